What follows belongs to an exercise in optimizing a design on an open flow for a short achievable clock period and few clock cycles; a production flow would make more cautious choices. At most, simulation tests tie the RTL to the original design; equivalence was not proved. The runs stand in the order in which they began. Some may have run side by side, so a run need not build on the results above it, and the first need not be the original design. Not every run is shown, and edits may drop behaviour that the tests do not exercise. Function not checked in runs 1 to 3 and 5: the RTL went through the layout flow alone. Power and IR drop assume default switching activity.

$ cat config.mk
export PLATFORM = sky130hd
export DESIGN_NAME = rtos_ctx
export DESIGN_NICKNAME = rtos_ctx
export VERILOG_FILES = /design/flow/design.v
export SDC_FILE = /design/flow/constraint.sdc
export NUM_CORES = 4
export LEC_CHECK = 0
export CAP_MARGIN = 20
export CORE_MARGIN = 2
export CORE_UTILIZATION = 40
export SLEW_MARGIN = 20
$ cat constraint.sdc
create_clock -name core_clock -period 11.0 [get_ports {clk_i}]
set_input_delay 2.2000 -clock core_clock [delete_from_list [all_inputs] [get_ports {clk_i}]]
set_output_delay 2.2000 -clock core_clock [all_outputs]
set_load 0.01 [all_outputs]
$ cat design.v
`timescale 1ns/1ps
package rtos_cfg_pkg;
    localparam int XLEN       = 32;   
    localparam int ADDR_W     = 32;   
    localparam int TASK_ID_W  = 3;    
    localparam int PRIO_W     = 4;    
    localparam int REG_ADDR_W = 5;    
    localparam int CSR_WORDS   = 2;
    localparam int MEPC_OFS    = 0;   
    localparam int MSTATUS_OFS = 1;
    localparam int WORD_SHIFT  = 2;   
    typedef enum logic [2:0] {
        OP_CREATE  = 3'd0,   
        OP_DELETE  = 3'd1,   
        OP_GET_CUR = 3'd2    
    } cust_op_e;
    function automatic integer frame_words(input integer num_cold);
        frame_words = num_cold + CSR_WORDS;
    endfunction
endpackage
`timescale 1ns/1ps
package rtos_if_pkg;
    localparam int XLEN       = 32;
    localparam int ADDR_W     = 32;
    localparam int TASK_ID_W  = 3;
    localparam int PRIO_W     = 4;
    localparam int REG_ADDR_W = 5;
    typedef struct packed {
        logic [XLEN-1:0] mepc;
        logic [XLEN-1:0] mstatus;
    } trap_csr_t;
    typedef struct packed {
        logic [2:0]                         funct3;   
        logic [TASK_ID_W-1:0] id;     
        logic [PRIO_W-1:0]    prio;   
    } cust_inst_t;
    typedef struct packed {
        logic [ADDR_W-1:0] addr;    
        logic [XLEN-1:0]   wdata;   
        logic                            we;
    } mem_req_t;
    typedef struct packed {
        logic [REG_ADDR_W-1:0] addr;
        logic [XLEN-1:0]       data;
    } rf_wr_t;
endpackage
`timescale 1ns/1ps
module cold_regfile #(
    parameter int NUM_COLD_REGS = 8
) (
    input  logic                                clk_i,
    input  logic                                rst_n_i,
    input  logic [rtos_cfg_pkg::REG_ADDR_W-1:0] raddr_i,
    output logic [rtos_cfg_pkg::XLEN-1:0]       rdata_o,
    input  rtos_if_pkg::rf_wr_t                 wr_i,
    input  logic                                we_i,
    input  logic [rtos_cfg_pkg::REG_ADDR_W-1:0] ctl_raddr_i,
    output logic [rtos_cfg_pkg::XLEN-1:0]       ctl_rdata_o,
    input  rtos_if_pkg::rf_wr_t                 ctl_wr_i,
    input  logic                                ctl_we_i,
    input  logic                                busy_i
);
    localparam int RIDX_W = $clog2(NUM_COLD_REGS);
    logic [rtos_cfg_pkg::XLEN-1:0] regs_q [NUM_COLD_REGS];
    assign rdata_o     = (int'(raddr_i) < NUM_COLD_REGS) ? regs_q[raddr_i[RIDX_W-1:0]] : '0;
    assign ctl_rdata_o = (int'(ctl_raddr_i) < NUM_COLD_REGS) ?
                         regs_q[ctl_raddr_i[RIDX_W-1:0]] : '0;
    always_ff @(posedge clk_i) begin
        if (!rst_n_i) begin
            for (int i = 0; i < NUM_COLD_REGS; i++) begin
                regs_q[i] <= '0;
            end
        end else begin
            if (we_i && !busy_i && int'(wr_i.addr) < NUM_COLD_REGS) begin   
                regs_q[wr_i.addr[RIDX_W-1:0]] <= wr_i.data;
            end
            if (ctl_we_i && int'(ctl_wr_i.addr) < NUM_COLD_REGS) begin
                regs_q[ctl_wr_i.addr[RIDX_W-1:0]] <= ctl_wr_i.data;
            end
        end
    end
endmodule
`timescale 1ns/1ps
module task_sched #(
    parameter int NUM_TASKS = 8
) (
    input  logic                               clk_i,
    input  logic                               rst_n_i,
    input  logic                               inst_en_i,
    input  rtos_if_pkg::cust_inst_t            inst_i,
    output logic [rtos_cfg_pkg::XLEN-1:0]      inst_rd_o,
    output logic                               inst_done_o,
    input  logic [rtos_cfg_pkg::TASK_ID_W-1:0] cur_id_i,
    input  logic                               sel_go_i,
    output logic                               sel_done_o,
    output logic [rtos_cfg_pkg::TASK_ID_W-1:0] next_id_o
);
    logic [NUM_TASKS-1:0] vld_q;              
    logic [rtos_cfg_pkg::PRIO_W-1:0]    prio_q [NUM_TASKS];
    logic                 id_ok;              
    logic                 best_hit;
    logic [rtos_cfg_pkg::TASK_ID_W-1:0] best_id;
    logic [rtos_cfg_pkg::PRIO_W-1:0]    best_prio;
    assign id_ok = int'(inst_i.id) < NUM_TASKS;
    always_ff @(posedge clk_i) begin
        if (!rst_n_i) begin
            vld_q       <= '0;
            inst_done_o <= 1'b0;
            sel_done_o  <= 1'b0;
        end else begin
            inst_done_o <= inst_en_i;   
            sel_done_o  <= sel_go_i;
            if (inst_en_i && id_ok) begin
                if (inst_i.funct3 == rtos_cfg_pkg::OP_CREATE) vld_q[inst_i.id] <= 1'b1;
                if (inst_i.funct3 == rtos_cfg_pkg::OP_DELETE) vld_q[inst_i.id] <= 1'b0;
            end
        end
    end
    always_ff @(posedge clk_i) begin
        if (inst_en_i) begin
            inst_rd_o <= '0;
            case (inst_i.funct3)
                rtos_cfg_pkg::OP_CREATE: begin
                    if (id_ok) begin
                        prio_q[inst_i.id] <= inst_i.prio;
                        inst_rd_o         <= rtos_cfg_pkg::XLEN'(1);
                    end
                end
                rtos_cfg_pkg::OP_GET_CUR: inst_rd_o <= rtos_cfg_pkg::XLEN'(cur_id_i);
                default: inst_rd_o <= '0;   
            endcase
        end
        if (sel_go_i) next_id_o <= best_id;
    end
    always_comb begin
        best_hit  = 1'b0;
        best_id   = cur_id_i;   
        best_prio = '0;
        for (int i = 0; i < NUM_TASKS; i++) begin
            if (vld_q[i] && (!best_hit || prio_q[i] > best_prio)) begin
                best_hit  = 1'b1;
                best_id   = rtos_cfg_pkg::TASK_ID_W'(i);
                best_prio = prio_q[i];
            end
        end
    end
endmodule
`timescale 1ns/1ps
module ctx_mem_port #(
    parameter int  NUM_COLD_REGS = 8,
    localparam int FRAME_WORDS   = rtos_cfg_pkg::frame_words(NUM_COLD_REGS),
    localparam int IDX_W         = $clog2(FRAME_WORDS)
) (
    input  logic                               clk_i,
    input  logic                               rst_n_i,
    input  logic                               word_go_i,
    input  logic                               word_we_i,
    input  logic [IDX_W-1:0]                   word_idx_i,
    input  logic [rtos_cfg_pkg::TASK_ID_W-1:0] word_task_i,
    input  logic [rtos_cfg_pkg::XLEN-1:0]      word_wdata_i,
    output logic                               word_done_o,
    output logic [rtos_cfg_pkg::XLEN-1:0]      word_rdata_o,
    output rtos_if_pkg::mem_req_t              mem_req_o,
    output logic                               mem_valid_o,
    input  logic                               mem_ready_i,
    input  logic                               mem_rvalid_i,
    input  logic [rtos_cfg_pkg::XLEN-1:0]      mem_rdata_i
);
    typedef enum logic [1:0] {P_IDLE, P_REQ, P_RESP} port_st_e;
    port_st_e          st_q;
    logic [rtos_cfg_pkg::ADDR_W-1:0] word_addr;
    logic              rd_ret;   
    assign word_addr = (rtos_cfg_pkg::ADDR_W'(word_task_i) * rtos_cfg_pkg::ADDR_W'(FRAME_WORDS) + rtos_cfg_pkg::ADDR_W'(word_idx_i))
                       << rtos_cfg_pkg::WORD_SHIFT;
    assign mem_valid_o = (st_q == P_REQ);
    assign rd_ret = mem_rvalid_i &&
                    (st_q == P_RESP || (st_q == P_REQ && mem_ready_i && !mem_req_o.we));
    always_ff @(posedge clk_i) begin
        if (!rst_n_i) begin
            st_q        <= P_IDLE;
            word_done_o <= 1'b0;
        end else begin
            word_done_o <= 1'b0;
            case (st_q)
                P_IDLE: if (word_go_i) st_q <= P_REQ;
                P_REQ: begin
                    if (mem_ready_i) begin
                        st_q        <= (mem_req_o.we || rd_ret) ? P_IDLE : P_RESP;
                        word_done_o <= mem_req_o.we || rd_ret;   
                    end
                end
                P_RESP: begin
                    if (rd_ret) begin
                        st_q        <= P_IDLE;
                        word_done_o <= 1'b1;
                    end
                end
                default: st_q <= P_IDLE;
            endcase
        end
    end
    always_ff @(posedge clk_i) begin
        if (st_q == P_IDLE && word_go_i) begin
            mem_req_o.addr  <= word_addr;
            mem_req_o.wdata <= word_wdata_i;
            mem_req_o.we    <= word_we_i;
        end
        if (rd_ret) word_rdata_o <= mem_rdata_i;
    end
endmodule
`timescale 1ns/1ps
module ctx_ctrl #(
    parameter int  NUM_COLD_REGS = 8,
    localparam int FRAME_WORDS   = rtos_cfg_pkg::frame_words(NUM_COLD_REGS),
    localparam int IDX_W         = $clog2(FRAME_WORDS)
) (
    input  logic                                clk_i,
    input  logic                                rst_n_i,
    input  logic                                trap_i,
    input  rtos_if_pkg::trap_csr_t              trap_csr_i,
    output logic                                busy_o,
    output rtos_if_pkg::trap_csr_t              restore_o,
    output logic                                restore_valid_o,
    output logic [rtos_cfg_pkg::TASK_ID_W-1:0]  cur_id_o,
    input  logic [rtos_cfg_pkg::TASK_ID_W-1:0]  next_id_i,
    output logic                                sel_go_o,
    input  logic                                sel_done_i,
    output logic                                word_go_o,
    output logic                                word_we_o,
    output logic [IDX_W-1:0]                    word_idx_o,
    output logic [rtos_cfg_pkg::TASK_ID_W-1:0]  word_task_o,
    output logic [rtos_cfg_pkg::XLEN-1:0]       word_wdata_o,
    input  logic                                word_done_i,
    input  logic [rtos_cfg_pkg::XLEN-1:0]       word_rdata_i,
    output logic [rtos_cfg_pkg::REG_ADDR_W-1:0] rf_raddr_o,
    input  logic [rtos_cfg_pkg::XLEN-1:0]       rf_rdata_i,
    output rtos_if_pkg::rf_wr_t                 rf_wr_o,
    output logic                                rf_we_o
);
    typedef enum logic [2:0] {IDLE, SAVE, SELECT, LOAD, DONE} ctx_st_e;
    localparam logic [IDX_W-1:0] LAST_IDX = IDX_W'(FRAME_WORDS - 1);
    ctx_st_e              st_q;
    logic                 wait_q;     
    logic [IDX_W-1:0]     idx_q;      
    logic [rtos_cfg_pkg::TASK_ID_W-1:0] cur_id_q;
    logic [rtos_cfg_pkg::TASK_ID_W-1:0] nxt_id_q;   
    rtos_if_pkg::trap_csr_t            csr_q;      
    rtos_if_pkg::trap_csr_t            restore_q;
    logic                 accept;
    logic                 is_cold;    
    logic                 is_mepc;
    logic                 is_mstat;
    logic                 last_word;
    assign busy_o          = (st_q == SAVE || st_q == SELECT || st_q == LOAD);   
    assign restore_valid_o = (st_q == DONE);
    assign restore_o       = restore_q;
    assign cur_id_o        = cur_id_q;
    assign accept          = trap_i && !busy_o;
    assign is_cold   = int'(idx_q) < NUM_COLD_REGS;
    assign is_mepc   = int'(idx_q) == NUM_COLD_REGS + rtos_cfg_pkg::MEPC_OFS;
    assign is_mstat  = int'(idx_q) == NUM_COLD_REGS + rtos_cfg_pkg::MSTATUS_OFS;
    assign last_word = (idx_q == LAST_IDX);
    assign word_go_o    = (st_q == SAVE || st_q == LOAD) && !wait_q;
    assign word_we_o    = (st_q == SAVE);
    assign word_idx_o   = idx_q;
    assign word_task_o  = (st_q == SAVE) ? cur_id_q : nxt_id_q;
    assign word_wdata_o = is_cold ? rf_rdata_i : (is_mepc ? csr_q.mepc : csr_q.mstatus);
    assign sel_go_o     = (st_q == SELECT) && !wait_q;
    assign rf_raddr_o   = rtos_cfg_pkg::REG_ADDR_W'(idx_q);
    assign rf_wr_o.addr = rtos_cfg_pkg::REG_ADDR_W'(idx_q);
    assign rf_wr_o.data = word_rdata_i;
    assign rf_we_o      = (st_q == LOAD) && word_done_i && is_cold;
    always_ff @(posedge clk_i) begin
        if (!rst_n_i) begin
            st_q     <= IDLE;
            wait_q   <= 1'b0;
            idx_q    <= '0;
            cur_id_q <= '0;
        end else begin
            case (st_q)
                IDLE, DONE: begin
                    st_q   <= accept ? SAVE : IDLE;   
                    idx_q  <= '0;
                    wait_q <= 1'b0;
                end
                SAVE, LOAD: begin
                    if (word_go_o) wait_q <= 1'b1;
                    if (word_done_i) begin
                        wait_q <= 1'b0;
                        idx_q  <= last_word ? '0 : idx_q + 1'b1;
                        if (last_word) begin
                            st_q <= (st_q == SAVE) ? SELECT : DONE;
                            if (st_q == LOAD) cur_id_q <= nxt_id_q;   
                        end
                    end
                end
                SELECT: begin
                    if (sel_go_o) wait_q <= 1'b1;
                    if (sel_done_i) begin
                        wait_q <= 1'b0;
                        st_q   <= LOAD;
                    end
                end
                default: st_q <= IDLE;
            endcase
        end
    end
    always_ff @(posedge clk_i) begin
        if (accept) csr_q <= trap_csr_i;
        if (sel_done_i) nxt_id_q <= next_id_i;
        if (st_q == LOAD && word_done_i) begin
            if (is_mepc) restore_q.mepc <= word_rdata_i;
            if (is_mstat) restore_q.mstatus <= word_rdata_i;
        end
    end
endmodule
`timescale 1ns/1ps
module rtos_ctx_top #(
    parameter int NUM_TASKS     = 8,
    parameter int NUM_COLD_REGS = 8
) (
    input  logic                                clk_i,
    input  logic                                rst_n_i,
    input  logic [rtos_cfg_pkg::REG_ADDR_W-1:0] raddr_i,
    output logic [rtos_cfg_pkg::XLEN-1:0]       rdata_o,
    input  rtos_if_pkg::rf_wr_t                 wr_i,
    input  logic                                we_i,
    input  logic                                trap_i,
    input  rtos_if_pkg::trap_csr_t              trap_csr_i,
    input  logic                                mret_i,
    output logic                                mret_ready_o,
    output logic                                busy_o,
    output rtos_if_pkg::trap_csr_t              restore_o,
    output logic                                restore_valid_o,
    input  logic                                inst_en_i,
    input  rtos_if_pkg::cust_inst_t             inst_i,
    output logic [rtos_cfg_pkg::XLEN-1:0]       inst_rd_o,
    output logic                                inst_done_o,
    output rtos_if_pkg::mem_req_t               mem_req_o,
    output logic                                mem_valid_o,
    input  logic                                mem_ready_i,
    input  logic                                mem_rvalid_i,
    input  logic [rtos_cfg_pkg::XLEN-1:0]       mem_rdata_i
);
    localparam int IDX_W = $clog2(rtos_cfg_pkg::frame_words(NUM_COLD_REGS));
    logic [rtos_cfg_pkg::TASK_ID_W-1:0]  cur_id;
    logic [rtos_cfg_pkg::TASK_ID_W-1:0]  next_id;
    logic                  sel_go;
    logic                  sel_done;
    logic                  word_go;
    logic                  word_we;
    logic [IDX_W-1:0]      word_idx;
    logic [rtos_cfg_pkg::TASK_ID_W-1:0]  word_task;
    logic [rtos_cfg_pkg::XLEN-1:0]       word_wdata;
    logic                  word_done;
    logic [rtos_cfg_pkg::XLEN-1:0]       word_rdata;
    logic [rtos_cfg_pkg::REG_ADDR_W-1:0] rf_raddr;
    logic [rtos_cfg_pkg::XLEN-1:0]       rf_rdata;
    rtos_if_pkg::rf_wr_t                rf_wr;
    logic                  rf_we;
    assign mret_ready_o = ~busy_o;   
    ctx_ctrl #(.NUM_COLD_REGS(NUM_COLD_REGS)) ctrl0 (
        .clk_i, .rst_n_i, .trap_i, .trap_csr_i, .busy_o, .restore_o, .restore_valid_o,
        .cur_id_o(cur_id), .next_id_i(next_id), .sel_go_o(sel_go), .sel_done_i(sel_done),
        .word_go_o(word_go), .word_we_o(word_we), .word_idx_o(word_idx),
        .word_task_o(word_task), .word_wdata_o(word_wdata), .word_done_i(word_done),
        .word_rdata_i(word_rdata), .rf_raddr_o(rf_raddr), .rf_rdata_i(rf_rdata),
        .rf_wr_o(rf_wr), .rf_we_o(rf_we)
    );
    task_sched #(.NUM_TASKS(NUM_TASKS)) sched0 (
        .clk_i, .rst_n_i, .inst_en_i, .inst_i, .inst_rd_o, .inst_done_o,
        .cur_id_i(cur_id), .sel_go_i(sel_go), .sel_done_o(sel_done), .next_id_o(next_id)
    );
    cold_regfile #(.NUM_COLD_REGS(NUM_COLD_REGS)) rf0 (
        .clk_i, .rst_n_i, .raddr_i, .rdata_o, .wr_i, .we_i,
        .ctl_raddr_i(rf_raddr), .ctl_rdata_o(rf_rdata), .ctl_wr_i(rf_wr), .ctl_we_i(rf_we),
        .busy_i(busy_o)
    );
    ctx_mem_port #(.NUM_COLD_REGS(NUM_COLD_REGS)) mem0 (
        .clk_i, .rst_n_i, .word_go_i(word_go), .word_we_i(word_we), .word_idx_i(word_idx),
        .word_task_i(word_task), .word_wdata_i(word_wdata), .word_done_o(word_done),
        .word_rdata_o(word_rdata), .mem_req_o, .mem_valid_o, .mem_ready_i, .mem_rvalid_i,
        .mem_rdata_i
    );
endmodule
`timescale 1ns/1ps
module rtos_ctx (
    input  logic        clk_i,
    input  logic        rst_n_i,
    input  logic [4:0]  raddr_i,
    output logic [31:0] rdata_o,
    input  logic [4:0]  wr_addr_i,
    input  logic [31:0] wr_data_i,
    input  logic        we_i,
    input  logic        trap_i,
    input  logic [31:0] trap_mepc_i,
    input  logic [31:0] trap_mstatus_i,
    input  logic        mret_i,
    output logic        mret_ready_o,
    output logic        busy_o,
    output logic [31:0] restore_mepc_o,
    output logic [31:0] restore_mstatus_o,
    output logic        restore_valid_o,
    input  logic        inst_en_i,
    input  logic [2:0]  inst_funct3_i,
    input  logic [2:0]  inst_id_i,
    input  logic [3:0]  inst_prio_i,
    output logic [31:0] inst_rd_o,
    output logic        inst_done_o,
    output logic [31:0] mem_addr_o,
    output logic [31:0] mem_wdata_o,
    output logic        mem_we_o,
    output logic        mem_valid_o,
    input  logic        mem_ready_i,
    input  logic        mem_rvalid_i,
    input  logic [31:0] mem_rdata_i
);
    localparam int NT = 8;    
    localparam int NC = 8;    
    localparam int FW = 10;   
    logic [31:0] regs_q [NC];
    logic [NT-1:0] vld_q;
    logic [3:0]  prio_q [NT];
    logic [2:0]  cur_q;         
    logic [2:0]  nxt_q;         
    logic        busy_q;
    logic        rv_q;          
    logic        same_q;        
    logic [FW-1:0] wsel_q;      
    logic [FW-1:0] rsel_q;      
    logic        inst_done_q;
    logic [2:0]  inst_rd_q;
    logic        mvalid_q;
    logic        mwe_q;
    logic [6:0]  maddr_q;       
    logic [31:0] mwdata_q;
    logic [31:0] rmepc_q;       
    logic [31:0] rmstatus_q;
    assign rdata_o           = (raddr_i[4:3] == 2'b00) ? regs_q[raddr_i[2:0]] : 32'd0;
    assign busy_o            = busy_q;
    assign mret_ready_o      = ~busy_q;
    assign restore_valid_o   = rv_q;
    assign restore_mepc_o    = rmepc_q;
    assign restore_mstatus_o = rmstatus_q;
    assign inst_done_o       = inst_done_q;
    assign inst_rd_o         = {29'd0, inst_rd_q};
    assign mem_valid_o       = mvalid_q;
    assign mem_we_o          = mwe_q;
    assign mem_addr_o        = {23'd0, maddr_q, 2'b00};
    assign mem_wdata_o       = mwdata_q;
    logic [4:0] key [NT];
    logic [4:0] k1 [4];
    logic [2:0] i1 [4];
    logic [4:0] k2 [2];
    logic [2:0] i2 [2];
    logic [4:0] k3;
    logic [2:0] i3;
    logic [2:0] best_id;
    always_comb begin
        for (int t = 0; t < NT; t++) key[t] = vld_q[t] ? {1'b1, prio_q[t]} : 5'd0;
        for (int p = 0; p < 4; p++) begin
            if (key[2*p] >= key[2*p+1]) begin
                k1[p] = key[2*p];   i1[p] = 3'(2*p);
            end else begin
                k1[p] = key[2*p+1]; i1[p] = 3'(2*p+1);
            end
        end
        for (int p = 0; p < 2; p++) begin
            if (k1[2*p] >= k1[2*p+1]) begin
                k2[p] = k1[2*p];   i2[p] = i1[2*p];
            end else begin
                k2[p] = k1[2*p+1]; i2[p] = i1[2*p+1];
            end
        end
        if (k2[0] >= k2[1]) begin
            k3 = k2[0]; i3 = i2[0];
        end else begin
            k3 = k2[1]; i3 = i2[1];
        end
        best_id = k3[4] ? i3 : cur_q;   
    end
    logic accept;
    logic xfer;
    logic rd_ret;
    logic wr_last;
    logic rd_last;
    logic [31:0] wd0;           
    logic [31:0] wnext;         
    assign accept  = trap_i && !busy_q;
    assign xfer    = mvalid_q && mem_ready_i;
    assign rd_ret  = busy_q && !mwe_q && mem_rvalid_i;
    assign wr_last = wsel_q[FW-1];
    assign rd_last = rsel_q[FW-1];
    assign wd0     = (we_i && wr_addr_i == 5'd0) ? wr_data_i : regs_q[0];
    always_comb begin
        wnext = '0;
        for (int w = 0; w < NC - 1; w++) if (wsel_q[w]) wnext = wnext | regs_q[w+1];
        if (wsel_q[NC-1]) wnext = wnext | rmepc_q;
        if (wsel_q[NC])   wnext = wnext | rmstatus_q;
    end
    always_ff @(posedge clk_i) begin
        if (!rst_n_i) begin
            busy_q      <= 1'b0;
            rv_q        <= 1'b0;
            mvalid_q    <= 1'b0;
            cur_q       <= '0;
            vld_q       <= '0;
            inst_done_q <= 1'b0;
        end else begin
            rv_q        <= 1'b0;
            inst_done_q <= inst_en_i;
            if (inst_en_i) begin
                if (inst_funct3_i == 3'd0) vld_q[inst_id_i] <= 1'b1;
                if (inst_funct3_i == 3'd1) vld_q[inst_id_i] <= 1'b0;
            end
            if (accept) begin
                busy_q   <= 1'b1;
                mvalid_q <= 1'b1;
            end else if (busy_q) begin
                if (mwe_q) begin
                    if (xfer && wr_last) begin
                        if (same_q) begin
                            busy_q   <= 1'b0;
                            rv_q     <= 1'b1;
                            mvalid_q <= 1'b0;
                        end
                    end
                end else begin
                    if (xfer && wr_last) mvalid_q <= 1'b0;
                    if (rd_ret && rd_last) begin
                        busy_q <= 1'b0;
                        rv_q   <= 1'b1;
                        cur_q  <= nxt_q;
                    end
                end
            end
        end
    end
    always_ff @(posedge clk_i) begin
        if (inst_en_i) begin
            if (inst_funct3_i == 3'd0) prio_q[inst_id_i] <= inst_prio_i;
            inst_rd_q <= (inst_funct3_i == 3'd0) ? 3'd1 :
                         (inst_funct3_i == 3'd2) ? cur_q : 3'd0;
        end
        if (accept) begin
            nxt_q      <= best_id;
            same_q     <= (best_id == cur_q);
            mwe_q      <= 1'b1;
            maddr_q    <= 7'(cur_q) * 7'(FW);
            mwdata_q   <= wd0;
            wsel_q     <= FW'(1);
            rsel_q     <= FW'(1);
            rmepc_q    <= trap_mepc_i;
            rmstatus_q <= trap_mstatus_i;
        end else if (busy_q) begin
            if (xfer) begin
                wsel_q   <= {wsel_q[FW-2:0], wsel_q[FW-1]};
                mwdata_q <= wnext;
                if (mwe_q && wr_last) begin
                    mwe_q   <= 1'b0;
                    maddr_q <= 7'(nxt_q) * 7'(FW);
                end else begin
                    maddr_q <= maddr_q + 7'd1;
                end
            end
            if (rd_ret) begin
                rsel_q <= {rsel_q[FW-2:0], rsel_q[FW-1]};
                if (rsel_q[FW-2]) rmepc_q    <= mem_rdata_i;
                if (rsel_q[FW-1]) rmstatus_q <= mem_rdata_i;
            end
        end
    end
    always_ff @(posedge clk_i) begin
        for (int r = 0; r < NC; r++) begin
            if (!rst_n_i) regs_q[r] <= '0;
            else if (rd_ret && rsel_q[r]) regs_q[r] <= mem_rdata_i;
            else if (!busy_q && we_i && wr_addr_i == 5'(r)) regs_q[r] <= wr_data_i;
        end
    end
endmodule
$ cat run.sh
#!/bin/bash
# synth_recipe.tcl (not shown) runs the flow's synth.tcl, then flattens the netlist and writes it again
# the make line also repeats each setting of config.mk as NAME=value (left out here)
make -C /OpenROAD-flow-scripts/flow DESIGN_CONFIG=/design/flow/config.mk WORK_HOME=/design/flow/orfs CLKGATE_MAP_FILE= SYNTH_SCRIPT=/design/flow/synth_recipe.tcl finish
==> reports/qor.csv, run 1 <==
metric,value,unit
pin count of the biggest net entering global routing,115,
DR DRC count,0,
clock network latency to the later pin of the worst-skew pair,620,ps
Worst EP arrival,5610,ps
post-layout util,48.3,%
clk root buf,clkbuf_16,
DR WL/cell,26.3,um
pwr dens,136,nW/um2
Final ANT Viol Nets,0,
Max Root-Sink Buffers,3,
sequential element share of the synthesized area,42.3,%
Comb pwr share,11.1,%
total power,3.88,mW
crit path kind,input port to primary output,
"flops & latches, synth",434,
syn_area_per_cell,8.19,um2
I/O Pins,354,
skew final,33.9,ps
Max Cap Viol,0,
"Clk pin slew, worst setup/hold paths",60,ps
worst-path maximum fanout,52,
cell family with most CP delay,buffers and inverters,
Post-DP HPWL,56800,um
CP Data Required Time,8800,ps
Worst path max stage delay,1020,ps
Die H,248,um
switching power,1.01,mW
maximum vdd ir drop,120,uV
Syn Inst Count,2913,
non-filler instance count after layout,3799,
Slew @ Worst Pin,1240,ps
CTS tree,done,
Netlist cell types,72,
"Critical Path, Cell by Cell",buf_4 > buf_4 > nor2b_1 > a221oi_1 > o22a_1 > nor2_1 > clkdlybuf4s50_1,
Pint,2.86,mW
RePlAce Congestion,0.866,
clock network power share,44.0,%
first-pass GRT wire length,146000,um
fraction of layout cells with a size suffix above 1,6.81,%
CP Launch Type,input port,
Main synth FF type,dfxtp_1,
Post-CTS Setup Bufs,0,
first-iteration detailed-routing DRC count,3132,
Nets,3184,
via count,24100,
FMAX,128,MHz
die width,248,um
"Cell Area, Synth",23900,um2
Yosys warnings,7,
Hold Path Class,flip-flop to flip-flop,
total gr overflow,0,
unrepaired setup endpoints after global routing,no,
leakage,10.1,nW
cts repair resizes,0,
initial core utilization,40.4,%
Finish-stage setup viols,0,
CP bufs+invs,3,
worst rel slew slack,17.4,%
vias in the first global route,23400,
Fin Setup TNS,0,ps
total clock sinks,434,
fin. max-slew vios,0,
CP endpoint kind,primary output,
CTS buffer count,50,
Core Region,59000,um2
outcome,"complete, no violations",
part of the power in registers,44.9,%
GR Util All Layers,31.4,%
# rows,89,
Post-synth EDFFs,141,
Area growth syn-to-layout,19.3,%
most frequent cells in the layout,"nand2_1, nor2_1, clkdlybuf4s50_1",
switching share of total power,26.1,%
Hold Fails Final Rpt,0,
initial antenna violation count,1,
final WL,100000,um
"Period Utilization, post-route",71.0,%
Async SR Flop Fraction,0,%
Placed Cells,3706,
CP dominant cell by count,buf_4,
slowest CP cell,nor2b_1,
PortBufs,298,
H-tree Lvls,2,
die area,61700,um2
"most common cell after layout, fill and taps aside",nand2_1,
Vias/cell,6.35,
# hold bufs at CTS,0,
drt pass-1 iters,7,
minimum clock period,7810,ps
Fin Hold WS,463,ps
[power by group through the flow]
stage / logic (mW) / registers, mW / clock network, mW
final: 0.429 / 1.74 / 1.71
after CTS: 0.425 / 1.74 / 1.72
after floorplan: 0.217 / 1.77 / 0
after detailed placement: 0.423 / 1.77 / 0
after global placement: 0.418 / 1.77 / 0
after global routing: 0.460 / 1.74 / 1.78
[cell usage after synthesis, types with 6 or more instances]
| master | count | area, um2 |
|---|---|---|
| nand2_1 | 537 | 2020 |
| nor2_1 | 383 | 1440 |
| dfxtp_1 | 293 | 5870 |
| clkbuf_1 | 273 | 1020 |
| nand3_1 | 257 | 1290 |
| a311oi_1 | 193 | 1690 |
| edfxtp_1 | 141 | 4230 |
| a21oi_1 | 86 | 430 |
| o21ai_0 | 71 | 355 |
| a22oi_1 | 64 | 480 |
| o221ai_1 | 63 | 552 |
| buf_4 | 55 | 413 |
| a31oi_1 | 50 | 313 |
| a22o_1 | 44 | 385 |
| ha_1 | 43 | 538 |
| mux2i_1 | 36 | 360 |
| nor3_1 | 36 | 180 |
| a222oi_1 | 32 | 320 |
| inv_1 | 31 | 116 |
| a211oi_1 | 25 | 188 |
| buf_2 | 25 | 125 |
| buf_1 | 19 | 71.3 |
| mux4_2 | 17 | 383 |
| nand2b_1 | 15 | 93.8 |
| o22ai_1 | 12 | 75.1 |
| and2_1 | 9 | 56.3 |
| mux2_2 | 9 | 101 |
| nor2b_1 | 8 | 50.1 |
| a21o_1 | 6 | 45.0 |
[worst min-delay path: stages (launching register included)]
cell and delay, ps:
dfxtp_1 310, nand2_1 50, a21oi_1 50
[flip-flops by register name (all words and copies together), names as in the netlist, 8 cells and up]
name / cells
mwdata_q: 32
prio_q: 32
regs_q: 256
rmepc_q: 32
rmstatus_q: 32
rsel_q: 10
vld_q: 8
wsel_q: 10
[metrics by stage]
step	worst slack, ps	instance area (um2)
after CTS	3370	28500
after floorplan	5060	24100
after global routing	3230	28500
final	3190	28500
after detailed placement	3380	26800
after global placement	3380	26800
[final timing paths]
kind,start,end,slack [ps],cells past startpoint
setup / recovery,raddr_i[1],rdata_o[26],3190,7
hold / removal,rsel_q[8],rsel_q[8],460,2
setup reg to reg,vld_q[7],same_q,5170,22
hold reg to reg,rsel_q[8],rsel_q[8],460,2
[cells by family (layout without fill, tap and decap cells)]
group           count (synthesis)  after routing  synth area share, %
simple gates                 1269           1269                 22.2
compound gates                687            687                 21.8
flops                         434            434                 42.3
buf+inv                       406            465                 7.38
mux                            63             63                 3.60
fa+ha+maj                      44             44                 2.30
xor+xnor                        9              9                0.330
other cells                     1             55               0.0157
[layer usage]
| layer | vias to the layer above | track usage [%] | wire length (um) |
|---|---|---|---|
| li1 | 10700 | - | - |
| met1 | 11500 | 39.0 | 37800 |
| met2 | 1553 | 51.1 | 46000 |
| met3 | 393 | 6.80 | 10900 |
| met4 | 0 | 16.4 | 5310 |
| met5 | - | 0 | 0 |
[cell type report]
type / count / area [um2]
clock inverters: 16 / 163
well taps: 773 / 967
fillers: 5618 / 30500
repair buffers: 339 / 3280
multi-input cells: 2126 / 12300
inverters: 34 / 138
diodes: 1 / 2.50
clock buffers: 76 / 1470
flip-flops and latches: 434 / 10100
==> inputs of run 2 (changes only) <==
--- a/design.v
+++ b/design.v
@@ -426,7 +426,11 @@
     logic        busy_q;
     logic        rv_q;          
     logic        same_q;        
+    logic [FW-1:0] wpend_q;     
     logic [FW-1:0] wsel_q;      
+    logic [6:0]  base_q;        
+    logic [NC-1:0] dirty_q;     
+    logic [NC-1:0] dirty_d;
     logic [FW-1:0] rsel_q;      
     logic        inst_done_q;
     logic [2:0]  inst_rd_q;
@@ -480,23 +484,45 @@
         best_id = k3[4] ? i3 : cur_q;   
     end
     logic accept;
+    logic rv_d;                 
     logic xfer;
     logic rd_ret;
     logic wr_last;
     logic rd_last;
-    logic [31:0] wd0;           
+    logic [FW-1:0] wrem;        
+    logic [FW-1:0] wnsel;       
     logic [31:0] wnext;         
+    logic [3:0]  wnidx;         
     assign accept  = trap_i && !busy_q;
     assign xfer    = mvalid_q && mem_ready_i;
     assign rd_ret  = busy_q && !mwe_q && mem_rvalid_i;
-    assign wr_last = wsel_q[FW-1];
     assign rd_last = rsel_q[FW-1];
-    assign wd0     = (we_i && wr_addr_i == 5'd0) ? wr_data_i : regs_q[0];
+    assign rv_d    = busy_q && (mwe_q ? (xfer && wr_last && same_q) : (rd_ret && rd_last));
+    assign wrem    = wpend_q & ~wsel_q;
+    assign wnsel   = wrem & (~wrem + FW'(1));   
+    assign wr_last = (wrem == '0);
     always_comb begin
         wnext = '0;
-        for (int w = 0; w < NC - 1; w++) if (wsel_q[w]) wnext = wnext | regs_q[w+1];
-        if (wsel_q[NC-1]) wnext = wnext | rmepc_q;
-        if (wsel_q[NC])   wnext = wnext | rmstatus_q;
+        wnidx = '0;
+        if (wnsel[1]) begin
+            wnext = wnext | rmstatus_q;
+            wnidx = wnidx | 4'd9;
+        end
+        for (int r = 0; r < NC; r++) begin
+            if (wnsel[2+r]) begin
+                wnext = wnext | regs_q[r];
+                wnidx = wnidx | 4'(r);
+            end
+        end
+    end
+    always_comb begin
+        dirty_d = dirty_q;
+        if (!busy_q && we_i && wr_addr_i[4:3] == 2'b00) dirty_d[wr_addr_i[2:0]] = 1'b1;
+    end
+    always_ff @(posedge clk_i) begin
+        if (!rst_n_i) dirty_q <= '1;   
+        else if (rv_d) dirty_q <= '0;
+        else dirty_q <= dirty_d;
     end
     always_ff @(posedge clk_i) begin
         if (!rst_n_i) begin
@@ -526,7 +552,7 @@
                         end
                     end
                 end else begin
-                    if (xfer && wr_last) mvalid_q <= 1'b0;
+                    if (xfer && wsel_q[FW-1]) mvalid_q <= 1'b0;
                     if (rd_ret && rd_last) begin
                         busy_q <= 1'b0;
                         rv_q   <= 1'b1;
@@ -546,20 +572,29 @@
             nxt_q      <= best_id;
             same_q     <= (best_id == cur_q);
             mwe_q      <= 1'b1;
-            maddr_q    <= 7'(cur_q) * 7'(FW);
-            mwdata_q   <= wd0;
+            base_q     <= 7'(cur_q) * 7'(FW);
+            maddr_q    <= 7'(cur_q) * 7'(FW) + 7'd8;
+            mwdata_q   <= trap_mepc_i;
+            wpend_q    <= {dirty_d, 2'b11};
             wsel_q     <= FW'(1);
             rsel_q     <= FW'(1);
             rmepc_q    <= trap_mepc_i;
             rmstatus_q <= trap_mstatus_i;
         end else if (busy_q) begin
             if (xfer) begin
-                wsel_q   <= {wsel_q[FW-2:0], wsel_q[FW-1]};
-                mwdata_q <= wnext;
-                if (mwe_q && wr_last) begin
-                    mwe_q   <= 1'b0;
-                    maddr_q <= 7'(nxt_q) * 7'(FW);
+                if (mwe_q) begin
+                    wsel_q   <= wnsel;
+                    wpend_q  <= wrem;
+                    mwdata_q <= wnext;
+                    if (wr_last) begin
+                        wsel_q  <= FW'(1);
+                        mwe_q   <= 1'b0;
+                        maddr_q <= 7'(nxt_q) * 7'(FW);
+                    end else begin
+                        maddr_q <= base_q + 7'(wnidx);
+                    end
                 end else begin
+                    wsel_q  <= {wsel_q[FW-2:0], wsel_q[FW-1]};
                     maddr_q <= maddr_q + 7'd1;
                 end
             end
--- a/config.mk
+++ b/config.mk
@@ -5,7 +5,10 @@
 export SDC_FILE = /design/flow/constraint.sdc
 export NUM_CORES = 4
 export LEC_CHECK = 0
+export ABC_CLOCK_PERIOD_IN_PS = 5000
 export CAP_MARGIN = 20
 export CORE_MARGIN = 2
 export CORE_UTILIZATION = 40
+export SETUP_SLACK_MARGIN = 5
 export SLEW_MARGIN = 20
+export TNS_END_PERCENT = 100
==> run 2 against run 1 <==
  * Clock power up 5%
  * First-iteration DRC count up 6.6%
  * Routed wire length down 0.69%
  * Largest power group unchanged
==> reports/qor.csv, run 2 <==
metric,value,unit,change
H-tree Lvls,2,,unchanged
Synth top area share,25.2,%,was 24.6%
Hold Path Class,flip-flop to flip-flop,,unchanged
Hold Fails Final Rpt,0,,unchanged
reg2reg setup slack,5430,ps,was 5170 ps
initial antenna violation count,9,,was 1
CTS buffer count,51,,was 50
post-synthesis mux area share,3.94,%,was 3.60%
RePlAce Congestion,0.868,,was 0.866
PortBufs,298,,unchanged
"Period Utilization, post-route",54.6,%,was 71.0%
Pint,3.13,mW,was 2.86 mW
switching power,1.12,mW,was 1.01 mW
outcome,"complete, no violations",,unchanged
Yosys warnings,7,,unchanged
"most common cell after layout, fill and taps aside",nor2_1,,was nand2_1
CTS tree,done,,unchanged
GR Util All Layers,30.8,%,was 31.4%
max reg flops,256,,unchanged
adder-cell share of the synthesized area,2.79,%,was 2.30%
DP Worst Slack,3410,ps,was 3380 ps
largest area contributor in the netlist,dfxtp_1,,unchanged
Largest Register,regs_q,,unchanged
CP Data Required Time,8800,ps,about the same
Slew @ Worst Pin,1190,ps,was 1240 ps
Max Cap Viol,0,,unchanged
clock network power share,42.4,%,was 44.0%
part of the power in registers,43.6,%,was 44.9%
FMAX,166,MHz,was 128 MHz
Worst path max stage delay,480,ps,was 1020 ps
Syn Inst Count,2789,,"was 2,913"
placed inst area,27100,um2,"was 26,800 um2"
initial core utilization,40.5,%,was 40.4%
Worst EP arrival,3810,ps,was 5610 ps
sequential element share of the synthesized area,44.8,%,was 42.3%
Netlist cell types,71,,was 72
xor/xnor cell area share of the yosys netlist,0.548,%,was 0.330%
"Critical Path, Cell by Cell",buf_16 > buf_16 > buf_4 > or3_4 > buf_4 > o21ai_1 > nor2_1 > dlygate4sd2_1,,was buf_4 > buf_4 > nor2b_1 > a221oi_1 > o22a_1 > nor2_1 > clkdlybuf4s50_1
fill count,5419,,"was 5,618"
maximum vdd ir drop,112,uV,was 120 uV
post-route cell area,29800,um2,"was 28,500 um2"
crit path kind,input port to primary output,,unchanged
leakage,11.3,nW,was 10.1 nW
FF-to-FF path depth,20,,was 22
DR WL/cell,26.3,um,about the same
pwr dens,142,nW/um2,was 136 nW/um2
top-count cell post-synth,nor2_1,,was nand2_1
total power,4.25,mW,was 3.88 mW
Post-synth EDFFs,156,,was 141
main combinational cell family by area after synthesis,compound AO/OA/AOI/OAI gates,,was simple AND/OR/NAND/NOR gates
Main synth FF type,dfxtp_1,,unchanged
clock network latency to the later pin of the worst-skew pair,620,ps,about the same
CP bufs+invs,5,,was 3
PnR worst setup slack,4990,ps,was 3190 ps
Finish-stage setup viols,0,,unchanged
Min-Delay Path Depth,2,,unchanged
DR DRC count,0,,unchanged
Async SR Flop Fraction,0,%,unchanged
cell family with most CP delay,buffers and inverters,,unchanged
Die H,249,um,was 248 um
die area,61900,um2,"was 61,700 um2"
"Cell Area, Synth",24000,um2,"was 23,900 um2"
# rows,89,,unchanged
Multi-input gate area,12100,um2,"was 12,300 um2"
final WL,99300,um,"was 100,000 um"
register area,10700,um2,"was 10,100 um2"
Final ANT Viol Nets,0,,unchanged
I/O Pins,354,,unchanged
most frequent cells in the layout,"nor2_1, nand2_1, dfxtp_1",,"was nand2_1, nor2_1, clkdlybuf4s50_1"
clk root buf,clkbuf_16,,unchanged
fraction of layout cells with a size suffix above 1,10.3,%,was 6.81%
worst rel slew slack,20.3,%,was 17.4%
Max Root-Sink Buffers,3,,unchanged
Area growth syn-to-layout,24.4,%,was 19.3%
CP Launch Type,input port,,unchanged
die width,249,um,was 248 um
Core Region,59100,um2,"was 59,000 um2"
Comb pwr share,14.0,%,was 11.1%
worst-path maximum fanout,12,,was 52
first-pass GRT wire length,145000,um,"was 146,000 um"
"flops & latches, synth",458,,was 434
syn_area_per_cell,8.59,um2,was 8.19 um2
CP endpoint kind,primary output,,unchanged
complex-gate fraction of the synthesized area,22.8,%,was 21.8%
"Clk pin slew, worst setup/hold paths",60,ps,about the same
Post-DP HPWL,53900,um,"was 56,800 um"
first-iteration detailed-routing DRC count,3339,,"was 3,132"
vias in the first global route,23000,,"was 23,400"
unrepaired setup endpoints after global routing,yes,,was no
Post-synth top cells,"nor2_1, nand2_1, dfxtp_1, o221ai_1, clkbuf_1",,"was nand2_1, nor2_1, dfxtp_1, clkbuf_1, nand3_1"
total gr overflow,0,,unchanged
via count,23800,,"was 24,100"
Nets,3170,,"was 3,184"
switching share of total power,26.3,%,was 26.1%
Fin Setup TNS,0,ps,unchanged
drt pass-1 iters,7,,unchanged
skew final,18.3,ps,was 33.9 ps
simple-gate share of the synthesized area,18.2,%,was 22.2%
slowest CP cell,or3_4,,was nor2b_1
minimum clock period,6010,ps,was 7810 ps
main area contributors after synthesis,"dfxtp_1, edfxtp_1, nor2_1, o221ai_1, nand2_1",,"was dfxtp_1, edfxtp_1, nand2_1, a311oi_1, nor2_1"
total clock sinks,458,,was 434
WP depth,8,,was 7
fin. max-slew vios,0,,unchanged
Vias/cell,6.31,,was 6.35
non-filler instance count after layout,3779,,"was 3,799"
pin count of the biggest net entering global routing,106,,was 115
Placed Cells,3630,,"was 3,706"
[run 2: worst reg2reg max path: cells and delay by family, from the launching register on]
kind | cells | cell delay (ps)
AOI/OAI and AO/OA | 11 | 2590
xor gates and xnor gates | 1 | 140
adders and majority gates | 4 | 1330
DFF | 1 | 430
muxes | 2 | 670
and+or+nand+nor | 2 | 300
[run 2: cell families after synthesis]
group,Yosys count
AND/OR/NAND/NOR,1088
AO/OA/AOI/OAI,725
flip-flops,458
buffers and inverters,372
multiplexers,77
adder cells (fa/ha/maj),53
XOR/XNOR,15
other,1
[run 2: final cells by class]
type                    count  area share [%]
multi-input cells        2015            40.6
inverters                  49           0.680
well taps                 773            3.24
clock buffers              76            5.18
repair buffers            387            13.6
flip-flops and latches    458            36.0
diodes                      2          0.0168
clock inverters            19           0.646
[run 2: final timing paths]
kind | startpoint | endpoint
worst min register to register | wpend_q[0] | wpend_q[0]
worst max register to register | vld_q[7] | same_q
worst min-delay path | wpend_q[0] | wpend_q[0]
worst max-delay path | raddr_i[0] | rdata_o[5]
[run 2: stage by stage]
stage	util (%)	hold WS [ps]
5_1_grt	50.4	475
6_report	50.4	436
2_1_floorplan	-	415
4_1_cts	50.2	439
3_3_place_gp	45.8	424
3_5_place_dp	45.8	429
[run 2: metal layers]
metal / wire length, um / global-route usage, % / vias up / part of all wire (%)
met5: 115 / 0 / - / 0.12
met3: 12100 / 8.67 / 363 / 12
li1: - / - / 10400 / -
met1: 38500 / 38.8 / 11400 / 39
met2: 43400 / 47.4 / 1685 / 44
met4: 5240 / 17.1 / 12 / 5.3
[run 2: power by group through the flow]
stage                     registers (mW)  clock network, mW  logic [mW]
after floorplan                     1.89                  0       0.287
after global placement              1.89                  0       0.530
after detailed placement            1.89                  0       0.537
after CTS                           1.85               1.81       0.581
after global routing                1.86               1.88       0.632
final                               1.85               1.80       0.596
[run 2: what timing repair did]
action                                  in CTS  in global routing
cloned                                      12                  1
resized for setup                          101                 29
setup buffers                               30                  9
endpoints found under the setup margin      32                 25
hold buffers                                 0                  0
pin swaps                                   11                  7
endpoints found under the hold margin        0                  0
==> inputs of run 3 (changes only) <==
==> design.v: back to that of run 1 <==
==> run 3 against run 2 <==
  * Sequential cell count shrank 24
  * Still clean on timing, DRC and antenna
  * Area after synthesis fell by 0.41%
  * Largest power group unchanged
  * Global-route usage up 2.2 points
  * Fmax down 1.3%
  * Combinational power decreased by about 20%
  * First-iteration DRC count rose by 8.6%
  * Die area is 0.41% lower
  * Register-to-register slack worse by 110 ps
  * Critical path depth fell by 1
  * Total power fell by 7.5%
  * Worst hold slack improved by 23 ps
==> reports/qor.csv, run 3 <==
metric,value,unit,change
outcome,"complete, no violations",,unchanged
skew final,26.4,ps,was 18.3 ps
sequential element share of the synthesized area,42.3,%,was 44.8%
clock network power share,43.5,%,was 42.4%
top-count cell post-synth,nand2_1,,was nor2_1
Final ANT Viol Nets,0,,unchanged
via count,24700,,"was 23,800"
Area growth syn-to-layout,23.0,%,was 24.4%
"Period Utilization, post-route",55.4,%,was 54.6%
PortBufs,298,,unchanged
vias in the first global route,23700,,"was 23,000"
fraction of layout cells with a size suffix above 1,8.87,%,was 10.3%
pwr dens,134,nW/um2,was 142 nW/um2
worst rel slew slack,15.2,%,was 20.3%
Fin Setup TNS,0,ps,unchanged
syn_area_per_cell,8.19,um2,was 8.59 um2
part of the power in registers,44.3,%,was 43.6%
final WL,105000,um,"was 99,300 um"
Largest Register,regs_q,,unchanged
CTS tree,done,,unchanged
Core Region,59000,um2,"was 59,100 um2"
pin count of the biggest net entering global routing,115,,was 106
Placed Cells,3706,,"was 3,630"
first-iteration detailed-routing DRC count,3625,,"was 3,339"
GR Util All Layers,33.0,%,was 30.8%
"most common cell after layout, fill and taps aside",nand2_1,,was nor2_1
Post-synth top cells,"nand2_1, nor2_1, dfxtp_1, clkbuf_1, nand3_1",,"was nor2_1, nand2_1, dfxtp_1, o221ai_1, clkbuf_1"
initial core utilization,40.4,%,was 40.5%
worst-path maximum fanout,8,,was 12
FMAX,164,MHz,was 166 MHz
CP Data Required Time,8800,ps,about the same
Nets,3226,,"was 3,170"
most frequent cells in the layout,"nand2_1, nor2_1, dfxtp_1",,"was nor2_1, nand2_1, dfxtp_1"
fin. max-slew vios,0,,unchanged
clk root buf,clkbuf_16,,unchanged
switching power,1.04,mW,was 1.12 mW
Hold Path Class,flip-flop to flip-flop,,unchanged
minimum clock period,6090,ps,was 6010 ps
maximum vdd ir drop,117,uV,was 112 uV
die width,248,um,was 249 um
"Cell Area, Synth",23900,um2,"was 24,000 um2"
# rows,89,,unchanged
Synth top area share,24.6,%,was 25.2%
DR WL/cell,27.4,um,was 26.3 um
"Clk pin slew, worst setup/hold paths",60,ps,about the same
total clock sinks,434,,was 458
Worst EP arrival,3890,ps,was 3810 ps
Hold Fails Final Rpt,0,,unchanged
total gr overflow,0,,unchanged
CP endpoint kind,primary output,,unchanged
post-layout util,49.7,%,was 50.4%
DR DRC count,0,,unchanged
fill count,5537,,"was 5,419"
Netlist cell types,72,,was 71
Finish-stage setup viols,0,,unchanged
switching share of total power,26.4,%,was 26.3%
Slew @ Worst Pin,1270,ps,was 1190 ps
crit path kind,input port to primary output,,unchanged
drt pass-1 iters,10,,was 7
CP Launch Type,input port,,unchanged
Syn Inst Count,2913,,"was 2,789"
Vias/cell,6.43,,was 6.31
max reg flops,256,,unchanged
I/O Pins,354,,unchanged
DP Worst Slack,3380,ps,was 3410 ps
die area,61700,um2,"was 61,900 um2"
Post-synth EDFFs,141,,was 156
initial antenna violation count,4,,was 9
Pint,2.89,mW,was 3.13 mW
Main synth FF type,dfxtp_1,,unchanged
"flops & latches, synth",434,,was 458
Max Cap Viol,0,,unchanged
H-tree Lvls,2,,unchanged
Fin Hold WS,459,ps,was 436 ps
Yosys warnings,7,,unchanged
largest area contributor in the netlist,dfxtp_1,,unchanged
CTS buffer count,50,,was 51
Post-DP HPWL,56800,um,"was 53,900 um"
Comb pwr share,12.2,%,was 14.0%
PnR worst setup slack,4910,ps,was 4990 ps
Max Root-Sink Buffers,3,,unchanged
unrepaired setup endpoints after global routing,yes,,unchanged
RePlAce Congestion,0.866,,was 0.868
non-filler instance count after layout,3843,,"was 3,779"
main area contributors after synthesis,"dfxtp_1, edfxtp_1, nand2_1, a311oi_1, nor2_1",,"was dfxtp_1, edfxtp_1, nor2_1, o221ai_1, nand2_1"
leakage,10.7,nW,was 11.3 nW
Async SR Flop Fraction,0,%,unchanged
clock network latency to the later pin of the worst-skew pair,620,ps,about the same
Die H,248,um,was 249 um
first-pass GRT wire length,152000,um,"was 145,000 um"
==> run 3: cell count changes after synthesis, sizes merged, moves of 41 or more <==
| cell | change |
|---|---|
| nor2 | -205 |
| nand2 | +147 |
| nand3 | +217 |
| clkbuf | +86 |
| a221oi | -41 |
| o221ai | -187 |
| a311oi | +193 |
==> run 3: worst max-delay path, stage by stage <==
cell             delay [ps]
buf_8                   140
buf_16                  160
or3_4                   500
buf_4                   180
o21ai_1                 140
nor2_2                   70
clkdlybuf4s50_1         480
==> run 3: what timing repair did <==
item | 4_1_cts | 5_1_grt
endpoints found under the setup margin | 32 | 15
hold endpoints to repair | 0 | 0
gates resized for setup | 95 | 17
pin swaps | 4 | 2
setup buffers | 23 | 6
hold buffers | 0 | 0
gates cloned | 13 | 0
==> run 3: area by class of cell <==
type                    instances  area (um2)  share of cell area (%)
flip-flops and latches        434       10100                    34.5
well taps                     773         967                    3.30
clock inverters                16         163                   0.554
inverters                      34         143                   0.486
clock buffers                  76        1470                    5.02
repair buffers                379        4020                    13.7
multi-input cells            2128       12500                    42.4
diodes                          3        7.51                  0.0256
==> run 3: final timing paths <==
kind / cells past startpoint / from / slack, ps / endpoint
worst max-delay path: 7 / raddr_i[2] / 4910 / rdata_o[30]
worst min-delay path: 2 / rsel_q[8] / 460 / rsel_q[8]
worst max register to register: 22 / vld_q[7] / 5320 / same_q
worst min register to register: 2 / rsel_q[8] / 460 / rsel_q[8]
==> run 3: layer usage <==
metal	wire [um]	vias up	track usage (%)	part of all wire [%]
li1	-	10800	-	-
met1	39000	11800	41.0	37
met2	47500	1708	52.2	45
met3	12500	443	7.98	12
met4	6290	2	18.9	6.0
met5	13	-	0	0.012
==> run 3: stage by stage <==
step / power, mW / cell area (um2)
floorplan: 1.99 / 24100
global placement: 2.19 / 26800
detailed placement: 2.20 / 26800
CTS: 3.92 / 29300
global route: 4.03 / 29300
finish: 3.93 / 29400
==> run 3: cell families after synthesis <==
| family | share of synthesized area, % |
|---|---|
| other | 0.0157 |
| xor gates and xnor gates | 0.330 |
| muxes | 3.60 |
| buffers and inverters | 7.38 |
| adders and majority gates | 2.30 |
| DFF | 42.3 |
| AOI/OAI and AO/OA | 21.8 |
| and+or+nand+nor | 22.2 |
==> run 3: power groups by stage <==
stage                     Combinational [mW]  Clock, mW  Sequential, mW
after global routing                   0.505       1.78            1.74
after detailed placement               0.423          0            1.77
final                                  0.477       1.71            1.74
after CTS                              0.466       1.72            1.74
after global placement                 0.418          0            1.77
after floorplan                        0.217          0            1.77
==> inputs of run 4 (changes only) <==
--- a/design.v
+++ b/design.v
@@ -426,7 +426,11 @@
     logic        busy_q;
     logic        rv_q;          
     logic        same_q;        
+    logic [FW-1:0] wpend_q;     
     logic [FW-1:0] wsel_q;      
+    logic [6:0]  base_q;        
+    logic [NC-1:0] dirty_q;     
+    logic [NC-1:0] dirty_d;
     logic [FW-1:0] rsel_q;      
     logic        inst_done_q;
     logic [2:0]  inst_rd_q;
@@ -448,55 +452,66 @@
     assign mem_we_o          = mwe_q;
     assign mem_addr_o        = {23'd0, maddr_q, 2'b00};
     assign mem_wdata_o       = mwdata_q;
-    logic [4:0] key [NT];
-    logic [4:0] k1 [4];
-    logic [2:0] i1 [4];
-    logic [4:0] k2 [2];
-    logic [2:0] i2 [2];
-    logic [4:0] k3;
-    logic [2:0] i3;
-    logic [2:0] best_id;
+    logic [NT-1:0] win;
+    logic [2:0]    win_id;
+    logic [2:0]    best_id;
+    logic          best_same;   
     always_comb begin
-        for (int t = 0; t < NT; t++) key[t] = vld_q[t] ? {1'b1, prio_q[t]} : 5'd0;
-        for (int p = 0; p < 4; p++) begin
-            if (key[2*p] >= key[2*p+1]) begin
-                k1[p] = key[2*p];   i1[p] = 3'(2*p);
-            end else begin
-                k1[p] = key[2*p+1]; i1[p] = 3'(2*p+1);
+        for (int t = 0; t < NT; t++) begin
+            win[t] = vld_q[t];
+            for (int u = 0; u < NT; u++) begin
+                if (u < t) win[t] = win[t] & (!vld_q[u] || prio_q[t] >  prio_q[u]);
+                if (u > t) win[t] = win[t] & (!vld_q[u] || prio_q[t] >= prio_q[u]);
             end
         end
-        for (int p = 0; p < 2; p++) begin
-            if (k1[2*p] >= k1[2*p+1]) begin
-                k2[p] = k1[2*p];   i2[p] = i1[2*p];
-            end else begin
-                k2[p] = k1[2*p+1]; i2[p] = i1[2*p+1];
-            end
-        end
-        if (k2[0] >= k2[1]) begin
-            k3 = k2[0]; i3 = i2[0];
-        end else begin
-            k3 = k2[1]; i3 = i2[1];
-        end
-        best_id = k3[4] ? i3 : cur_q;   
+        win_id = '0;
+        for (int t = 0; t < NT; t++) if (win[t]) win_id = win_id | 3'(t);
+        best_id   = (vld_q == '0) ? cur_q : win_id;
+        best_same = (vld_q == '0) || win[cur_q];
     end
     logic accept;
+    logic rv_d;                 
     logic xfer;
     logic rd_ret;
     logic wr_last;
     logic rd_last;
-    logic [31:0] wd0;           
+    logic [FW-1:0] wrem;        
+    logic [FW-1:0] wnsel;       
     logic [31:0] wnext;         
+    logic [3:0]  wnidx;         
     assign accept  = trap_i && !busy_q;
     assign xfer    = mvalid_q && mem_ready_i;
     assign rd_ret  = busy_q && !mwe_q && mem_rvalid_i;
-    assign wr_last = wsel_q[FW-1];
     assign rd_last = rsel_q[FW-1];
-    assign wd0     = (we_i && wr_addr_i == 5'd0) ? wr_data_i : regs_q[0];
+    assign rv_d    = busy_q && (mwe_q ? (xfer && wr_last && same_q) : (rd_ret && rd_last));
+    assign wrem    = wpend_q & ~wsel_q;
+    assign wr_last = (wrem == '0);
+    always_comb begin
+        wnsel = '0;
+        for (int j = FW - 1; j >= 0; j--) if (wrem[j]) wnsel = FW'(1) << j;
+    end
     always_comb begin
         wnext = '0;
-        for (int w = 0; w < NC - 1; w++) if (wsel_q[w]) wnext = wnext | regs_q[w+1];
-        if (wsel_q[NC-1]) wnext = wnext | rmepc_q;
-        if (wsel_q[NC])   wnext = wnext | rmstatus_q;
+        wnidx = '0;
+        if (wnsel[1]) begin
+            wnext = wnext | rmstatus_q;
+            wnidx = wnidx | 4'd9;
+        end
+        for (int r = 0; r < NC; r++) begin
+            if (wnsel[2+r]) begin
+                wnext = wnext | regs_q[r];
+                wnidx = wnidx | 4'(r);
+            end
+        end
+    end
+    always_comb begin
+        dirty_d = dirty_q;
+        if (!busy_q && we_i && wr_addr_i[4:3] == 2'b00) dirty_d[wr_addr_i[2:0]] = 1'b1;
+    end
+    always_ff @(posedge clk_i) begin
+        if (!rst_n_i) dirty_q <= '1;   
+        else if (rv_d) dirty_q <= '0;
+        else dirty_q <= dirty_d;
     end
     always_ff @(posedge clk_i) begin
         if (!rst_n_i) begin
@@ -526,7 +541,7 @@
                         end
                     end
                 end else begin
-                    if (xfer && wr_last) mvalid_q <= 1'b0;
+                    if (xfer && wsel_q[FW-1]) mvalid_q <= 1'b0;
                     if (rd_ret && rd_last) begin
                         busy_q <= 1'b0;
                         rv_q   <= 1'b1;
@@ -544,22 +559,31 @@
         end
         if (accept) begin
             nxt_q      <= best_id;
-            same_q     <= (best_id == cur_q);
+            same_q     <= best_same;
             mwe_q      <= 1'b1;
-            maddr_q    <= 7'(cur_q) * 7'(FW);
-            mwdata_q   <= wd0;
+            base_q     <= 7'(cur_q) * 7'(FW);
+            maddr_q    <= 7'(cur_q) * 7'(FW) + 7'd8;
+            mwdata_q   <= trap_mepc_i;
+            wpend_q    <= {dirty_d, 2'b11};
             wsel_q     <= FW'(1);
             rsel_q     <= FW'(1);
             rmepc_q    <= trap_mepc_i;
             rmstatus_q <= trap_mstatus_i;
         end else if (busy_q) begin
             if (xfer) begin
-                wsel_q   <= {wsel_q[FW-2:0], wsel_q[FW-1]};
-                mwdata_q <= wnext;
-                if (mwe_q && wr_last) begin
-                    mwe_q   <= 1'b0;
-                    maddr_q <= 7'(nxt_q) * 7'(FW);
+                if (mwe_q) begin
+                    wsel_q   <= wnsel;
+                    wpend_q  <= wrem;
+                    mwdata_q <= wnext;
+                    if (wr_last) begin
+                        wsel_q  <= FW'(1);
+                        mwe_q   <= 1'b0;
+                        maddr_q <= 7'(nxt_q) * 7'(FW);
+                    end else begin
+                        maddr_q <= base_q + 7'(wnidx);
+                    end
                 end else begin
+                    wsel_q  <= {wsel_q[FW-2:0], wsel_q[FW-1]};
                     maddr_q <= maddr_q + 7'd1;
                 end
             end
==> flow/run.sh (new file) <==
#!/bin/bash
set -euo pipefail
bash standard.sh SETUP_SLACK_MARGIN=6.0 finish > standard_flow.log 2>&1
==> standard.sh (new file) <==
#!/bin/bash
# synth_recipe.tcl (not shown) runs the flow's synth.tcl, then flattens the netlist and writes it again
# the make line also repeats each setting of config.mk as NAME=value (left out here)
make -C /OpenROAD-flow-scripts/flow DESIGN_CONFIG=/design/flow/config.mk WORK_HOME=/design/flow/orfs CLKGATE_MAP_FILE= SYNTH_SCRIPT=/design/flow/synth_recipe.tcl "${@:-finish}"
removed: run.sh
==> run 4 against run 3 <==
  * Area after synthesis up 7.2%
  * Clock skew up 5.9 ps
  * Largest power group unchanged
  * Design area up 10%
  * Cell count up 5.8%
  * Die area up 7.1%
  * Still clean on timing, DRC and antenna
  * Worst setup slack better by 350 ps
  * Routed wire length up 4.8%
  * Fmax up 6.1%
  * Critical path depth up 1
  * Sequential share of layout area down 1.3 points
  * Sequential cell count up 24
==> reports/qor.csv, run 4 <==
metric,value,unit,change
CTS buffer count,51,,was 50
skew final,32.4,ps,was 26.4 ps
worst r2r src,wsel_q[2],,was vld_q[7]
maximum vdd ir drop,120,uV,was 117 uV
Final ANT Viol Nets,0,,unchanged
PortBufs,298,,unchanged
RR Endpoint,maddr_q[4],,was same_q
Finish-stage setup viols,0,,unchanged
part of the power in registers,43.9,%,was 44.3%
I/O Pins,354,,unchanged
top-count cell post-synth,nor2_1,,was nand2_1
leakage,12.3,nW,was 10.7 nW
Post-synth EDFFs,156,,was 141
"flops & latches, synth",458,,was 434
fill count,5742,,"was 5,537"
"Period Utilization, post-route",52.2,%,was 55.4%
reg2reg setup slack,7180,ps,was 5320 ps
CTS tree,done,,unchanged
clock network power share,41.5,%,was 43.5%
Largest Register,regs_q,,unchanged
Post-DP HPWL,62700,um,"was 56,800 um"
Max Root-Sink Buffers,3,,unchanged
outcome,"complete, no violations",,unchanged
pwr dens,130,nW/um2,was 134 nW/um2
met1 WL,42600,um,"was 39,000 um"
first-iteration detailed-routing DRC count,3513,,"was 3,625"
GR Util All Layers,31.8,%,was 33.0%
largest area contributor in the netlist,dfxtp_1,,unchanged
metal3 WL,13100,um,"was 12,500 um"
syn_area_per_cell,8.59,um2,was 8.19 um2
Fin Setup TNS,0,ps,unchanged
DR WL/cell,27.1,um,was 27.4 um
FMAX,174,MHz,was 164 MHz
"Clk pin slew, worst setup/hold paths",60,ps,about the same
sequential element share of the synthesized area,41.9,%,was 42.3%
minimum clock period,5740,ps,was 6090 ps
slowest CP cell,or3_4,,unchanged
unrepaired setup endpoints after global routing,yes,,unchanged
PnR worst setup slack,5260,ps,was 4910 ps
clock network latency to the later pin of the worst-skew pair,640,ps,was 620 ps
Nets,3461,,"was 3,226"
DP Worst Slack,3700,ps,was 3380 ps
Hold Fails Final Rpt,0,,unchanged
Main synth FF type,dfxtp_1,,unchanged
initial core utilization,40.5,%,was 40.4%
vias in the first global route,24900,,"was 23,700"
crit path kind,input port to primary output,,unchanged
die width,257,um,was 248 um
first-pass GRT wire length,160000,um,"was 152,000 um"
worst-path maximum fanout,7,,was 8
H-tree Lvls,2,,unchanged
Max Used Layer,met5,,unchanged
Post-synth top cells,"nor2_1, nand2_1, dfxtp_1, o221ai_1, clkbuf_1",,"was nand2_1, nor2_1, dfxtp_1, clkbuf_1, nand3_1"
switching share of total power,27.1,%,was 26.4%
drt pass-1 iters,8,,was 10
# rows,92,,was 89
RePlAce Congestion,0.956,,was 0.866
cell family with most CP delay,buffers and inverters,,unchanged
Max Cap Viol,0,,unchanged
worst rel slew slack,19.5,%,was 15.2%
CP Launch Type,input port,,unchanged
DR DRC count,0,,unchanged
pin count of the biggest net entering global routing,112,,was 115
final WL,110000,um,"was 105,000 um"
total gr overflow,0,,unchanged
fin. max-slew vios,0,,unchanged
Worst EP arrival,3540,ps,was 3890 ps
Min-Delay Path Depth,2,,unchanged
CP Data Required Time,8800,ps,about the same
CP bufs+invs,5,,was 4
Netlist cell types,78,,was 72
Synth top area share,23.6,%,was 24.6%
Core Region,63200,um2,"was 59,000 um2"
most frequent cells in the layout,"nor2_1, dfxtp_1, nand2_1",,"was nand2_1, nor2_1, dfxtp_1"
Hold Path Class,flip-flop to flip-flop,,unchanged
max reg flops,256,,unchanged
"Critical Path, Cell by Cell",buf_16 > buf_16 > or3_4 > buf_6 > buf_6 > o21ai_2 > nor2_1 > buf_2,,was buf_8 > buf_16 > or3_4 > buf_4 > o21ai_1 > nor2_2 > clkdlybuf4s50_1
Slew @ Worst Pin,1200,ps,was 1270 ps
Syn Inst Count,2978,,"was 2,913"
CP endpoint kind,primary output,,unchanged
via count,25800,,"was 24,700"
Yosys warnings,2,,was 7
Pint,3.06,mW,was 2.89 mW
switching power,1.14,mW,was 1.04 mW
main area contributors after synthesis,"dfxtp_1, edfxtp_1, nor2_1, o221ai_1, ha_1",,"was dfxtp_1, edfxtp_1, nand2_1, a311oi_1, nor2_1"
Die H,257,um,was 248 um
hold path startpoint,wpend_q[1],,was rsel_q[8]
Area growth syn-to-layout,26.2,%,was 23.0%
Worst path max stage delay,430,ps,was 500 ps
clk root buf,clkbuf_16,,unchanged
die area,66000,um2,"was 61,700 um2"
Fin Hold WS,457,ps,was 459 ps
fraction of layout cells with a size suffix above 1,13.0,%,was 8.87%
met2 wire length,49000,um,"was 47,500 um"
Hold Path Sink,wpend_q[1],,was rsel_q[8]
total clock sinks,458,,was 434
FF-to-FF path depth,13,,was 22
Vias/cell,6.35,,was 6.43
"most common cell after layout, fill and taps aside",nor2_1,,was nand2_1
Async SR Flop Fraction,0,%,unchanged
initial antenna violation count,5,,was 4
Comb pwr share,14.6,%,was 12.2%
total power,4.20,mW,was 3.93 mW
"Cell Area, Synth",25600,um2,"was 23,900 um2"
-- run 4: cell count changes after synthesis, moves of 87 or more --
cell,before,now
ha_1,43,130
nand3_1,257,71
nor2_1,383,636
nand2_1,537,329
o221ai_1,63,255
a311oi_1,193,0
-- run 4: metal layers --
metal / vias up / GRT usage [%]
li1: 11300 / -
met1: 12400 / 40.7
met2: 1825 / 49.7
met3: 388 / 8.40
met4: 2 / 15.8
met5: - / 0
-- run 4: what timing repair did --
| action | 4_1_cts | 5_1_grt |
|---|---|---|
| gates resized for setup | 269 | 51 |
| setup endpoints to repair | 32 | 32 |
| cloned | 21 | 1 |
| hold buffers | 0 | 0 |
| setup buffers | 44 | 12 |
| pin swaps | 41 | 36 |
-- run 4: cell type report --
type / instances / area [um2] / share of cell area, %
flip-flops and latches: 458 / 10700 / 33.2
repair buffers: 414 / 4540 / 14.1
multi-input cells: 2181 / 14000 / 43.4
inverters: 68 / 272 / 0.841
well taps: 846 / 1060 / 3.28
clock buffers: 77 / 1530 / 4.73
diodes: 4 / 10.0 / 0.0310
clock inverters: 19 / 159 / 0.492
-- run 4: logic make-up (layout without fill, tap and decap cells) --
logic type               Yosys count  count (layout)  share of synthesized area [%]
AO/OA/AOI/OAI                    739             739                           21.4
multiplexers                      74              74                           3.89
buffers and inverters            396             578                           6.80
AND/OR/NAND/NOR                 1165            1169                           19.0
other                              1              58                         0.0147
XOR/XNOR                          14              14                          0.479
adder cells (fa/ha/maj)          131             131                           6.44
flip-flops                       458             458                           41.9
-- run 4: power groups by stage --
stage          registers (mW)  clock network (mW)  logic, mW
2_1_floorplan            1.88                   0      0.293
3_3_place_gp             1.88                   0      0.509
3_5_place_dp             1.88                   0      0.517
4_1_cts                  1.84                1.75      0.588
5_1_grt                  1.85                1.82      0.646
6_report                 1.84                1.74      0.614
-- run 4: worst min-delay path, delay by kind of cell (launching register included) --
kind / cells / cell delay [ps]
flops: 1 / 310
simple gates: 2 / 100
-- run 4: worst max path at each step --
stage	from	to	slack, ps	cells after the start
5_1_grt	raddr_i[0]	rdata_o[10]	5240	8
3_5_place_dp	raddr_i[0]	rdata_o[31]	3700	6
2_1_floorplan	raddr_i[1]	rdata_o[17]	5660	5
6_report	raddr_i[0]	rdata_o[10]	5260	8
4_1_cts	raddr_i[0]	rdata_o[10]	5280	8
3_3_place_gp	raddr_i[0]	rdata_o[31]	3690	6
-- run 4: stage by stage --
stage,utilization (%),cells,cell area [um2]
after floorplan,-,3031,26200
after global placement,45.7,3889,28900
after detailed placement,45.7,3889,28900
after CTS,50.6,4050,32000
after global routing,51.1,4065,32300
final,51.1,4067,32300
Testbench counts for the RTL of run 4, summed over its fixed seeds: cycles 11,851.
==> inputs of run 5 (changes only) <==
--- a/design.v
+++ b/design.v
@@ -440,7 +440,12 @@
     logic [31:0] mwdata_q;
     logic [31:0] rmepc_q;       
     logic [31:0] rmstatus_q;
-    assign rdata_o           = (raddr_i[4:3] == 2'b00) ? regs_q[raddr_i[2:0]] : 32'd0;
+    logic [NC-1:0] rsel;
+    always_comb begin
+        for (int r = 0; r < NC; r++) rsel[r] = (raddr_i == 5'(r));
+        rdata_o = '0;
+        for (int r = 0; r < NC; r++) rdata_o = rdata_o | ({32{rsel[r]}} & regs_q[r]);
+    end
     assign busy_o            = busy_q;
     assign mret_ready_o      = ~busy_q;
     assign restore_valid_o   = rv_q;
==> flow/run.sh (replaced) <==
#!/bin/bash
set -euo pipefail
bash standard.sh SETUP_SLACK_MARGIN=6.6 finish > standard_flow.log 2>&1
==> run 5 against run 4 <==
  * Critical endpoint is now rdata_o[29]
  * Worst setup slack lost 300 ps
  * Clock power grew 2%
  * Sequential cell count did not move
  * Total power fell by 1.1%
  * Largest power group unchanged
  * Utilization fell by 2.3 points
  * Global-route usage about the same
==> reports/qor.csv, run 5 <==
metric,value,unit,change
outcome,"complete, no violations",,unchanged
clk root buf,clkbuf_16,,unchanged
# rows,95,,was 92
final WL,117000,um,"was 110,000 um"
Area growth syn-to-layout,21.1,%,was 26.2%
Worst path max stage delay,420,ps,was 430 ps
Hold Path Class,flip-flop to flip-flop,,unchanged
clock network latency to the later pin of the worst-skew pair,640,ps,about the same
largest area contributor in the netlist,dfxtp_1,,unchanged
sequential element share of the synthesized area,39.7,%,was 41.9%
Synth top area share,22.4,%,was 23.6%
FF-to-FF path depth,13,,unchanged
PnR worst setup slack,4960,ps,was 5260 ps
CP Data Required Time,8800,ps,about the same
pin count of the biggest net entering global routing,99,,was 112
die width,264,um,was 257 um
crit path kind,input port to primary output,,unchanged
Yosys warnings,2,,unchanged
vias in the first global route,26700,,"was 24,900"
minimum clock period,6040,ps,was 5740 ps
"most common cell after layout, fill and taps aside",nand3_1,,was nor2_1
"Cell Area, Synth",27000,um2,"was 25,600 um2"
cell family with most CP delay,simple AND/OR/NAND/NOR gates,,was buffers and inverters
CTS buffer count,52,,was 51
Syn Inst Count,3174,,"was 2,978"
Netlist cell types,79,,was 78
Die H,264,um,was 257 um
Largest Register,regs_q,,unchanged
Fin Setup TNS,0,ps,unchanged
I/O Pins,354,,unchanged
Hold Fails Final Rpt,0,,unchanged
worst rel slew slack,22.3,%,was 19.5%
Async SR Flop Fraction,0,%,unchanged
"Clk pin slew, worst setup/hold paths",60,ps,about the same
first-iteration detailed-routing DRC count,3807,,"was 3,513"
fin. max-slew vios,0,,unchanged
unrepaired setup endpoints after global routing,yes,,unchanged
maximum vdd ir drop,108,uV,was 120 uV
main area contributors after synthesis,"dfxtp_1, edfxtp_1, nand3_1, o211a_1, nand2_1",,"was dfxtp_1, edfxtp_1, nor2_1, o221ai_1, ha_1"
Max Root-Sink Buffers,3,,unchanged
Final ANT Viol Nets,0,,unchanged
DP Worst Slack,4020,ps,was 3700 ps
DR WL/cell,27.9,um,was 27.1 um
PortBufs,298,,unchanged
first-pass GRT wire length,169000,um,"was 160,000 um"
Min-Delay Path Depth,2,,unchanged
WP depth,9,,was 8
H-tree Lvls,2,,unchanged
initial antenna violation count,6,,was 5
total gr overflow,0,,unchanged
pwr dens,127,nW/um2,was 130 nW/um2
Max Cap Viol,0,,unchanged
Main synth FF type,dfxtp_1,,unchanged
slowest CP cell,or3_4,,unchanged
crit path launch,raddr_i[4],,was raddr_i[0]
end of the critical path,rdata_o[29],,was rdata_o[10]
RR Endpoint,maddr_q[6],,was maddr_q[4]
FMAX,166,MHz,was 174 MHz
total clock sinks,458,,unchanged
"flops & latches, synth",458,,unchanged
Nets,3572,,"was 3,461"
# hold bufs at CTS,0,,unchanged
via count,27800,,"was 25,800"
top-count cell post-synth,nand2_1,,was nor2_1
"Critical Path, Cell by Cell",buf_6 > or3_4 > buf_6 > nor2_4 > buf_12 > buf_16 > a22oi_2 > nand4_1 > buf_2,,was buf_16 > buf_16 > or3_4 > buf_6 > buf_6 > o21ai_2 > nor2_1 > buf_2
syn_area_per_cell,8.51,um2,was 8.59 um2
reg2reg setup slack,7380,ps,was 7180 ps
Finish-stage setup viols,0,,unchanged
Vias/cell,6.60,,was 6.35
CP bufs+invs,5,,unchanged
skew final,36.7,ps,was 32.4 ps
Core Region,67000,um2,"was 63,200 um2"
worst-path maximum fanout,5,,was 7
fraction of layout cells with a size suffix above 1,8.75,%,was 13.0%
DR DRC count,0,,unchanged
RePlAce Congestion,0.903,,was 0.956
max reg flops,256,,unchanged
CP dominant cell by count,buf_6,,
GR Util All Layers,31.8,%,about the same
CTS tree,done,,unchanged
"Period Utilization, post-route",54.9,%,was 52.2%
leakage,14.9,nW,was 12.3 nW
Post-DP HPWL,65400,um,"was 62,700 um"
Post-synth EDFFs,156,,unchanged
Slew @ Worst Pin,1160,ps,was 1200 ps
worst r2r src,wpend_q[3],,was wsel_q[2]
die area,69600,um2,"was 66,000 um2"
initial core utilization,40.3,%,was 40.5%
most frequent cells in the layout,"nand3_1, nand2_1, dfxtp_1",,"was nor2_1, dfxtp_1, nand2_1"
CP endpoint kind,primary output,,unchanged
CP Launch Type,input port,,unchanged
Worst EP arrival,3840,ps,was 3540 ps
drt pass-1 iters,10,,was 8
Post-synth top cells,"nand2_1, nand3_1, dfxtp_1, o211a_1, clkbuf_1",,"was nor2_1, nand2_1, dfxtp_1, o221ai_1, clkbuf_1"
-- run 5: changes by cell type in the layout (fill, tap and decap cells not counted), moves of 35 or more --
cell	delta
a21oi_2	-35
a22oi_1	+94
o211a_1	+251
nand2_1	+256
a22oi_2	+36
nand3_1	+499
o21ai_1	-38
o221ai_1	-253
nor2_1	-519
-- run 5: layout make-up --
class	instances	area, um2
clock inverter	21	203
fill	6261	34300
clock buffer	76	1500
inverter	54	205
tap	873	1090
timing repair buffer	380	4040
sequential	458	10700
antenna	5	12.5
multi-input combinational	2338	15000
-- run 5: cell families after synthesis --
group	count (synthesis)	synth area share [%]
fa+ha+maj	132	6.14
flops	458	39.7
compound gates	715	21.5
xor+xnor	13	0.421
buf+inv	431	7.50
simple gates	1412	24.3
mux	12	0.445
other cells	1	0.0139
-- run 5: power by group --
part	total [mW]	switching (mW)	internal, mW	leakage, nW
clock network	1.78	0.770	1.01	0.836
registers	1.85	0.0345	1.81	3.92
logic	0.518	0.317	0.201	10.1
total	4.15	1.12	3.03	14.9
-- run 5: worst min-delay path, cell delays in order (launching register included) --
cell and delay [ps]:
dfxtp_1 310, nand2_1 50, nand2_1 40
-- run 5: worst min-delay path by stage --
stage / start / to
finish: wpend_q[0] / wpend_q[0]
global route: wpend_q[0] / wpend_q[0]
CTS: wpend_q[0] / wpend_q[0]
detailed placement: wpend_q[0] / wpend_q[0]
global placement: wpend_q[0] / wpend_q[0]
floorplan: wpend_q[0] / wpend_q[0]
-- run 5: what timing repair did --
item | 4_1_cts | 5_1_grt
pin swaps | 34 | 17
endpoints found under the hold margin | 0 | 0
gates resized for setup | 238 | 28
setup endpoints to repair | 368 | 151
setup buffers | 10 | 11
cloned | 11 | 5
-- run 5: stage by stage --
stage	util [%]	power, mW	hold slack (ps)	cell area [um2]	std cells
6_report	48.8	4.15	451	32700	4205
3_3_place_gp	44.8	2.36	428	30000	4065
3_5_place_dp	44.8	2.37	442	30000	4066
4_1_cts	48.3	4.14	454	32400	4184
2_1_floorplan	-	2.14	416	27300	3227
5_1_grt	48.8	4.26	472	32700	4204
-- run 5: layer usage --
layer	global-route usage [%]	vias to the layer above	part of all wire, %
li1	-	11900	-
met3	8.49	494	12
met1	40.6	13300	38
met5	0	-	0.0085
met4	19.5	2	5.9
met2	48.0	2055	43
==> inputs of run 6 (changes only) <==
--- a/design.v
+++ b/design.v
@@ -440,12 +440,7 @@
     logic [31:0] mwdata_q;
     logic [31:0] rmepc_q;       
     logic [31:0] rmstatus_q;
-    logic [NC-1:0] rsel;
-    always_comb begin
-        for (int r = 0; r < NC; r++) rsel[r] = (raddr_i == 5'(r));
-        rdata_o = '0;
-        for (int r = 0; r < NC; r++) rdata_o = rdata_o | ({32{rsel[r]}} & regs_q[r]);
-    end
+    assign rdata_o           = (raddr_i[4:3] == 2'b00) ? regs_q[raddr_i[2:0]] : 32'd0;
     assign busy_o            = busy_q;
     assign mret_ready_o      = ~busy_q;
     assign restore_valid_o   = rv_q;
--- a/config.mk
+++ b/config.mk
@@ -5,7 +5,7 @@
 export SDC_FILE = /design/flow/constraint.sdc
 export NUM_CORES = 4
 export LEC_CHECK = 0
-export ABC_CLOCK_PERIOD_IN_PS = 5000
+export ABC_CLOCK_PERIOD_IN_PS = 1500
 export CAP_MARGIN = 20
 export CORE_MARGIN = 2
 export CORE_UTILIZATION = 40
==> run 6 against run 5 <==
  * Worst setup slack improved by 300 ps
  * Synthesized cell count fell by 6.2%
  * Area after synthesis down 5.3%
  * Critical path depth shrank 1
  * Routed wire length fell by 5.8%
  * Clock skew is 1.8 ps lower
  * Critical endpoint is now rdata_o[10]
  * Highest routed layer unchanged
==> reports/qor.csv, run 6 <==
metric,value,unit,change
placed inst area,28900,um2,"was 30,000 um2"
# rows,92,,was 95
FMAX,174,MHz,was 166 MHz
vias in the first global route,24900,,"was 26,700"
Worst EP arrival,3540,ps,was 3840 ps
Area growth syn-to-layout,26.4,%,was 21.1%
CTS buffer count,51,,was 52
initial antenna violation count,5,,was 6
clk root buf,clkbuf_16,,unchanged
initial core utilization,40.5,%,was 40.3%
sequential element share of the synthesized area,41.9,%,was 39.7%
Hold Fails Final Rpt,0,,unchanged
Top Usage Layer GRT,met2,,unchanged
part of the power in registers,43.9,%,was 44.5%
Main synth FF type,dfxtp_1,,unchanged
Die H,257,um,was 264 um
Syn Inst Count,2978,,"was 3,174"
total gr overflow,0,,unchanged
die width,257,um,was 264 um
most frequent cells in the layout,"nor2_1, dfxtp_1, nand2_1",,"was nand3_1, nand2_1, dfxtp_1"
non-filler instance count after layout,4066,,"was 4,205"
worst rel slew slack,42.4,%,was 22.3%
top-count cell post-synth,nor2_1,,was nand2_1
CP endpoint kind,primary output,,unchanged
"Period Utilization, post-route",52.2,%,was 54.9%
"flops & latches, synth",458,,unchanged
pwr dens,130,nW/um2,was 127 nW/um2
unrepaired setup endpoints after global routing,yes,,unchanged
I/O Pins,354,,unchanged
CTS tree,done,,unchanged
DR DRC count,0,,unchanged
syn_area_per_cell,8.59,um2,was 8.51 um2
clock network latency to the later pin of the worst-skew pair,640,ps,about the same
worst-path maximum fanout,7,,was 5
skew final,35.0,ps,was 36.7 ps
Hold Path Class,flip-flop to flip-flop,,unchanged
"Cell Area, Synth",25600,um2,"was 27,000 um2"
PortBufs,298,,unchanged
maximum vdd ir drop,121,uV,was 108 uV
Vias/cell,6.39,,was 6.60
pin count of the biggest net entering global routing,112,,was 99
Pint,3.06,mW,was 3.03 mW
Synth top area share,23.6,%,was 22.4%
Yosys warnings,2,,unchanged
post-layout util,51.2,%,was 48.8%
via count,26000,,"was 27,800"
total clock sinks,458,,unchanged
main combinational cell family by area after synthesis,compound AO/OA/AOI/OAI gates,,was simple AND/OR/NAND/NOR gates
simple-gate share of the synthesized area,19.0,%,was 24.3%
RePlAce Congestion,0.956,,was 0.903
met2 GRT Util,49.7,%,was 48.0%
H-tree Lvls,2,,unchanged
Max Root-Sink Buffers,3,,unchanged
Final ANT Viol Nets,0,,unchanged
Placed Cells,3889,,"was 4,066"
post-route cell area,32300,um2,"was 32,700 um2"
CP Data Required Time,8800,ps,about the same
Async SR Flop Fraction,0,%,unchanged
final WL,110000,um,"was 117,000 um"
"Clk pin slew, worst setup/hold paths",60,ps,about the same
drt pass-1 iters,7,,was 10
Largest Register,regs_q,,unchanged
Comb pwr share,14.7,%,was 12.5%
# hold bufs at CTS,0,,unchanged
"most common cell after layout, fill and taps aside",nor2_1,,was nand3_1
total power,4.20,mW,was 4.15 mW
Post-DP HPWL,62700,um,"was 65,400 um"
Netlist cell types,78,,was 79
die area,66000,um2,"was 69,600 um2"
Nets,3461,,"was 3,572"
xor/xnor cell area share of the yosys netlist,0.479,%,was 0.421%
fin. max-slew vios,0,,unchanged
adder-cell share of the synthesized area,6.44,%,was 6.14%
switching power,1.14,mW,was 1.12 mW
fraction of layout cells with a size suffix above 1,13.0,%,was 8.75%
first-iteration detailed-routing DRC count,3492,,"was 3,807"
crit path kind,input port to primary output,,unchanged
switching share of total power,27.1,%,was 27.0%
first-pass GRT wire length,160000,um,"was 169,000 um"
Core Region,63200,um2,"was 67,000 um2"
met3 usage in global routing,8.49,%,about the same
Max Cap Viol,0,,unchanged
Fin Setup TNS,0,ps,unchanged
Finish-stage setup viols,0,,unchanged
Post-synth EDFFs,156,,unchanged
max reg flops,256,,unchanged
CP Launch Type,input port,,unchanged
clock network power share,41.5,%,was 43.0%
main area contributors after synthesis,"dfxtp_1, edfxtp_1, nor2_1, o221ai_1, ha_1",,"was dfxtp_1, edfxtp_1, nand3_1, o211a_1, nand2_1"
DR WL/cell,27.1,um,was 27.9 um
minimum clock period,5740,ps,was 6040 ps
post-synthesis mux area share,3.89,%,was 0.445%
Post-synth top cells,"nor2_1, nand2_1, dfxtp_1, o221ai_1, clkbuf_1",,"was nand2_1, nand3_1, dfxtp_1, o211a_1, clkbuf_1"
outcome,"complete, no violations",,unchanged
leakage,12.3,nW,was 14.9 nW
Slew @ Worst Pin,858,ps,was 1160 ps
GR Layer Usage met1,40.7,%,was 40.6%
largest area contributor in the netlist,dfxtp_1,,unchanged
complex-gate fraction of the synthesized area,21.4,%,was 21.5%
GR Util All Layers,31.8,%,about the same
==> run 6: per-stage QoR <==
stage	hold slack, ps	worst slack [ps]
finish	456	5260
global route	474	5230
CTS	454	5280
detailed placement	445	3700
global placement	431	3690
floorplan	423	5660
==> run 6: power by group through the flow <==
stage	sequential (mW)	combinational, mW	clock [mW]
after floorplan	1.88	0.293	0
after global placement	1.88	0.509	0
after detailed placement	1.88	0.517	0
after CTS	1.84	0.589	1.75
after global routing	1.85	0.646	1.82
final	1.84	0.615	1.74
==> run 6: routing by layer <==
metal	up-vias	wire length, um
li1	11300	-
met1	12500	42500
met2	1856	48500
met3	424	13300
met4	4	6070
met5	-	23
==> run 6: worst max-delay path, cell delays in order <==
cell and delay [ps]:
buf_16 140, buf_16 150, or3_4 440, buf_6 160
buf_6 110, o21ai_2 120, nor2_1 70, buf_2 150
==> run 6: layout make-up <==
cell class / count / area (um2)
Tap cell: 846 / 1060
Clock buffer: 77 / 1530
Antenna cell: 3 / 7.51
Fill cell: 5736 / 30800
Sequential cell: 458 / 10700
Inverter: 68 / 272
Clock inverter: 19 / 159
Timing Repair Buffer: 414 / 4550
Multi-Input combinational cell: 2181 / 14000
==> run 6: path summary, 6_finish.rpt <==
check,start,to,slack [ps],depth (start not counted)
min,wpend_q[1],wpend_q[1],460,2
max reg2reg,wsel_q[2],maddr_q[4],7170,13
min reg2reg,wpend_q[1],wpend_q[1],460,2
max,raddr_i[0],rdata_o[10],5260,8
==> run 6: repair_timing <==
action / in CTS / in global routing
gates cloned: 21 / 1
pin swaps: 41 / 36
gates resized for setup: 275 / 58
setup buffers: 44 / 12
endpoints found under the setup margin: 161 / 208
==> run 6: kinds of logic after synthesis <==
kind of cell,count (synthesis)
other cells,1
fa+ha+maj,131
buf+inv,396
xor+xnor,14
flops,458
compound gates,739
simple gates,1165
mux,74
Testbench counts for the RTL of run 6, summed over its fixed seeds: cycles 11,851.
==> inputs of run 7 (changes only) <==
--- a/config.mk
+++ b/config.mk
@@ -5,7 +5,7 @@
 export SDC_FILE = /design/flow/constraint.sdc
 export NUM_CORES = 4
 export LEC_CHECK = 0
-export ABC_CLOCK_PERIOD_IN_PS = 1500
+export ABC_CLOCK_PERIOD_IN_PS = 5000
 export CAP_MARGIN = 20
 export CORE_MARGIN = 2
 export CORE_UTILIZATION = 40
==> run 7 against run 6 <==
  * Critical path type unchanged
  * Clock skew stayed put
  * Total power unchanged
  * Highest routed layer unchanged
  * Still clean
  * Die area is the same
==> reports/qor.csv, run 7 <==
metric,value,unit,change
most frequent cells in the layout,"nor2_1, dfxtp_1, nand2_1",,unchanged
largest area contributor in the netlist,dfxtp_1,,unchanged
Fin Setup TNS,0,ps,unchanged
Synth top area share,23.6,%,unchanged
H-tree Lvls,2,,unchanged
"Cell Area, Synth",25600,um2,unchanged
via count,26000,,unchanged
drt pass-1 iters,7,,unchanged
fin. max-slew vios,0,,unchanged
Core Region,63200,um2,unchanged
PortBufs,298,,unchanged
syn_area_per_cell,8.59,um2,unchanged
die area,66000,um2,unchanged
hold path startpoint,wpend_q[1],,unchanged
Nets,3461,,unchanged
unrepaired setup endpoints after global routing,yes,,unchanged
top-count cell post-synth,nor2_1,,unchanged
CP Launch Type,input port,,unchanged
Post-synth top cells,"nor2_1, nand2_1, dfxtp_1, o221ai_1, clkbuf_1",,unchanged
Yosys warnings,2,,unchanged
Slew @ Worst Pin,858,ps,unchanged
DR DRC count,0,,unchanged
Largest Register,regs_q,,unchanged
"Clk pin slew, worst setup/hold paths",60,ps,about the same
Finish-stage setup viols,0,,unchanged
outcome,"complete, no violations",,unchanged
fill count,5736,,unchanged
"most common cell after layout, fill and taps aside",nor2_1,,unchanged
Max Cap Viol,0,,unchanged
leakage,12.3,nW,unchanged
GR Util All Layers,31.8,%,unchanged
Hold Fails Final Rpt,0,,unchanged
max reg flops,256,,unchanged
Syn Inst Count,2978,,unchanged
Worst EP arrival,3540,ps,about the same
non-filler instance count after layout,4066,,unchanged
main area contributors after synthesis,"dfxtp_1, edfxtp_1, nor2_1, o221ai_1, ha_1",,unchanged
first-pass GRT wire length,160000,um,unchanged
I/O Pins,354,,unchanged
Post-DP HPWL,62700,um,unchanged
Hold Path Class,flip-flop to flip-flop,,unchanged
"Period Utilization, post-route",52.2,%,unchanged
clock network latency to the later pin of the worst-skew pair,640,ps,about the same
Die H,257,um,unchanged
maximum vdd ir drop,121,uV,unchanged
fraction of layout cells with a size suffix above 1,13.0,%,unchanged
Netlist cell types,78,,unchanged
pin count of the biggest net entering global routing,112,,unchanged
CTS tree,done,,unchanged
die width,257,um,unchanged
# rows,92,,unchanged
vias in the first global route,24900,,unchanged
CP endpoint kind,primary output,,unchanged
minimum clock period,5740,ps,unchanged
Max Root-Sink Buffers,3,,unchanged
Async SR Flop Fraction,0,%,unchanged
clk root buf,clkbuf_16,,unchanged
sequential element share of the synthesized area,41.9,%,unchanged
total gr overflow,0,,unchanged
DR WL/cell,27.1,um,unchanged
worst r2r src,wsel_q[2],,unchanged
skew final,35.0,ps,unchanged
final WL,110000,um,unchanged
RePlAce Congestion,0.956,,unchanged
total clock sinks,458,,unchanged
crit path kind,input port to primary output,,unchanged
CTS buffer count,51,,unchanged
initial antenna violation count,5,,unchanged
Main synth FF type,dfxtp_1,,unchanged
crit path launch,raddr_i[0],,unchanged
Placed Cells,3889,,unchanged
first-iteration detailed-routing DRC count,3492,,unchanged
Final ANT Viol Nets,0,,unchanged
FMAX,174,MHz,unchanged
CP Data Required Time,8800,ps,about the same
Post-synth EDFFs,156,,unchanged
worst rel slew slack,42.4,%,unchanged
"flops & latches, synth",458,,unchanged
# hold bufs at CTS,0,,unchanged
pwr dens,130,nW/um2,unchanged
worst-path maximum fanout,7,,unchanged
initial core utilization,40.5,%,unchanged
Vias/cell,6.39,,unchanged
Area growth syn-to-layout,26.4,%,unchanged
## run 7: worst max-delay path: stages
cell	delay [ps]
buf_16	140
buf_16	150
or3_4	440
buf_6	160
buf_6	110
o21ai_2	120
nor2_1	70
buf_2	150
## run 7: per-stage QoR
stage | worst slack, ps | cell area (um2) | util [%] | hold WS, ps | total power, mW
after floorplan | 5660 | 26200 | - | 423 | 2.18
after global placement | 3690 | 28900 | 45.7 | 431 | 2.39
after detailed placement | 3700 | 28900 | 45.7 | 445 | 2.39
after CTS | 5280 | 32000 | 50.6 | 454 | 4.18
after global routing | 5230 | 32300 | 51.2 | 474 | 4.31
final | 5260 | 32300 | 51.2 | 456 | 4.20
## run 7: layout make-up
| class | count | area (um2) | share of cell area (%) |
|---|---|---|---|
| timing repair buffer | 414 | 4550 | 14.1 |
| multi-input combinational | 2181 | 14000 | 43.4 |
| sequential | 458 | 10700 | 33.2 |
| clock inverter | 19 | 159 | 0.491 |
| tap | 846 | 1060 | 3.27 |
| inverter | 68 | 272 | 0.839 |
| antenna | 3 | 7.51 | 0.0232 |
| clock buffer | 77 | 1530 | 4.72 |
## run 7: timing repair
| action | 4_1_cts | 5_1_grt |
|---|---|---|
| cloned | 21 | 1 |
| setup buffers | 44 | 12 |
| endpoints found under the setup margin | 161 | 208 |
| pin swaps | 41 | 36 |
| gates resized for setup | 275 | 58 |
## run 7: final timing paths
path / end / slack, ps / cells after the start
max: rdata_o[10] / 5260 / 8
min: wpend_q[1] / 460 / 2
max reg2reg: maddr_q[4] / 7170 / 13
min reg2reg: wpend_q[1] / 460 / 2
## run 7: routing by layer
metal	up-vias	wire [um]	track usage [%]	share of wire (%)
li1	11300	-	-	-
met1	12500	42500	40.7	39
met2	1856	48500	49.7	44
met3	424	13300	8.49	12
met4	4	6070	16.0	5.5
met5	-	23	0	0.021
## run 7: logic make-up (layout without fill, tap and decap cells)
| kind of cell | after synthesis | count (layout) | share of synthesized area, % |
|---|---|---|---|
| AND/OR/NAND/NOR | 1165 | 1169 | 19.0 |
| buffers and inverters | 396 | 578 | 6.80 |
| AO/OA/AOI/OAI | 739 | 739 | 21.4 |
| multiplexers | 74 | 74 | 3.89 |
| adder cells (fa/ha/maj) | 131 | 131 | 6.44 |
| flip-flops | 458 | 458 | 41.9 |
| XOR/XNOR | 14 | 14 | 0.479 |
| other | 1 | 57 | 0.0147 |
## run 7: where the power goes
part | switching, mW | total [mW] | internal (mW)
Clock | 0.757 | 1.74 | 0.984
Sequential | 0.0322 | 1.84 | 1.81
Combinational | 0.348 | 0.615 | 0.267
==> inputs of run 8 (changes only) <==
--- a/design.v
+++ b/design.v
@@ -426,11 +426,7 @@
     logic        busy_q;
     logic        rv_q;          
     logic        same_q;        
-    logic [FW-1:0] wpend_q;     
     logic [FW-1:0] wsel_q;      
-    logic [6:0]  base_q;        
-    logic [NC-1:0] dirty_q;     
-    logic [NC-1:0] dirty_d;
     logic [FW-1:0] rsel_q;      
     logic        inst_done_q;
     logic [2:0]  inst_rd_q;
@@ -470,48 +466,23 @@
         best_same = (vld_q == '0) || win[cur_q];
     end
     logic accept;
-    logic rv_d;                 
     logic xfer;
     logic rd_ret;
     logic wr_last;
     logic rd_last;
-    logic [FW-1:0] wrem;        
-    logic [FW-1:0] wnsel;       
+    logic [31:0] wd0;           
     logic [31:0] wnext;         
-    logic [3:0]  wnidx;         
     assign accept  = trap_i && !busy_q;
     assign xfer    = mvalid_q && mem_ready_i;
     assign rd_ret  = busy_q && !mwe_q && mem_rvalid_i;
+    assign wr_last = wsel_q[FW-1];
     assign rd_last = rsel_q[FW-1];
-    assign rv_d    = busy_q && (mwe_q ? (xfer && wr_last && same_q) : (rd_ret && rd_last));
-    assign wrem    = wpend_q & ~wsel_q;
-    assign wr_last = (wrem == '0);
-    always_comb begin
-        wnsel = '0;
-        for (int j = FW - 1; j >= 0; j--) if (wrem[j]) wnsel = FW'(1) << j;
-    end
+    assign wd0     = (we_i && wr_addr_i == 5'd0) ? wr_data_i : regs_q[0];
     always_comb begin
         wnext = '0;
-        wnidx = '0;
-        if (wnsel[1]) begin
-            wnext = wnext | rmstatus_q;
-            wnidx = wnidx | 4'd9;
-        end
-        for (int r = 0; r < NC; r++) begin
-            if (wnsel[2+r]) begin
-                wnext = wnext | regs_q[r];
-                wnidx = wnidx | 4'(r);
-            end
-        end
-    end
-    always_comb begin
-        dirty_d = dirty_q;
-        if (!busy_q && we_i && wr_addr_i[4:3] == 2'b00) dirty_d[wr_addr_i[2:0]] = 1'b1;
-    end
-    always_ff @(posedge clk_i) begin
-        if (!rst_n_i) dirty_q <= '1;   
-        else if (rv_d) dirty_q <= '0;
-        else dirty_q <= dirty_d;
+        for (int w = 0; w < NC - 1; w++) if (wsel_q[w]) wnext = wnext | regs_q[w+1];
+        if (wsel_q[NC-1]) wnext = wnext | rmepc_q;
+        if (wsel_q[NC])   wnext = wnext | rmstatus_q;
     end
     always_ff @(posedge clk_i) begin
         if (!rst_n_i) begin
@@ -541,7 +512,7 @@
                         end
                     end
                 end else begin
-                    if (xfer && wsel_q[FW-1]) mvalid_q <= 1'b0;
+                    if (xfer && wr_last) mvalid_q <= 1'b0;
                     if (rd_ret && rd_last) begin
                         busy_q <= 1'b0;
                         rv_q   <= 1'b1;
@@ -561,29 +532,20 @@
             nxt_q      <= best_id;
             same_q     <= best_same;
             mwe_q      <= 1'b1;
-            base_q     <= 7'(cur_q) * 7'(FW);
-            maddr_q    <= 7'(cur_q) * 7'(FW) + 7'd8;
-            mwdata_q   <= trap_mepc_i;
-            wpend_q    <= {dirty_d, 2'b11};
+            maddr_q    <= 7'(cur_q) * 7'(FW);
+            mwdata_q   <= wd0;
             wsel_q     <= FW'(1);
             rsel_q     <= FW'(1);
             rmepc_q    <= trap_mepc_i;
             rmstatus_q <= trap_mstatus_i;
         end else if (busy_q) begin
             if (xfer) begin
-                if (mwe_q) begin
-                    wsel_q   <= wnsel;
-                    wpend_q  <= wrem;
-                    mwdata_q <= wnext;
-                    if (wr_last) begin
-                        wsel_q  <= FW'(1);
-                        mwe_q   <= 1'b0;
-                        maddr_q <= 7'(nxt_q) * 7'(FW);
-                    end else begin
-                        maddr_q <= base_q + 7'(wnidx);
-                    end
+                wsel_q   <= {wsel_q[FW-2:0], wsel_q[FW-1]};
+                mwdata_q <= wnext;
+                if (mwe_q && wr_last) begin
+                    mwe_q   <= 1'b0;
+                    maddr_q <= 7'(nxt_q) * 7'(FW);
                 end else begin
-                    wsel_q  <= {wsel_q[FW-2:0], wsel_q[FW-1]};
                     maddr_q <= maddr_q + 7'd1;
                 end
             end
==> run 8 against run 7 <==
  * Register-to-register slack improved by 710 ps
  * Worst setup slack got worse by 92 ps
  * Clock skew fell by 16 ps
  * Combinational power fell by 19%
  * Fmax fell by 1.6%
  * Synthesized cell count rose by 4.4%
  * Sequential cell count fell by 24
  * Worst hold slack got worse by 4.6 ps
  * Sequential power fell by 5%
  * Clock power barely moved
  * Global-route usage rose by 1.9 points
  * Critical endpoint is now rdata_o[21]
  * Largest cell class unchanged
  * Highest routed layer unchanged
==> reports/qor.csv, run 8 <==
metric,value,unit,change
outcome,"complete, no violations",,unchanged
initial core utilization,40.5,%,about the same
Nets,3549,,"was 3,461"
Post-synth EDFFs,141,,was 156
Yosys warnings,2,,unchanged
# rows,93,,was 92
Fin Setup TNS,0,ps,unchanged
Min-Delay Path Depth,2,,unchanged
total clock sinks,434,,was 458
fin. max-slew vios,0,,unchanged
Hold Fails Final Rpt,0,,unchanged
H-tree Lvls,2,,unchanged
fraction of layout cells with a size suffix above 1,13.7,%,was 13.0%
Largest Register,regs_q,,unchanged
PortBufs,298,,unchanged
via count,27100,,"was 26,000"
initial antenna violation count,4,,was 5
Max Root-Sink Buffers,3,,unchanged
Synth top area share,22.5,%,was 23.6%
pin count of the biggest net entering global routing,173,,was 112
total power,4.02,mW,was 4.20 mW
syn_area_per_cell,8.40,um2,was 8.59 um2
Post-synth top cells,"nand2_1, nor2_1, dfxtp_1, clkbuf_1, nand3_1",,"was nor2_1, nand2_1, dfxtp_1, o221ai_1, clkbuf_1"
"Cell Area, Synth",26100,um2,"was 25,600 um2"
clock network latency to the later pin of the worst-skew pair,630,ps,was 640 ps
"most common cell after layout, fill and taps aside",nand2_1,,was nor2_1
Hold Path Class,flip-flop to flip-flop,,unchanged
DP Worst Slack,3430,ps,was 3700 ps
Async SR Flop Fraction,0,%,unchanged
CP endpoint kind,primary output,,unchanged
Final ANT Viol Nets,0,,unchanged
Main synth FF type,dfxtp_1,,unchanged
unrepaired setup endpoints after global routing,yes,,unchanged
minimum clock period,5830,ps,was 5740 ps
Worst EP arrival,3630,ps,was 3540 ps
Vias/cell,6.50,,was 6.39
first-pass GRT wire length,170000,um,"was 160,000 um"
first-iteration detailed-routing DRC count,3729,,"was 3,492"
Post-DP HPWL,65700,um,"was 62,700 um"
placed inst area,29100,um2,"was 28,900 um2"
PnR worst setup slack,5170,ps,was 5260 ps
post-layout util,50.7,%,was 51.2%
DR WL/cell,28.3,um,was 27.1 um
DR DRC count,0,,unchanged
Area growth syn-to-layout,25.3,%,was 26.4%
post-route cell area,32700,um2,"was 32,300 um2"
Max Cap Viol,0,,unchanged
die width,259,um,was 257 um
largest area contributor in the netlist,dfxtp_1,,unchanged
die area,67300,um2,"was 66,000 um2"
leakage,12.5,nW,was 12.3 nW
worst rel slew slack,11.8,%,was 42.4%
crit path kind,input port to primary output,,unchanged
main area contributors after synthesis,"dfxtp_1, edfxtp_1, nand2_1, ha_1, a311oi_1",,"was dfxtp_1, edfxtp_1, nor2_1, o221ai_1, ha_1"
CP Launch Type,input port,,unchanged
CTS tree,done,,unchanged
Die H,259,um,was 257 um
Finish-stage setup viols,0,,unchanged
CP Data Required Time,8800,ps,about the same
drt pass-1 iters,6,,was 7
FF-to-FF path depth,5,,was 13
most frequent cells in the layout,"nand2_1, nor2_1, dfxtp_1",,"was nor2_1, dfxtp_1, nand2_1"
# hold bufs at CTS,0,,unchanged
Core Region,64500,um2,"was 63,200 um2"
GR Util All Layers,33.7,%,was 31.8%
Syn Inst Count,3108,,"was 2,978"
"Clk pin slew, worst setup/hold paths",60,ps,about the same
RePlAce Congestion,0.928,,was 0.956
skew final,18.8,ps,was 35.0 ps
top-count cell post-synth,nand2_1,,was nor2_1
"flops & latches, synth",434,,was 458
I/O Pins,354,,unchanged
vias in the first global route,26100,,"was 24,900"
sequential element share of the synthesized area,38.7,%,was 41.9%
"Period Utilization, post-route",53.0,%,was 52.2%
Slew @ Worst Pin,1320,ps,was 858 ps
final WL,118000,um,"was 110,000 um"
FMAX,171,MHz,was 174 MHz
total gr overflow,0,,unchanged
clk root buf,clkbuf_16,,unchanged
Netlist cell types,71,,was 78
CTS buffer count,51,,unchanged
max reg flops,256,,unchanged
pwr dens,123,nW/um2,was 130 nW/um2
maximum vdd ir drop,114,uV,was 121 uV
fill count,5953,,"was 5,736"
worst-path maximum fanout,6,,was 7
-- run 8: worst paths after layout --
path	from	end	slack (ps)
setup / recovery	raddr_i[1]	rdata_o[21]	5170
hold / removal	wsel_q[8]	wsel_q[9]	450
setup reg to reg	rsel_q[1]	regs_q[1][20]	7880
hold reg to reg	wsel_q[8]	wsel_q[9]	450
-- run 8: through the flow --
stage | std cells | hold WS [ps]
after floorplan | 3161 | 437
after global placement | 3971 | 434
after detailed placement | 3971 | 441
after CTS | 4153 | 455
after global routing | 4167 | 481
final | 4169 | 452
-- run 8: cell families (layout without fill, tap and decap cells) --
kind of cell | Yosys count | count (layout) | share of synthesized area, %
AND/OR/NAND/NOR | 1254 | 1256 | 20.6
AO/OA/AOI/OAI | 730 | 733 | 21.7
buffers and inverters | 438 | 584 | 7.38
flip-flops | 434 | 434 | 38.7
adder cells (fa/ha/maj) | 122 | 122 | 5.85
multiplexers | 122 | 122 | 5.58
XOR/XNOR | 7 | 7 | 0.235
other | 1 | 56 | 0.0144
-- run 8: metal layers --
metal / up-vias / routed length (um) / share of wire [%] / GRT usage (%)
li1: 11700 / - / - / -
met1: 12900 / 45400 / 38 / 44.0
met2: 1978 / 51300 / 43 / 51.3
met3: 478 / 14700 / 12 / 8.84
met4: 4 / 6630 / 5.6 / 17.1
met5: - / 22 / 0.019 / 0
-- run 8: report_power, final --
part / internal [mW] / total (mW) / switching [mW] / leakage [nW]
Clock: 1.03 / 1.77 / 0.739 / 0.855
Sequential: 1.70 / 1.75 / 0.0450 / 3.72
Combinational: 0.211 / 0.499 / 0.289 / 7.91
Total: 2.94 / 4.02 / 1.07 / 12.5
-- run 8: layout make-up --
cell class | count | area, um2 | share of cell area [%]
clock buffer | 72 | 1520 | 4.65
sequential | 434 | 10100 | 31.0
tap | 855 | 1070 | 3.27
clock inverter | 22 | 201 | 0.616
multi-input combinational | 2294 | 14900 | 45.5
inverter | 58 | 263 | 0.804
antenna | 2 | 5.00 | 0.0153
timing repair buffer | 432 | 4630 | 14.2
-- run 8: what timing repair did --
item / CTS / global route
endpoints found under the hold margin: 0 / 0
pin swaps: 37 / 34
setup buffers: 72 / 12
gates resized for setup: 289 / 43
cloned: 16 / 2
setup endpoints to repair: 256 / 218
-- run 8: critical path, cell delays in order --
cell	delay, ps
buf_8	100
buf_12	140
buf_16	150
buf_8	130
nor2_4	230
buf_12	150
a32oi_2	100
a21oi_2	240
buf_2	170
Testbench counts for the RTL of run 8, summed over its fixed seeds: cycles 22,971.
==> inputs of run 9 (changes only) <==
==> design.v: back to that of run 4 <==
==> flow/run.sh (replaced) <==
#!/bin/bash
set -euo pipefail
bash standard.sh SETUP_SLACK_MARGIN=6.6 IO_CONSTRAINTS="$PWD/flow/io_rdport.tcl" finish > standard_flow.log 2>&1
==> flow/io_rdport.tcl (new file) <==
# keep the cold-register read port (raddr_i in, rdata_o out) together on one edge
set rd_pins {}
foreach p [list raddr_i rdata_o] {
  foreach b [get_ports "${p}*"] { lappend rd_pins [get_name $b] }
}
set_io_pin_constraint -pin_names $rd_pins -region top:90-170
==> run 9 against run 8 <==
  * Still clean
  * Clock skew increased by 18 ps
  * Fmax increased by 1.1%
  * Sequential power increased by 5%
  * Highest routed layer unchanged
==> reports/qor.csv, run 9 <==
metric,value,unit,change
minimum clock period,5770,ps,was 5830 ps
Placed Cells,3880,,"was 3,971"
GR Util All Layers,31.9,%,was 33.7%
DR DRC count,0,,unchanged
drt pass-1 iters,10,,was 6
register area,10700,um2,"was 10,100 um2"
Comb pwr share,14.6,%,was 12.4%
fraction of layout cells with a size suffix above 1,13.4,%,was 13.7%
unrepaired setup endpoints after global routing,yes,,unchanged
Vias/cell,6.39,,was 6.50
Final ANT Viol Nets,0,,unchanged
Area growth syn-to-layout,27.7,%,was 25.3%
Post-DP HPWL,63800,um,"was 65,700 um"
Hold Fails Final Rpt,0,,unchanged
CP endpoint kind,primary output,,unchanged
CP bufs+invs,5,,was 6
vias in the first global route,24900,,"was 26,100"
RePlAce Congestion,0.967,,was 0.928
top-count cell post-synth,nor2_1,,was nand2_1
Async SR Flop Fraction,0,%,unchanged
Fin Setup TNS,0,ps,unchanged
"Cell Area, Synth",25600,um2,"was 26,100 um2"
metal3 WL,12700,um,"was 14,700 um"
Finish-stage setup viols,0,,unchanged
CP Launch Type,input port,,unchanged
Die H,257,um,was 259 um
syn_area_per_cell,8.59,um2,was 8.40 um2
initial core utilization,40.5,%,about the same
Slew @ Worst Pin,1150,ps,was 1320 ps
maximum vdd ir drop,127,uV,was 114 uV
Multi-input gate area,14200,um2,"was 14,900 um2"
PortBufs,298,,unchanged
sequential element share of the synthesized area,41.9,%,was 38.7%
Core Region,63200,um2,"was 64,500 um2"
I/O Pins,354,,unchanged
"Clk pin slew, worst setup/hold paths",60,ps,about the same
initial antenna violation count,7,,was 4
Fin Hold WS,444,ps,was 452 ps
Worst path max stage delay,200,ps,was 240 ps
Worst EP arrival,3570,ps,was 3630 ps
Netlist cell types,78,,was 71
final WL,110000,um,"was 118,000 um"
most frequent cells in the layout,"nor2_1, nand2_1, dfxtp_1",,"was nand2_1, nor2_1, dfxtp_1"
Synth top area share,23.6,%,was 22.5%
max reg flops,256,,unchanged
PnR worst setup slack,5230,ps,was 5170 ps
main area contributors after synthesis,"dfxtp_1, edfxtp_1, nor2_1, o221ai_1, ha_1",,"was dfxtp_1, edfxtp_1, nand2_1, ha_1, a311oi_1"
Post-synth top cells,"nor2_1, nand2_1, dfxtp_1, o221ai_1, clkbuf_1",,"was nand2_1, nor2_1, dfxtp_1, clkbuf_1, nand3_1"
Pint,3.08,mW,was 2.94 mW
part of the power in registers,43.5,%,about the same
leakage,12.4,nW,was 12.5 nW
die width,257,um,was 259 um
DR WL/cell,27.1,um,was 28.3 um
clock network latency to the later pin of the worst-skew pair,650,ps,was 630 ps
Nets,3466,,"was 3,549"
met2 wire length,49200,um,"was 51,300 um"
pin count of the biggest net entering global routing,105,,was 173
FMAX,173,MHz,was 171 MHz
Syn Inst Count,2978,,"was 3,108"
die area,66000,um2,"was 67,300 um2"
worst-path maximum fanout,6,,unchanged
via count,26000,,"was 27,100"
Main synth FF type,dfxtp_1,,unchanged
worst rel slew slack,23.0,%,was 11.8%
CTS tree,done,,unchanged
outcome,"complete, no violations",,unchanged
clk root buf,clkbuf_16,,unchanged
Max Used Layer,met5,,unchanged
Max Cap Viol,0,,unchanged
crit path kind,input port to primary output,,unchanged
first-iteration detailed-routing DRC count,3895,,"was 3,729"
"Critical Path, Cell by Cell",buf_16 > clkinvlp_4 > buf_12 > nor2_4 > buf_4 > nand2_1 > o21ai_0 > a21oi_1 > nor2_2 > buf_2,,was buf_8 > buf_12 > buf_16 > buf_8 > nor2_4 > buf_12 > a32oi_2 > a21oi_2 > buf_2
Max Root-Sink Buffers,3,,unchanged
CTS buffer count,52,,was 51
slowest CP cell,nor2_2,,was a21oi_2
switching share of total power,27.4,%,was 26.7%
skew final,36.9,ps,was 18.8 ps
H-tree Lvls,2,,unchanged
met1 WL,41600,um,"was 45,400 um"
clock network power share,41.9,%,was 44.1%
Post-synth EDFFs,156,,was 141
total gr overflow,0,,unchanged
cell family with most CP delay,buffers and inverters,,unchanged
pwr dens,130,nW/um2,was 123 nW/um2
fill count,5666,,"was 5,953"
Largest Register,regs_q,,unchanged
DP Worst Slack,3460,ps,was 3430 ps
"Period Utilization, post-route",52.5,%,was 53.0%
non-filler instance count after layout,4069,,"was 4,169"
"flops & latches, synth",458,,was 434
fin. max-slew vios,0,,unchanged
first-pass GRT wire length,160000,um,"was 170,000 um"
# hold bufs at CTS,0,,unchanged
# rows,92,,was 93
Yosys warnings,2,,unchanged
CP Data Required Time,8800,ps,about the same
"most common cell after layout, fill and taps aside",nor2_1,,was nand2_1
Hold Path Class,flip-flop to flip-flop,,unchanged
largest area contributor in the netlist,dfxtp_1,,unchanged
total clock sinks,458,,was 434
switching power,1.16,mW,was 1.07 mW
## run 9: power groups by stage
stage	clock (mW)	sequential [mW]	combinational [mW]
2_1_floorplan	0	1.88	0.293
3_3_place_gp	0	1.88	0.507
3_5_place_dp	0	1.88	0.516
4_1_cts	1.78	1.84	0.584
5_1_grt	1.85	1.85	0.651
6_report	1.78	1.84	0.617
## run 9: cell type report
type                       instances  area share (%)
antenna                            1         0.00766
clock buffer                      74            4.46
clock inverter                    23           0.747
inverter                          68           0.904
multi-input combinational       2180            43.6
sequential                       458            32.9
tap                              846            3.24
timing repair buffer             418            14.2
timing repair inverter             1          0.0345
## run 9: per-layer routing
layer	up-vias	global-route usage [%]
li1	11300	-
met1	12500	40.4
met2	1838	50.0
met3	404	6.82
met4	10	19.4
met5	-	0
## run 9: worst paths after layout
check / startpoint / endpoint / slack, ps / cells after the start
worst max-delay path: raddr_i[1] / rdata_o[1] / 5230 / 10
worst min-delay path: wpend_q[0] / wpend_q[0] / 440 / 2
worst max register to register: wsel_q[1] / maddr_q[4] / 7170 / 13
worst min register to register: wpend_q[0] / wpend_q[0] / 440 / 2
## run 9: cell families (layout without fill, tap and decap cells)
group / Yosys count / count (layout) / share of synthesized area, %
other: 1 / 55 / 0.0147
AO/OA/AOI/OAI: 739 / 739 / 21.4
multiplexers: 74 / 74 / 3.89
flip-flops: 458 / 458 / 41.9
buffers and inverters: 396 / 584 / 6.80
AND/OR/NAND/NOR: 1165 / 1168 / 19.0
adder cells (fa/ha/maj): 131 / 131 / 6.44
XOR/XNOR: 14 / 14 / 0.479
## run 9: worst register-to-register path, cell delays in order, from the launching register on
cell and delay, ps:
dfxtp_1 370, nand2b_1 230, nand4_2 270, nand4b_4 310
nor3b_4 220, buf_4 590, or4_1 300, ha_1 240
a21o_1 160, a21oi_1 220, xnor2_1 100, mux2_1 320
a21oi_1 150, o21ai_1 70
## run 9: through the flow
stage / utilization, % / instance area, um2 / total power, mW
final: 51.7 / 32700 / 4.24
after global routing: 51.7 / 32700 / 4.35
after CTS: 50.7 / 32000 / 4.21
after detailed placement: 45.6 / 28800 / 2.39
after global placement: 45.6 / 28800 / 2.39
after floorplan: - / 26200 / 2.18
## run 9: what timing repair did
item                       4_1_cts  5_1_grt
pin swaps                       41       55
cloned                          18        1
setup endpoints to repair      219      131
setup buffers                   46       22
gates resized for setup        269      104
Testbench counts for the RTL of run 9, summed over its fixed seeds: cycles 11,851.

re-timing with driven ports:
The flow's constraints put no driver on any port. The routed layouts listed below were extracted and timed again, unchanged, in two steps.
Step 1: set_driving_cell puts a clkbuf_16 on clk_i and a buf_2 on each other input, an assumption about the parent block.
Step 2 times the ports against the registers' clock, not the clock port: input delays grow and output delays shrink by t, the midpoint of the rising clock arrivals with the driver on.
Slacks: ideal ports / drivers / drivers and shift; pairs: ideal ports / drivers.
run | t, ns | setup slack, ns | worst register clock-pin slew, ns
run 1 | 0.666 | 3.189 / 3.142 / 3.142 | 0.07 / 0.07
run 2 | 0.675 | 4.993 / 4.828 / 4.828 | 0.07 / 0.07
run 3 | 0.668 | 4.911 / 4.750 / 4.750 | 0.06 / 0.06
run 4 | 0.686 | 5.260 / 5.041 / 5.041 | 0.07 / 0.07
run 5 | 0.688 | 4.961 / 4.925 / 4.925 | 0.07 / 0.07
run 6 | 0.699 | 5.257 / 5.061 / 5.061 | 0.07 / 0.07
run 7 | 0.699 | 5.257 / 5.061 / 5.061 | 0.07 / 0.07
run 8 | 0.689 | 5.166 / 5.014 / 5.014 | 0.07 / 0.07
run 9 | 0.692 | 5.229 / 4.973 / 4.973 | 0.07 / 0.07
After both steps setup and hold are still met in every run listed. For run 9, which loses most, drivers alone change the setup slack by -0.256 ns; drivers and shift together by -0.256 ns.
